What follows belongs to an exercise in optimizing a design on an open flow for small area, a short achievable clock period and few clock cycles per item; a production flow would make more cautious choices.
In this exercise RTL edits were held to simulation tests only and were not proved equivalent to the original.
Runs are listed by start time; runs that overlapped did not see each other's results, and the first one shown may already differ from the original design.
The series may have gaps, and a smaller design here may also do less where the tests do not look.
No activity file was given, so power comes from the tool's default toggle rates.

$ cat design/flow/design.v
`timescale 1ns/1ps
`default_nettype none
package mini_mips_pkg;
    typedef logic [31:0] word_t;
    typedef logic [4:0]  reg_addr_t;
    typedef logic [4:0]  shamt_t;
    typedef logic [3:0]  alu_op_t;
    typedef enum logic [1:0] {
        FETCH_REQ,
        FETCH_RELEASE,
        FETCH_IDLE
    } fetch_state_t;
    localparam alu_op_t ALU_ADD  = 4'd0;
    localparam alu_op_t ALU_SUB  = 4'd1;
    localparam alu_op_t ALU_AND  = 4'd2;
    localparam alu_op_t ALU_OR   = 4'd3;
    localparam alu_op_t ALU_XOR  = 4'd4;
    localparam alu_op_t ALU_NOR  = 4'd5;
    localparam alu_op_t ALU_SLT  = 4'd6;
    localparam alu_op_t ALU_SLTU = 4'd7;
    localparam alu_op_t ALU_SLL  = 4'd8;
    localparam alu_op_t ALU_SRL  = 4'd9;
    localparam alu_op_t ALU_LUI  = 4'd10;
    localparam logic [5:0] OP_RTYPE = 6'h00;
    localparam logic [5:0] OP_ADDIU = 6'h09;
    localparam logic [5:0] OP_SLTI  = 6'h0a;
    localparam logic [5:0] OP_ANDI  = 6'h0c;
    localparam logic [5:0] OP_ORI   = 6'h0d;
    localparam logic [5:0] OP_XORI  = 6'h0e;
    localparam logic [5:0] OP_LUI   = 6'h0f;
    localparam logic [5:0] FN_SLL  = 6'h00;
    localparam logic [5:0] FN_SRL  = 6'h02;
    localparam logic [5:0] FN_ADDU = 6'h21;
    localparam logic [5:0] FN_SUBU = 6'h23;
    localparam logic [5:0] FN_AND  = 6'h24;
    localparam logic [5:0] FN_OR   = 6'h25;
    localparam logic [5:0] FN_XOR  = 6'h26;
    localparam logic [5:0] FN_NOR  = 6'h27;
    localparam logic [5:0] FN_SLT  = 6'h2a;
    localparam logic [5:0] FN_SLTU = 6'h2b;
    localparam word_t RESET_PC = 32'h0000_0000;
    localparam word_t PC_STEP  = 32'd4;
endpackage
`default_nettype wire
`timescale 1ns/1ps
`default_nettype none
module fetch_stage (
    input  wire                  clk,
    input  wire                  rst,
    input  mini_mips_pkg::word_t boot_addr,
    output logic                 imem_req,
    output mini_mips_pkg::word_t imem_addr,
    input  wire                  imem_ack,
    input  mini_mips_pkg::word_t imem_data,
    output logic                 instr_valid,
    output mini_mips_pkg::word_t instr
);
    mini_mips_pkg::fetch_state_t state;
    mini_mips_pkg::word_t        pc;
    logic         capture;
    assign imem_req  = (state == mini_mips_pkg::FETCH_REQ);
    assign imem_addr = pc;
    assign capture   = (state == mini_mips_pkg::FETCH_REQ) && imem_ack;
    always_ff @(posedge clk) begin
        if (rst) begin
            state       <= mini_mips_pkg::FETCH_IDLE;
            pc          <= boot_addr;
            instr_valid <= 1'b0;
        end else begin
            instr_valid <= 1'b0;
            case (state)
                mini_mips_pkg::FETCH_IDLE: begin
                    state <= mini_mips_pkg::FETCH_REQ;
                end
                mini_mips_pkg::FETCH_REQ: begin
                    if (imem_ack) begin
                        state       <= mini_mips_pkg::FETCH_RELEASE;
                        pc          <= pc + mini_mips_pkg::PC_STEP;
                        instr_valid <= 1'b1;
                    end
                end
                mini_mips_pkg::FETCH_RELEASE: begin
                    if (!imem_ack) begin
                        state <= mini_mips_pkg::FETCH_REQ;
                    end
                end
                default: begin
                    state <= mini_mips_pkg::FETCH_IDLE;
                end
            endcase
        end
    end
    always_ff @(posedge clk) begin
        if (capture) begin
            instr <= imem_data;
        end
    end
endmodule
`default_nettype wire
`timescale 1ns/1ps
`default_nettype none
module reg_file (
    input  wire                       clk,
    input  wire                       rst,
    input  mini_mips_pkg::reg_addr_t  rd_rs_addr,
    input  mini_mips_pkg::reg_addr_t  rd_rt_addr,
    output mini_mips_pkg::word_t      rd_rs_data,
    output mini_mips_pkg::word_t      rd_rt_data,
    input  wire                       we,
    input  mini_mips_pkg::reg_addr_t  waddr,
    input  mini_mips_pkg::word_t      wdata
);
    mini_mips_pkg::word_t regs [1:31];
    logic  wr_hit;
    assign wr_hit = we && (waddr != '0);
    always_ff @(posedge clk) begin
        if (rst) begin
            for (int i = 1; i < 32; i++) begin
                regs[i] <= '0;
            end
        end else if (wr_hit) begin
            regs[waddr] <= wdata;
        end
    end
    assign rd_rs_data = (rd_rs_addr == '0) ? '0 :
                        (wr_hit && waddr == rd_rs_addr) ? wdata : regs[rd_rs_addr];
    assign rd_rt_data = (rd_rt_addr == '0) ? '0 :
                        (wr_hit && waddr == rd_rt_addr) ? wdata : regs[rd_rt_addr];
endmodule
`default_nettype wire
`timescale 1ns/1ps
`default_nettype none
module decode_stage (
    input  wire                      clk,
    input  wire                      rst,
    input  wire                      instr_valid,
    input  mini_mips_pkg::word_t     instr,
    output mini_mips_pkg::reg_addr_t rd_rs_addr,
    output mini_mips_pkg::reg_addr_t rd_rt_addr,
    input  mini_mips_pkg::word_t     rd_rs_data,
    input  mini_mips_pkg::word_t     rd_rt_data,
    input  wire                      fwd_en,
    input  mini_mips_pkg::reg_addr_t fwd_addr,
    input  mini_mips_pkg::word_t     fwd_data,
    output logic                     ex_valid,
    output mini_mips_pkg::alu_op_t   ex_alu_op,
    output mini_mips_pkg::reg_addr_t ex_dest,
    output logic                     ex_write_en,
    output mini_mips_pkg::word_t     ex_operand_a,
    output mini_mips_pkg::word_t     ex_operand_b
);
    logic [5:0] opcode;
    logic [5:0] funct;
    mini_mips_pkg::reg_addr_t  rs_idx;
    mini_mips_pkg::reg_addr_t  rt_idx;
    mini_mips_pkg::reg_addr_t  rd_idx;
    mini_mips_pkg::shamt_t     shamt;
    logic [15:0] imm;
    mini_mips_pkg::alu_op_t    alu_op;
    mini_mips_pkg::reg_addr_t  dest;
    logic       known;
    logic       is_shift;
    logic       imm_signed;
    mini_mips_pkg::word_t      rs_val;
    mini_mips_pkg::word_t      rt_val;
    mini_mips_pkg::word_t      imm_ext;
    mini_mips_pkg::word_t      op_a;
    mini_mips_pkg::word_t      op_b;
    function automatic [31:0] pick_src(input [4:0] idx, input [31:0] file_val);
        if (fwd_en && idx != 5'd0 && fwd_addr == idx) begin
            pick_src = fwd_data;
        end else begin
            pick_src = file_val;
        end
    endfunction
    assign opcode = instr[31:26];
    assign rs_idx = instr[25:21];
    assign rt_idx = instr[20:16];
    assign rd_idx = instr[15:11];
    assign shamt  = instr[10:6];
    assign funct  = instr[5:0];
    assign imm    = instr[15:0];
    assign rd_rs_addr = rs_idx;
    assign rd_rt_addr = rt_idx;
    assign rs_val = pick_src(rs_idx, rd_rs_data);
    assign rt_val = pick_src(rt_idx, rd_rt_data);
    always_comb begin
        alu_op     = mini_mips_pkg::ALU_ADD;
        dest       = rt_idx;
        known      = 1'b1;
        is_shift   = 1'b0;
        imm_signed = 1'b0;
        case (opcode)
            mini_mips_pkg::OP_RTYPE: begin
                dest = rd_idx;
                case (funct)
                    mini_mips_pkg::FN_ADDU: alu_op = mini_mips_pkg::ALU_ADD;
                    mini_mips_pkg::FN_SUBU: alu_op = mini_mips_pkg::ALU_SUB;
                    mini_mips_pkg::FN_AND:  alu_op = mini_mips_pkg::ALU_AND;
                    mini_mips_pkg::FN_OR:   alu_op = mini_mips_pkg::ALU_OR;
                    mini_mips_pkg::FN_XOR:  alu_op = mini_mips_pkg::ALU_XOR;
                    mini_mips_pkg::FN_NOR:  alu_op = mini_mips_pkg::ALU_NOR;
                    mini_mips_pkg::FN_SLT:  alu_op = mini_mips_pkg::ALU_SLT;
                    mini_mips_pkg::FN_SLTU: alu_op = mini_mips_pkg::ALU_SLTU;
                    mini_mips_pkg::FN_SLL: begin
                        alu_op   = mini_mips_pkg::ALU_SLL;
                        is_shift = 1'b1;
                    end
                    mini_mips_pkg::FN_SRL: begin
                        alu_op   = mini_mips_pkg::ALU_SRL;
                        is_shift = 1'b1;
                    end
                    default: known = 1'b0;
                endcase
            end
            mini_mips_pkg::OP_ADDIU: begin
                alu_op     = mini_mips_pkg::ALU_ADD;
                imm_signed = 1'b1;
            end
            mini_mips_pkg::OP_SLTI: begin
                alu_op     = mini_mips_pkg::ALU_SLT;
                imm_signed = 1'b1;
            end
            mini_mips_pkg::OP_ANDI: alu_op = mini_mips_pkg::ALU_AND;
            mini_mips_pkg::OP_ORI:  alu_op = mini_mips_pkg::ALU_OR;
            mini_mips_pkg::OP_XORI: alu_op = mini_mips_pkg::ALU_XOR;
            mini_mips_pkg::OP_LUI:  alu_op = mini_mips_pkg::ALU_LUI;
            default: known = 1'b0;
        endcase
    end
    assign imm_ext = imm_signed ? {{16{imm[15]}}, imm} : {16'h0000, imm};
    assign op_a = is_shift ? rt_val : rs_val;
    assign op_b = is_shift ? 32'(shamt) :
                  (opcode == mini_mips_pkg::OP_RTYPE) ? rt_val : imm_ext;
    always_ff @(posedge clk) begin
        if (rst) begin
            ex_valid <= 1'b0;
        end else begin
            ex_valid <= instr_valid;
        end
    end
    always_ff @(posedge clk) begin
        if (instr_valid) begin
            ex_alu_op    <= alu_op;
            ex_dest      <= dest;
            ex_write_en  <= known && (dest != '0);
            ex_operand_a <= op_a;
            ex_operand_b <= op_b;
        end
    end
endmodule
`default_nettype wire
`timescale 1ns/1ps
`default_nettype none
module execute_stage (
    input  wire                       clk,
    input  wire                       rst,
    input  wire                       ex_valid,
    input  mini_mips_pkg::alu_op_t    ex_alu_op,
    input  mini_mips_pkg::reg_addr_t  ex_dest,
    input  wire                       ex_write_en,
    input  mini_mips_pkg::word_t      ex_operand_a,
    input  mini_mips_pkg::word_t      ex_operand_b,
    output logic                      fwd_en,
    output mini_mips_pkg::reg_addr_t  fwd_addr,
    output mini_mips_pkg::word_t      fwd_data,
    output logic                      wb_valid,
    output mini_mips_pkg::reg_addr_t  wb_addr,
    output mini_mips_pkg::word_t      wb_data
);
    mini_mips_pkg::word_t  result;
    mini_mips_pkg::shamt_t sh;
    logic   do_write;
    assign sh = ex_operand_b[4:0];
    always_comb begin
        case (ex_alu_op)
            mini_mips_pkg::ALU_ADD:  result = ex_operand_a + ex_operand_b;
            mini_mips_pkg::ALU_SUB:  result = ex_operand_a - ex_operand_b;
            mini_mips_pkg::ALU_AND:  result = ex_operand_a & ex_operand_b;
            mini_mips_pkg::ALU_OR:   result = ex_operand_a | ex_operand_b;
            mini_mips_pkg::ALU_XOR:  result = ex_operand_a ^ ex_operand_b;
            mini_mips_pkg::ALU_NOR:  result = ~(ex_operand_a | ex_operand_b);
            mini_mips_pkg::ALU_SLT:  result = 32'($signed(ex_operand_a) < $signed(ex_operand_b));
            mini_mips_pkg::ALU_SLTU: result = 32'(ex_operand_a < ex_operand_b);
            mini_mips_pkg::ALU_SLL:  result = ex_operand_a << sh;
            mini_mips_pkg::ALU_SRL:  result = ex_operand_a >> sh;
            mini_mips_pkg::ALU_LUI:  result = {ex_operand_b[15:0], 16'h0000};
            default:  result = '0;
        endcase
    end
    assign do_write = ex_valid && ex_write_en;
    assign fwd_en   = do_write;
    assign fwd_addr = ex_dest;
    assign fwd_data = result;
    always_ff @(posedge clk) begin
        if (rst) begin
            wb_valid <= 1'b0;
        end else begin
            wb_valid <= do_write;
        end
    end
    always_ff @(posedge clk) begin
        if (do_write) begin
            wb_addr <= ex_dest;
            wb_data <= result;
        end
    end
endmodule
`default_nettype wire
`timescale 1ns/1ps
`default_nettype none
module mini_mips_core (
    input  wire                       clk,
    input  wire                       rst,
    input  mini_mips_pkg::word_t      boot_addr,
    output logic                      imem_req,
    output mini_mips_pkg::word_t      imem_addr,
    input  wire                       imem_ack,
    input  mini_mips_pkg::word_t      imem_data,
    output logic                      wb_valid,
    output mini_mips_pkg::reg_addr_t  wb_addr,
    output mini_mips_pkg::word_t      wb_data
);
    logic      instr_valid;
    mini_mips_pkg::word_t     instr;
    logic      fwd_en;
    mini_mips_pkg::reg_addr_t fwd_addr;
    mini_mips_pkg::word_t     fwd_data;
    mini_mips_pkg::reg_addr_t rd_rs_addr;
    mini_mips_pkg::reg_addr_t rd_rt_addr;
    mini_mips_pkg::word_t     rd_rs_data;
    mini_mips_pkg::word_t     rd_rt_data;
    logic      ex_valid;
    mini_mips_pkg::alu_op_t   ex_alu_op;
    mini_mips_pkg::reg_addr_t ex_dest;
    logic      ex_write_en;
    mini_mips_pkg::word_t     ex_operand_a;
    mini_mips_pkg::word_t     ex_operand_b;
    fetch_stage u_fetch (
        .clk         (clk),
        .rst         (rst),
        .boot_addr   (boot_addr),
        .imem_req    (imem_req),
        .imem_addr   (imem_addr),
        .imem_ack    (imem_ack),
        .imem_data   (imem_data),
        .instr_valid (instr_valid),
        .instr       (instr)
    );
    decode_stage u_decode (
        .clk          (clk),
        .rst          (rst),
        .instr_valid  (instr_valid),
        .instr        (instr),
        .rd_rs_addr   (rd_rs_addr),
        .rd_rt_addr   (rd_rt_addr),
        .rd_rs_data   (rd_rs_data),
        .rd_rt_data   (rd_rt_data),
        .fwd_en       (fwd_en),
        .fwd_addr     (fwd_addr),
        .fwd_data     (fwd_data),
        .ex_valid     (ex_valid),
        .ex_alu_op    (ex_alu_op),
        .ex_dest      (ex_dest),
        .ex_write_en  (ex_write_en),
        .ex_operand_a (ex_operand_a),
        .ex_operand_b (ex_operand_b)
    );
    reg_file u_reg_file (
        .clk        (clk),
        .rst        (rst),
        .rd_rs_addr (rd_rs_addr),
        .rd_rt_addr (rd_rt_addr),
        .rd_rs_data (rd_rs_data),
        .rd_rt_data (rd_rt_data),
        .we         (wb_valid),
        .waddr      (wb_addr),
        .wdata      (wb_data)
    );
    execute_stage u_execute (
        .clk          (clk),
        .rst          (rst),
        .ex_valid     (ex_valid),
        .ex_alu_op    (ex_alu_op),
        .ex_dest      (ex_dest),
        .ex_write_en  (ex_write_en),
        .ex_operand_a (ex_operand_a),
        .ex_operand_b (ex_operand_b),
        .fwd_en       (fwd_en),
        .fwd_addr     (fwd_addr),
        .fwd_data     (fwd_data),
        .wb_valid     (wb_valid),
        .wb_addr      (wb_addr),
        .wb_data      (wb_data)
    );
endmodule
`default_nettype wire
$ cat design/flow/run.sh
#!/bin/bash
# synth_recipe.tcl (not shown) runs the flow's synth.tcl, then flattens the netlist and writes it again
# the make line also repeats each setting of config.mk as NAME=value (left out here)
make -C /OpenROAD-flow-scripts/flow DESIGN_CONFIG=/design/flow/config.mk WORK_HOME=/design/flow/orfs CLKGATE_MAP_FILE= SYNTH_SCRIPT=/design/flow/synth_recipe.tcl finish
$ cat design/flow/config.mk
export PLATFORM = sky130hd
export DESIGN_NAME = mini_mips_core
export DESIGN_NICKNAME = mini_mips_core
export VERILOG_FILES = /design/flow/design.v
export SDC_FILE = /design/flow/constraint.sdc
export NUM_CORES = 4
export LEC_CHECK = 0
export CAP_MARGIN = 20
export CORE_MARGIN = 2
export CORE_UTILIZATION = 40
export SLEW_MARGIN = 20
$ cat design/flow/constraint.sdc
create_clock -name core_clock -period 6.0 [get_ports {clk}]
set_input_delay 1.2000 -clock core_clock [delete_from_list [all_inputs] [get_ports {clk}]]
set_output_delay 1.2000 -clock core_clock [all_outputs]
set_load 0.01 [all_outputs]
==> flow_summary.toml, run 1 <==
[cts]
cts_buffer_depth = 3
cts_tree = "built"
clkSinkCount = 1214
ctsHoldBuffers = 0
clk_pin_slew_worst_paths_ns = 0.06
htree_levels = 4
cts_root_buffer = "clkbuf_16"
cts-resized-gates = 0
cts_buffers = 141
cts_setup_buffers = 0
clk_latency_ns = 0.80

[setup_path]
r2r_end = "u_decode.ex_operand_a[0]$_DFFE_PP_"
cp-start-kind = "flip-flop"
crit_slowest_cell = "a211oi_1"
path_cells = "inv_1 > ha_1 > or4_1 > a211oi_1 > o311ai_1 > a2111oi_2 > o21ai_0 > a21o_1 > a221oi_1 > a21oi_1"
cp.arrival_ns = 5.39
required_ns = 6.53
critical_path_class = "reg2reg"
cpPeakStageDelay_ns = 0.79
r2r_cells = 10
ff2ff_setup_slack_ns = 1.14
critPathCaptureType = "flip-flop"
cp_max_fo = 14
rr_startpoint = "u_decode.ex_operand_a[10]$_DFFE_PP_"

[floorplanning]
dieArea_um2 = 182700
core.rowCount = 155
coreArea_um2 = 178200
floorplan.initialDensity_pct = 40.24
die_h_um = 427.4
ios = 138
dieWidth_um = 427.4

[sta]
slew_headroom_pct = 21.45
finalSetupTns_ns = 0
timing.final.crit_period_ns = 4.863
skew_ns = 0.04129
setup_violations = 0
final.period_utilization_pct = 81.05
worst_pin_slew_ns = 1.175
rsz0062_at_grt = "false"
drv_slew = 0
hold_viol_final = 0
fmax_ghz = 0.2056
worst_hold_slack_ns = 0.4732

[global_routing]
grt_max_degree = 83
antenna_found_initial = 18
grt_first_pass_wirelength_um = 366700
grt-ovfl-total = 0
grt_pass1_vias = 48270
grt_util_all_layers_pct = 28.30

[finish]
drive_gt1_share_pct = 23.29
fill_cells = 15599
area_growth_pct = 12.56
fin_nets = 5363

[power]
p_seq_share_pct = 46.7
peakVddDrop_mv = 0.3155
switching_power_w = 0.005540
internal-power_w = 0.01570
power_density_nw_per_um2 = 263.2
swShare_pct = 26.08
combPwrFrac_pct = 13.4
p_leak_nw = 28.58
pwr-share-clk_pct = 39.9

[hold_path]
min_from = "u_fetch.state[1]$_SDFFE_PP1P_"
min-delay-path-class = "reg2reg"
whs_path_depth = 1
hold_end = "u_fetch.state[1]$_SDFFE_PP1P_"

[routing]
drc = 0
drtAntennaViolNets = 0
routedWlPerCell_um = 33.69
wl_um = 258300
vias = 48761
dr.pass1.iters = 9
viasPerCell = 6.361
drt_iter0_drc = 6766

[synth]
avgSynthCellArea_um2 = 13.81
synth_edf_count = 1199
synthesis.area_um2 = 71710
yosys.cell_types.count = 93
yosys_warnings = 4
synthArstFlopShare_pct = 0
ys_ff_latch = 1214
postSynthCellCount = 5191
synthFlopType = "edfxtp_1"
yosysSeqAreaShare_pct = 50.63

[job]
maxCapViolCount = 0

[place]
port_buffers = 137
gp_congestion = 1.022
place_hpwl_um = 169400

[run_status]
status = "no timing/DRC/antenna violations"
kinds of logic after synthesis:
family	after synthesis	share of synthesized area [%]
compound gates	670	6.451
fa+ha+maj	100	1.766
flops	1214	50.63
other cells	1	0.005229
simple gates	1723	13.45
xor+xnor	49	0.5985
buf+inv	603	3.272
mux	831	23.83
flip-flops by register name (all words and copies together), names as in the netlist, named ones only:
| name | flops |
|---|---|
| u_fetch.pc | 32 |
| u_execute.wb_data | 32 |
| u_decode.ex_dest | 5 |
| u_fetch.state | 2 |
| u_decode.ex_operand_a | 32 |
| u_decode.ex_valid | 1 |
| u_execute.wb_addr | 5 |
| u_decode.ex_alu_op | 4 |
| u_fetch.instr | 32 |
| u_decode.ex_write_en | 1 |
| u_execute.wb_valid | 1 |
| u_decode.ex_operand_b | 32 |
| u_reg_file.regs | 1024 |
| u_fetch.instr_valid | 1 |
through the flow:
step / cell area (µm²) / worst slack, ns / total power, W / instances / util, %
floorplan: 71830 / 1.558 / 0.01174 / 5222 / -
global placement: 76210 / 1.243 / 0.01287 / 7406 / 42.76
detailed placement: 76230 / 1.197 / 0.01290 / 7407 / 42.77
CTS: 80680 / 1.189 / 0.02129 / 7660 / 45.27
global route: 80710 / 0.9185 / 0.02181 / 7662 / 45.28
finish: 80720 / 1.137 / 0.02124 / 7666 / 45.29
per-layer routing:
layer  vias to the layer above  wire (µm)  GRT usage [%]  share of wire (%)
met5                         -         49              0              0.019
met4                         8      12010          11.84                4.6
met3                       585      23630          6.073                9.1
met2                      2808     123400          45.67                 48
met1                     25318      99180          37.06                 38
li1                      20042          -              -                  -
cell usage in the layout (no fill, tap or decap), types with 12 or more instances in the layout:
cell type        count
or2_2               35
nand4_1             15
buf_12              19
and3_1              12
o211ai_1            35
clkdlybuf4s50_1    136
nor2b_1             20
conb_1              32
o31ai_1             15
a21o_1              17
mux2i_1            103
nor2_4              33
xor2_1              28
and2_1            1009
clkinv_1            27
clkinv_2            17
ha_1                98
nor3_1              42
clkbuf_1            36
a31oi_1             12
a21oi_1            143
o21ai_0            150
edfxtp_1          1199
xnor2_1             21
mux2_2              30
mux4_2             698
buf_4              172
a221oi_1            27
a22oi_1             42
nand3_1             46
inv_1              102
clkbuf_16          146
nor4_1              15
nand2_1            217
a221o_1             32
o21bai_1            12
a211oi_1            54
o221ai_1            16
nor2_1             204
worst max path at each step:
stage / end / start / cells after the start / slack [ns]
6_report: u_decode.ex_operand_a[0]$_DFFE_PP_ / u_decode.ex_operand_a[10]$_DFFE_PP_ / 10 / 1.14
5_1_grt: u_decode.ex_operand_a[30]$_DFFE_PP_ / u_decode.ex_operand_a[10]$_DFFE_PP_ / 10 / 0.92
4_1_cts: u_decode.ex_operand_a[30]$_DFFE_PP_ / u_decode.ex_operand_a[12]$_DFFE_PP_ / 10 / 1.19
3_5_place_dp: u_decode.ex_operand_a[0]$_DFFE_PP_ / u_decode.ex_operand_a[12]$_DFFE_PP_ / 10 / 1.20
3_3_place_gp: u_decode.ex_operand_a[0]$_DFFE_PP_ / u_decode.ex_operand_a[10]$_DFFE_PP_ / 10 / 1.24
2_1_floorplan: u_decode.ex_operand_a[20]$_DFFE_PP_ / u_decode.ex_operand_b[3]$_DFFE_PP_ / 15 / 1.56
power by group through the flow:
| stage | Combinational [W] | Clock [W] | Sequential (W) |
|---|---|---|---|
| 3_3_place_gp | 0.00279 | 0 | 0.0101 |
| 6_report | 0.00285 | 0.00847 | 0.00993 |
| 3_5_place_dp | 0.00280 | 0 | 0.0101 |
| 5_1_grt | 0.00297 | 0.00888 | 0.00996 |
| 4_1_cts | 0.00281 | 0.00856 | 0.00993 |
| 2_1_floorplan | 0.00181 | 0 | 0.00993 |
cell usage after synthesis, drive strengths merged (9+ instances only):
| library cell | count | area [µm²] |
|---|---|---|
| a21oi | 143 | 715.7 |
| o211ai | 36 | 275.3 |
| nand2 | 218 | 818.3 |
| or3 | 9 | 56.30 |
| or2 | 41 | 259.0 |
| a221o | 32 | 320.3 |
| o221ai | 16 | 140.1 |
| and2 | 1009 | 6312 |
| a211o | 10 | 87.58 |
| a221oi | 28 | 251.5 |
| xnor2 | 21 | 183.9 |
| nand3 | 47 | 235.2 |
| nor4 | 19 | 125.1 |
| nand4 | 15 | 93.84 |
| clkbuf | 374 | 1404 |
| o21ai | 156 | 784.5 |
| a21o | 17 | 127.6 |
| dfxtp | 15 | 300.3 |
| nand2b | 11 | 68.82 |
| buf | 124 | 548.0 |
| o21bai | 13 | 108.9 |
| nor2b | 20 | 125.1 |
| ha | 98 | 1226 |
| and3 | 12 | 75.07 |
| nor2 | 239 | 899.6 |
| mux2 | 30 | 337.8 |
| mux2i | 103 | 1031 |
| o31ai | 15 | 112.6 |
| xor2 | 28 | 245.2 |
| edfxtp | 1199 | 36000 |
| nor3 | 43 | 215.2 |
| a211oi | 55 | 417.9 |
| inv | 105 | 394.1 |
| a22oi | 42 | 315.3 |
| mux4 | 698 | 15720 |
| a31oi | 12 | 75.07 |
worst max-delay path: cells and delay by family (launching register included):
family | cells | cell delay (ns)
buffers and inverters | 1 | 0.09
AND/OR/NAND/NOR | 1 | 0.69
flip-flops | 1 | 0.63
adder cells (fa/ha/maj) | 1 | 0.50
AO/OA/AOI/OAI | 7 | 2.69
cell type report:
type | count | area (µm²) | area share, %
Multi-Input combinational cell | 3405 | 33520 | 41.53
Tap cell | 2355 | 2947 | 3.651
Clock buffer | 185 | 3830 | 4.745
Sequential cell | 1214 | 36340 | 45.02
Inverter | 105 | 394.1 | 0.4883
Timing Repair Buffer | 329 | 3053 | 3.782
Antenna cell | 5 | 12.51 | 0.01550
Clock inverter | 68 | 619.3 | 0.7673
Testbench counts, summed over its fixed seeds: cycles 11,932, instrs 4,800.
==> run 2: changes to the inputs <==
==> design/flow/design.v (replaced) <==
`timescale 1ns/1ps
`default_nettype none
module mini_mips_core (
    input  wire         clk,
    input  wire         rst,
    input  wire  [31:0] boot_addr,
    output logic        imem_req,
    output logic [31:0] imem_addr,
    input  wire         imem_ack,
    input  wire  [31:0] imem_data,
    output logic        wb_valid,
    output logic [4:0]  wb_addr,
    output logic [31:0] wb_data
);
    logic        req_q;
    logic [31:0] pc_q;
    logic        fire;
    assign fire      = req_q & imem_ack;
    assign imem_req  = req_q;
    assign imem_addr = pc_q;
    always_ff @(posedge clk) begin
        if (rst) begin
            req_q <= 1'b1;
        end else if (fire) begin
            req_q <= 1'b0;
        end else if (!imem_ack) begin
            req_q <= 1'b1;
        end
    end
    always_ff @(posedge clk) begin
        if (rst) begin
            pc_q <= boot_addr;
        end else if (fire) begin
            pc_q <= {pc_q[31:2] + 30'd1, pc_q[1:0]};
        end
    end
    logic [31:0] ir;
    always_ff @(posedge clk) begin
        if (fire) begin
            ir <= imem_data;
        end
    end
    logic v1, v2;
    always_ff @(posedge clk) begin
        if (rst) begin
            v1 <= 1'b0;
            v2 <= 1'b0;
        end else begin
            v1 <= fire;
            v2 <= v1;
        end
    end
    logic [5:0]  opcode, funct;
    logic [15:0] imm;
    logic        rtype, known;
    logic [4:0]  dest;
    logic [31:0] immx;
    logic s_add, s_sub, s_slt, s_sltu, s_and, s_or, s_xor, s_nor, s_sll, s_srl, s_lui;
    assign opcode = ir[31:26];
    assign funct  = ir[5:0];
    assign imm    = ir[15:0];
    assign rtype  = (opcode == 6'h00);
    assign dest   = rtype ? ir[15:11] : ir[20:16];
    always_comb begin
        s_add = 1'b0; s_sub = 1'b0; s_slt = 1'b0; s_sltu = 1'b0;
        s_and = 1'b0; s_or = 1'b0; s_xor = 1'b0; s_nor = 1'b0;
        s_sll = 1'b0; s_srl = 1'b0; s_lui = 1'b0;
        known = 1'b1;
        case (opcode)
            6'h00: begin
                case (funct)
                    6'h00: s_sll  = 1'b1;
                    6'h02: s_srl  = 1'b1;
                    6'h21: s_add  = 1'b1;
                    6'h23: s_sub  = 1'b1;
                    6'h24: s_and  = 1'b1;
                    6'h25: s_or   = 1'b1;
                    6'h26: s_xor  = 1'b1;
                    6'h27: s_nor  = 1'b1;
                    6'h2a: s_slt  = 1'b1;
                    6'h2b: s_sltu = 1'b1;
                    default: known = 1'b0;
                endcase
            end
            6'h09: s_add = 1'b1;
            6'h0a: s_slt = 1'b1;
            6'h0c: s_and = 1'b1;
            6'h0d: s_or  = 1'b1;
            6'h0e: s_xor = 1'b1;
            6'h0f: s_lui = 1'b1;
            default: known = 1'b0;
        endcase
    end
    always_comb begin
        case (opcode[2:0])
            3'b001, 3'b010: immx = {{16{imm[15]}}, imm};    
            3'b111:         immx = {imm, 16'h0000};         
            default:        immx = {16'h0000, imm};         
        endcase
    end
    logic       ex_we;
    logic [4:0] ex_dest;
    logic [4:0] ex_sh;
    logic [4:0] ex_rot;
    logic       e_add, e_sub, e_slt, e_sltu, e_and, e_or, e_xor, e_nor, e_sll, e_srl, e_lui;
    always_ff @(posedge clk) begin
        if (rst) begin
            ex_we <= 1'b0;
        end else begin
            ex_we <= v2 && known && (dest != 5'd0);
        end
    end
    always_ff @(posedge clk) begin
        ex_dest <= dest;
        ex_sh   <= ir[10:6];
        ex_rot  <= funct[1] ? 5'(6'd32 - {1'b0, ir[10:6]}) : ir[10:6];
        e_add   <= s_add | s_sub;
        e_sub   <= s_sub | s_slt | s_sltu;
        e_slt   <= s_slt;
        e_sltu  <= s_sltu;
        e_and   <= s_and;
        e_or    <= s_or;
        e_xor   <= s_xor;
        e_nor   <= s_nor;
        e_sll   <= s_sll;
        e_srl   <= s_srl;
        e_lui   <= s_lui;
    end
    logic [31:0] regs [1:31];
    logic [31:0] wdata;
    logic [4:0]  raddr;
    logic [4:0]  raddr_d;
    logic [31:1] rsel;
    logic [31:0] rf_out;
    logic [31:0] rdata;
    assign wdata = rst ? 32'h0 : wb_data;
    always_ff @(posedge clk) begin
        for (int i = 1; i < 32; i++) begin
            if (rst || (wb_valid && wb_addr == 5'(i))) begin
                regs[i] <= wdata;
            end
        end
    end
    assign raddr_d = fire ? imem_data[25:21] : ir[20:16];
    always_ff @(posedge clk) begin
        raddr <= raddr_d;
        for (int i = 1; i < 32; i++) begin
            rsel[i] <= (raddr_d == 5'(i));
        end
    end
    always_comb begin
        rf_out = 32'h0;
        for (int i = 1; i < 32; i++) begin
            rf_out = rf_out | ({32{rsel[i]}} & regs[i]);
        end
    end
    assign rdata = (wb_valid && wb_addr == raddr) ? wb_data : rf_out;
    logic [31:0] x_q, y_q;
    logic [31:0] result;
    logic        fwd;
    always_ff @(posedge clk) begin
        fwd <= v1 && ex_we && (ex_dest == raddr);
    end
    logic [31:0] x_d;
    assign x_d = (v2 && !rtype) ? immx : rdata;
    always_ff @(posedge clk) begin
        x_q <= x_d ^ {32{v2 && (s_sub || s_slt || s_sltu)}};
        y_q <= fwd ? wb_data : x_q;
    end
    logic        sub;
    logic [32:0] sum;
    logic        slt, sltu;
    logic [63:0] rot2;
    logic [31:0] rot;
    logic [31:0] lmask, rmask, shres;
    assign sub  = e_sub;    
    logic [31:0] xs;
    logic [32:0] lo_c;
    logic        c31, p31;
    assign xs   = x_q;
    assign lo_c = {1'b0, y_q[30:0], 1'b1} + {1'b0, xs[30:0], sub};
    assign c31  = lo_c[32];
    assign p31  = y_q[31] ^ xs[31];
    assign sum  = {(y_q[31] & xs[31]) | (p31 & c31), p31 ^ c31, lo_c[31:1]};
    assign sltu = ~sum[32];
    assign slt  = p31 ? ~c31 : y_q[31];
    assign rot2 = {x_q, x_q} << ex_rot;
    assign rot  = rot2[63:32];
    always_comb begin
        for (int i = 0; i < 32; i++) begin
            lmask[i]      = (5'(i) >= ex_sh);
            rmask[31 - i] = lmask[i];
        end
    end
    assign shres = rot & (({32{e_sll}} & lmask) | ({32{e_srl}} & rmask));
    assign result = ({32{e_add}} & sum[31:0])
                  | {31'h0, (e_slt & slt) | (e_sltu & sltu)}
                  | ({32{e_and}} & (y_q & x_q))
                  | ({32{e_or}}  & (y_q | x_q))
                  | ({32{e_xor}} & (y_q ^ x_q))
                  | ({32{e_nor}} & ~(y_q | x_q))
                  | shres
                  | ({32{e_lui}} & x_q);
    always_ff @(posedge clk) begin
        if (rst) begin
            wb_valid <= 1'b0;
        end else begin
            wb_valid <= ex_we;
        end
    end
    always_ff @(posedge clk) begin
        wb_addr <= ex_dest;
        wb_data <= result;
    end
endmodule
`default_nettype wire
--- a/design/flow/config.mk
+++ b/design/flow/config.mk
@@ -8,4 +8,5 @@
 export CAP_MARGIN = 20
 export CORE_MARGIN = 2
 export CORE_UTILIZATION = 40
+export SETUP_SLACK_MARGIN = 3.4
 export SLEW_MARGIN = 20
==> run 2 against run 1 <==
Against the previous run: still clean; cell area decreased by 26%; setup slack improved by 1.9 ns; maximum frequency is 67% higher; first-iteration DRC count down 20%; synthesized area decreased by 31%; sequential share of layout area rose by 14 points; utilization rose by 3.5 points; wire length down 30%; largest cell class unchanged.
==> flow_summary.toml, run 2 <==
[run_status]
status = "no timing/DRC/antenna violations"

[global_routing]
grt_pass1_vias = 32490
grt_util_all_layers_pct = 27.88
grt_first_pass_wirelength_um = 249300
grt-ovfl-total = 0
grt_max_degree = 74
antenna_found_initial = 5

[sta]
drv_slew = 0
finalSetupTns_ns = 0
layout_setup_ws_ns = 3.085
rsz0062_at_grt = "true"
slew_headroom_pct = 20.39
hold_viol_final = 0
fmax_ghz = 0.3430
setup_violations = 0
final.period_utilization_pct = 48.58
worst_pin_slew_ns = 1.189
skew_ns = 0.04890
timing.final.crit_period_ns = 2.915

[setup_path]
r2r_end = "wb_data[25]$_DFF_P_"
crit_slowest_cell = "fa_2"
crit_top_cell = "buf_6"
path_cells = "fa_2 > a211oi_4 > nor4_2 > nor2_2 > a31oi_4 > buf_6 > buf_6 > buf_6 > a31o_4 > a211oi_4 > mux2i_1 > or3_1"
ff2ff_setup_slack_ns = 3.08
cpPeakStageDelay_ns = 0.40
cp.arrival_ns = 3.53
cp_max_fo = 3
r2r_cells = 12
critPathCaptureType = "flip-flop"
rr_startpoint = "e_sub$_DFF_P_"
required_ns = 6.62
cp-start-kind = "flip-flop"
critical_path_class = "reg2reg"
path_delay_family = "compound AO/OA/AOI/OAI gates"
critPathBufInv = 3

[finish]
drive_gt1_share_pct = 22.50
fin_util_pct = 48.83
final_cell_mix = "1051 x edfxtp_1, 196 x a22o_1, 190 x a221oi_1"
regArea_um2 = 35190
layout_commonest_cell = "edfxtp_1"
fill_cells = 10285
largest_reg_flops = 992
stdcell_count = 5321
area_growth_pct = 20.76
fin_nets = 3728
multiInputGateArea_um2 = 14770
largest-register = "regs"

[cts]
ctsHoldBuffers = 0
clkSinkCount = 1219
cts_tree = "built"
clk_pin_slew_worst_paths_ns = 0.06
clk_latency_ns = 0.77
cts_root_buffer = "clkbuf_16"
htree_levels = 4
cts_buffers = 130
cts_buffer_depth = 3

[power]
pwr-share-clk_pct = 37.4
p_total_w = 0.02097
p_leak_nw = 21.12
switching_power_w = 0.005598
swShare_pct = 26.69
power_density_nw_per_um2 = 351.5
p_seq_share_pct = 48.2
peakVddDrop_mv = 0.2781
internal-power_w = 0.01538
combPwrFrac_pct = 14.4

[routing]
drc = 0
wl_um = 180000
routedWlPerCell_um = 33.83
drt_iter0_drc = 5438
viasPerCell = 6.381
drtAntennaViolNets = 0
dr.pass1.iters = 9
vias = 33954

[floorplanning]
dieArea_um2 = 126400
die_h_um = 355.5
core.rowCount = 128
dieWidth_um = 355.5
coreArea_um2 = 122200
floorplan.initialDensity_pct = 40.44
ios = 138

[hold_path]
hold_end = "wb_addr[4]$_DFF_P_"
min-delay-path-class = "reg2reg"
min_from = "ex_dest[4]$_DFF_P_"
whs_path_depth = 0

[job]
maxCapViolCount = 0

[synth]
avgSynthCellArea_um2 = 14.97
yosys.cell_types.count = 72
synth_common_cells = "1051 x edfxtp_1, 197 x nand2_1, 196 x a22o_1, 193 x a221oi_1, 175 x clkbuf_1"
ys_ff_latch = 1219
yosysMostFrequentCell = "edfxtp_1"
synthesis.area_um2 = 49420
yosys-top-cells-area = "edfxtp_1 64%, dfxtp_1 6.8%, a22o_1 3.5%"
synth_edf_count = 1051
yosysSeqAreaShare_pct = 70.67
synthFlopType = "edfxtp_1"
synth_top_area_cell = "edfxtp_1"
synth_top_area_share_pct = 63.86
synthArstFlopShare_pct = 0
yosys_warnings = 2
postSynthCellCount = 3302

[place]
dp_slack_ns = 2.035
dp.cells = 4948
gp_congestion = 0.8930
port_buffers = 137
place_hpwl_um = 101700
run 2: changes by cell type in the layout (fill, tap and decap cells not counted), moves of 54 or more:
cell,change
a22o_1,+191
a21oi_1,-61
a221oi_1,+163
dfxtp_1,+61
o21ai_0,-59
nand4_1,+62
and2_1,-1003
ha_1,-60
clkdlybuf4s50_1,-71
edfxtp_1,-148
nor2_1,-126
mux4_2,-662
a222oi_1,+54
run 2: area by class of cell:
| cell class | instances | share of cell area [%] |
|---|---|---|
| tap | 1625 | 3.407 |
| sequential | 1219 | 58.97 |
| antenna | 2 | 0.008387 |
| timing repair inverter | 1 | 0.008387 |
| clock inverter | 65 | 1.101 |
| clock buffer | 168 | 5.776 |
| inverter | 93 | 0.5997 |
| multi-input combinational | 1783 | 24.76 |
| timing repair buffer | 365 | 5.378 |
run 2: repair_timing:
item                                    in CTS  in global routing
gates cloned                                 4                  1
endpoints found under the setup margin    1123                320
setup buffers                              100                 33
gates resized for setup                    482                125
pin swaps                                   39                 37
endpoints found under the hold margin        0                  0
run 2: stage by stage:
step / hold slack, ns / instance area (µm²)
finish: 0.3688 / 59670
global route: 0.3756 / 59670
CTS: 0.3662 / 58770
detailed placement: 0.3588 / 53170
global placement: 0.3540 / 53120
floorplan: 0.3499 / 49800
run 2: kinds of logic after synthesis:
group                    synth area share [%]
adder cells (fa/ha/maj)                 1.752
XOR/XNOR                                1.631
AND/OR/NAND/NOR                         5.692
multiplexers                            3.760
AO/OA/AOI/OAI                           14.07
flip-flops                              70.67
buffers and inverters                   2.428
run 2: worst max-delay path by stage:
stage | startpoint | end | slack, ns | depth (start not counted)
global placement | rst | regs[22][5]$_DFFE_PP_ | 2.19 | 5
CTS | x_q[9]$_DFF_P_ | wb_data[31]$_DFF_P_ | 3.00 | 12
global route | x_q[9]$_DFF_P_ | wb_data[31]$_DFF_P_ | 3.03 | 13
floorplan | rst | regs[12][0]$_DFFE_PP_ | 3.15 | 4
detailed placement | rst | regs[22][12]$_DFFE_PP_ | 2.03 | 5
finish | e_sub$_DFF_P_ | wb_data[25]$_DFF_P_ | 3.08 | 12
run 2: metal layers:
| layer | wire (µm) | track usage, % | vias up |
|---|---|---|---|
| met4 | 7941 | 11.37 | 6 |
| met1 | 67320 | 37.20 | 17274 |
| li1 | - | - | 13899 |
| met2 | 83830 | 44.31 | 2323 |
| met5 | 36 | 0 | - |
| met3 | 20850 | 6.028 | 452 |
run 2: power by group through the flow:
stage | logic [W] | registers [W] | clock network, W
after global placement | 0.00237 | 0.0103 | 0
final | 0.00302 | 0.0101 | 0.00784
after floorplan | 0.00157 | 0.0101 | 0
after global routing | 0.00318 | 0.0102 | 0.00824
after detailed placement | 0.00239 | 0.0103 | 0
after CTS | 0.00272 | 0.0101 | 0.00790
Testbench counts for the RTL of run 2, summed over its fixed seeds: cycles 11,934, instrs 4,800.
==> run 3: changes to the inputs <==
--- a/design/flow/design.v
+++ b/design/flow/design.v
@@ -54,7 +54,6 @@
     logic [15:0] imm;
     logic        rtype, known;
     logic [4:0]  dest;
-    logic [31:0] immx;
     logic s_add, s_sub, s_slt, s_sltu, s_and, s_or, s_xor, s_nor, s_sll, s_srl, s_lui;
     assign opcode = ir[31:26];
     assign funct  = ir[5:0];
@@ -91,13 +90,6 @@
             default: known = 1'b0;
         endcase
     end
-    always_comb begin
-        case (opcode[2:0])
-            3'b001, 3'b010: immx = {{16{imm[15]}}, imm};    
-            3'b111:         immx = {imm, 16'h0000};         
-            default:        immx = {16'h0000, imm};         
-        endcase
-    end
     logic       ex_we;
     logic [4:0] ex_dest;
     logic [4:0] ex_sh;
@@ -115,7 +107,7 @@
         ex_sh   <= ir[10:6];
         ex_rot  <= funct[1] ? 5'(6'd32 - {1'b0, ir[10:6]}) : ir[10:6];
         e_add   <= s_add | s_sub;
-        e_sub   <= s_sub | s_slt | s_sltu;
+        e_sub   <= s_sub;
         e_slt   <= s_slt;
         e_sltu  <= s_sltu;
         e_and   <= s_and;
@@ -128,62 +120,90 @@
     end
     logic [31:0] regs [1:31];
     logic [31:0] wdata;
-    logic [4:0]  raddr;
-    logic [4:0]  raddr_d;
-    logic [31:1] rsel;
-    logic [31:0] rf_out;
-    logic [31:0] rdata;
-    assign wdata = rst ? 32'h0 : wb_data;
-    always_ff @(posedge clk) begin
-        for (int i = 1; i < 32; i++) begin
-            if (rst || (wb_valid && wb_addr == 5'(i))) begin
+    logic        rst_q;
+    logic [31:1] we_q;
+    always_ff @(posedge clk) begin
+        rst_q <= rst;
+        for (int i = 1; i < 32; i++) begin
+            we_q[i] <= rst || (ex_we && ex_dest == 5'(i));
+        end
+    end
+    assign wdata = rst_q ? 32'h0 : wb_data;
+    always_ff @(posedge clk) begin
+        for (int i = 1; i < 32; i++) begin
+            if (we_q[i]) begin
                 regs[i] <= wdata;
             end
         end
     end
+    logic [4:0]  raddr_d;
+    logic        imm_d, byp_d;
+    logic [31:1] rsel;
+    logic        sel_wb, sel_ilo, sel_isx, sel_ihi;
+    logic [31:0] rdata;
     assign raddr_d = fire ? imem_data[25:21] : ir[20:16];
-    always_ff @(posedge clk) begin
-        raddr <= raddr_d;
-        for (int i = 1; i < 32; i++) begin
-            rsel[i] <= (raddr_d == 5'(i));
-        end
+    assign imm_d   = v1 && !rtype;
+    assign byp_d   = !imm_d && ex_we && (ex_dest == raddr_d);
+    always_ff @(posedge clk) begin
+        for (int i = 1; i < 32; i++) begin
+            rsel[i] <= (raddr_d == 5'(i)) && !imm_d && !byp_d;
+        end
+        sel_wb  <= byp_d;
+        sel_ilo <= imm_d && (opcode[2:0] != 3'b111);
+        sel_isx <= imm_d && (opcode[2:0] == 3'b001 || opcode[2:0] == 3'b010);
+        sel_ihi <= imm_d && (opcode[2:0] == 3'b111);
     end
     always_comb begin
-        rf_out = 32'h0;
-        for (int i = 1; i < 32; i++) begin
-            rf_out = rf_out | ({32{rsel[i]}} & regs[i]);
-        end
-    end
-    assign rdata = (wb_valid && wb_addr == raddr) ? wb_data : rf_out;
+        rdata = ({32{sel_wb}} & wb_data)
+              | {({16{sel_ihi}} & imm) | {16{sel_isx & imm[15]}}, {16{sel_ilo}} & imm};
+        for (int i = 1; i < 32; i++) begin
+            rdata = rdata | ({32{rsel[i]}} & regs[i]);
+        end
+    end
     logic [31:0] x_q, y_q;
     logic [31:0] result;
     logic        fwd;
-    always_ff @(posedge clk) begin
-        fwd <= v1 && ex_we && (ex_dest == raddr);
-    end
-    logic [31:0] x_d;
-    assign x_d = (v2 && !rtype) ? immx : rdata;
-    always_ff @(posedge clk) begin
-        x_q <= x_d ^ {32{v2 && (s_sub || s_slt || s_sltu)}};
-        y_q <= fwd ? wb_data : x_q;
-    end
-    logic        sub;
-    logic [32:0] sum;
-    logic        slt, sltu;
+    logic        inv;
+    always_ff @(posedge clk) begin
+        fwd <= v1 && ex_we && (ex_dest == ir[25:21]);
+        inv <= v1 && (s_sub || s_slt || s_sltu);
+    end
+    always_ff @(posedge clk) begin
+        x_q <= rdata;
+        y_q <= (fwd ? wb_data : x_q) ^ {32{inv}};
+    end
+    logic [31:0] g [0:5];
+    logic [31:0] p [0:5];
+    logic [31:0] c;
+    logic [31:0] pn;
+    logic [31:0] sum;
+    logic        c31, p31, slt, sltu;
+    assign g[0] = y_q & x_q;
+    assign p[0] = y_q | x_q;
+    assign pn   = y_q ^ x_q ^ {32{e_sub}};
+    genvar lv, b;
+    generate
+        for (lv = 0; lv < 5; lv++) begin : g_lv
+            for (b = 0; b < 32; b++) begin : g_b
+                if (b >= (1 << lv)) begin : g_op
+                    assign g[lv+1][b] = g[lv][b] | (p[lv][b] & g[lv][b - (1 << lv)]);
+                    assign p[lv+1][b] = p[lv][b] & p[lv][b - (1 << lv)];
+                end else begin : g_pass
+                    assign g[lv+1][b] = g[lv][b];
+                    assign p[lv+1][b] = p[lv][b];
+                end
+            end
+        end
+    endgenerate
+    assign c    = {g[5][30:0], 1'b0};
+    assign sum  = pn ^ c;
+    assign c31  = c[31];
+    assign p31  = y_q[31] ^ x_q[31];
+    assign sltu = p31 ? c31 : y_q[31];
+    assign slt  = p31 ? c31 : ~y_q[31];
     logic [63:0] rot2;
     logic [31:0] rot;
     logic [31:0] lmask, rmask, shres;
-    assign sub  = e_sub;    
-    logic [31:0] xs;
-    logic [32:0] lo_c;
-    logic        c31, p31;
-    assign xs   = x_q;
-    assign lo_c = {1'b0, y_q[30:0], 1'b1} + {1'b0, xs[30:0], sub};
-    assign c31  = lo_c[32];
-    assign p31  = y_q[31] ^ xs[31];
-    assign sum  = {(y_q[31] & xs[31]) | (p31 & c31), p31 ^ c31, lo_c[31:1]};
-    assign sltu = ~sum[32];
-    assign slt  = p31 ? ~c31 : y_q[31];
     assign rot2 = {x_q, x_q} << ex_rot;
     assign rot  = rot2[63:32];
     always_comb begin
@@ -193,7 +213,7 @@
         end
     end
     assign shres = rot & (({32{e_sll}} & lmask) | ({32{e_srl}} & rmask));
-    assign result = ({32{e_add}} & sum[31:0])
+    assign result = ({32{e_add}} & sum)
                   | {31'h0, (e_slt & slt) | (e_sltu & sltu)}
                   | ({32{e_and}} & (y_q & x_q))
                   | ({32{e_or}}  & (y_q | x_q))
==> design/flow/flow/run.sh (new file) <==
#!/bin/bash
# Own flow: the standard ORFS layout, except that the buffers that
# buffer_ports puts on every input and output port are buf_4 cells (the
# default choice here is a delay cell, clkdlybuf4s50_1, which the
# footprint-matching resizer can then not swap for a faster buffer).
# Synthesis is the standard synthesis, unchanged.
set -euo pipefail
bash standard.sh synth > synth.log 2>&1
export BUFFER_PORTS_ARGS="-buffer_cell sky130_fd_sc_hd__buf_4"
bash standard.sh finish > layout.log 2>&1
==> design/flow/standard.sh (new file) <==
#!/bin/bash
# synth_recipe.tcl (not shown) runs the flow's synth.tcl, then flattens the netlist and writes it again
# the make line also repeats each setting of config.mk as NAME=value (left out here)
make -C /OpenROAD-flow-scripts/flow DESIGN_CONFIG=/design/flow/config.mk WORK_HOME=/design/flow/orfs CLKGATE_MAP_FILE= SYNTH_SCRIPT=/design/flow/synth_recipe.tcl "${@:-finish}"
--- a/design/flow/config.mk
+++ b/design/flow/config.mk
@@ -7,6 +7,9 @@
 export LEC_CHECK = 0
 export CAP_MARGIN = 20
 export CORE_MARGIN = 2
-export CORE_UTILIZATION = 40
-export SETUP_SLACK_MARGIN = 3.4
+export CORE_UTILIZATION = 60
+export CTS_CLUSTER_DIAMETER = 80
+export CTS_CLUSTER_SIZE = 25
+export PLACE_DENSITY = 0.7
+export SETUP_SLACK_MARGIN = 3.6
 export SLEW_MARGIN = 20
removed: design/flow/run.sh
==> run 3 against run 2 <==
Against the previous run: sequential power rose by 4%; global-route usage rose by 12 points; largest power group unchanged; clock skew rose by 0.0023 ns; utilization rose by 19 points; cell area fell by 6.0%; clock power fell by about 40%; synthesized area rose by 1.1%; critical path type unchanged; flip-flop and latch count rose by 37; maximum frequency fell by 0.88%; combinational power fell by 22%; still clean on timing, DRC and antenna.
==> flow_summary.toml, run 3 <==
[finish]
largest-register = "regs"
fin_nets = 3626
area_growth_pct = 12.24
final_area_um2 = 56100
final_cell_mix = "1056 x edfxtp_1, 250 x a22oi_1, 248 x buf_4"
drive_gt1_share_pct = 19.50
largest_reg_flops = 992
layout_commonest_cell = "edfxtp_1"

[synth]
yosys.cell_types.count = 75
synthesis.area_um2 = 49990
synth_common_cells = "1056 x edfxtp_1, 250 x a22oi_1, 200 x dfxtp_1, 199 x nand2_1, 156 x clkbuf_1"
ys_ff_latch = 1256
postSynthCellCount = 3308
yosysSeqAreaShare_pct = 71.45
yosysMostFrequentCell = "edfxtp_1"
yosys_warnings = 4
synth_top_area_cell = "edfxtp_1"
synthFlopType = "edfxtp_1"
synth_edf_count = 1056
synth_top_area_share_pct = 63.44
synthArstFlopShare_pct = 0
yosys-top-cells-area = "edfxtp_1 63%, dfxtp_1 8.0%, a22oi_1 3.8%"
avgSynthCellArea_um2 = 15.11

[setup_path]
critPathCaptureType = "flip-flop"
required_ns = 6.56
critical_path_class = "reg2reg"
rr_startpoint = "x_q[5]$_DFF_P_"
r2r_cells = 11
cp.arrival_ns = 3.50
ff2ff_setup_slack_ns = 3.06
r2r_end = "wb_data[19]$_DFF_P_"
cp_max_fo = 3
cp-start-kind = "flip-flop"

[hold_path]
hold_end = "ex_we$_SDFF_PP0_"
whs_path_depth = 2
min_from = "v2$_SDFF_PP0_"
min-delay-path-class = "reg2reg"

[job]
maxCapViolCount = 0

[cts]
htree_levels = 2
clkSinkCount = 1256
clk_latency_ns = 0.71
cts_tree = "built"
ctsHoldBuffers = 0
cts_root_buffer = "clkbuf_16"
cts_buffers = 59
clk_pin_slew_worst_paths_ns = 0.10
cts_buffer_depth = 3

[sta]
hold_viol_final = 0
final.period_utilization_pct = 49.02
finalSetupTns_ns = 0
skew_ns = 0.05120
drv_slew = 0
slew_headroom_pct = 21.59
setup_violations = 0
timing.final.crit_period_ns = 2.941
fmax_ghz = 0.3400
rsz0062_at_grt = "true"
worst_pin_slew_ns = 1.171

[floorplanning]
floorplan.initialDensity_pct = 60.78
ios = 138
core.rowCount = 105
dieWidth_um = 292.6
coreArea_um2 = 82240
die_h_um = 292.6
dieArea_um2 = 85640

[routing]
drtAntennaViolNets = 0
vias = 33804
dr.pass1.iters = 8
routedWlPerCell_um = 37.25
drc = 0
viasPerCell = 7.318
wl_um = 172100
drt_iter0_drc = 6032

[global_routing]
grt-ovfl-total = 0
grt_pass1_vias = 31874
grt_first_pass_wirelength_um = 237200
grt_max_degree = 74
antenna_found_initial = 15
grt_util_all_layers_pct = 39.64

[place]
port_buffers = 137
dpl-instance-area_um2 = 52460
gp_congestion = 0.9132
place_hpwl_um = 94590

[power]
peakVddDrop_mv = 0.2692
power_density_nw_per_um2 = 313.3
p_total_w = 0.01758
p_leak_nw = 19.89

[run_status]
status = "no timing/DRC/antenna violations"
run 3: per-layer routing:
| layer | global-route usage, % | routed length, µm | vias up |
|---|---|---|---|
| li1 | - | - | 13517 |
| met1 | 53.39 | 58860 | 16925 |
| met2 | 61.33 | 78510 | 2842 |
| met3 | 8.703 | 24210 | 498 |
| met4 | 20.38 | 10310 | 22 |
| met5 | 0 | 155 | - |
run 3: what timing repair did:
item	CTS	global route
pin swaps	28	34
endpoints found under the setup margin	133	123
setup buffers	80	23
gates cloned	1	1
gates resized for setup	186	93
run 3: cell families after synthesis:
family / count (synthesis) / share of synthesized area [%]
AO/OA/AOI/OAI: 810 / 12.58
multiplexers: 158 / 4.035
XOR/XNOR: 130 / 2.278
flip-flops: 1256 / 71.45
buffers and inverters: 293 / 2.215
adder cells (fa/ha/maj): 66 / 1.652
AND/OR/NAND/NOR: 595 / 5.795
run 3: worst max-delay path by stage:
stage,startpoint,slack (ns),to
4_1_cts,x_q[5]$_DFF_P_,3.05,wb_data[25]$_DFF_P_
2_1_floorplan,x_q[4]$_DFF_P_,3.19,wb_data[25]$_DFF_P_
5_1_grt,x_q[5]$_DFF_P_,3.02,wb_data[19]$_DFF_P_
6_report,x_q[5]$_DFF_P_,3.06,wb_data[19]$_DFF_P_
3_3_place_gp,x_q[15]$_DFF_P_,2.69,wb_data[0]$_DFF_P_
3_5_place_dp,x_q[15]$_DFF_P_,2.57,wb_data[0]$_DFF_P_
run 3: per-stage QoR:
step                util (%)  hold WS, ns  worst slack, ns  cells
floorplan                  -       0.3290            3.190   3308
global placement       63.79       0.4271            2.692   4397
detailed placement     63.79       0.4337            2.574   4397
CTS                    67.55       0.4471            3.050   4589
global route           68.20       0.4713            3.018   4615
finish                 68.22       0.4401            3.059   4619
run 3: where the power goes:
| group | total, W | switching [W] | leakage [nW] | internal, W |
|---|---|---|---|---|
| Clock | 0.00474 | 0.00274 | 0.878 | 0.00200 |
| Combinational | 0.00237 | 0.00138 | 6.44 | 0.000989 |
| Sequential | 0.0105 | 0.000508 | 12.6 | 0.00996 |
run 3: critical path: stages, from the launching register on:
cell and delay, ns:
dfxtp_4 0.37, inv_4 0.03, ha_4 0.14, or2_1 0.24, or3_1 0.33, o221a_4 0.28
a2111o_1 0.44, a311oi_2 0.30, o21bai_2 0.11, nor2b_4 0.15, mux2i_1 0.11, a221o_1 0.31
run 3: final cells by class:
type                       instances  area, µm²
clock inverter                    11      182.7
timing repair buffer             317       2678
clock buffer                     100       1673
inverter                          99      394.1
fill                            5598      26140
timing repair inverter             1      5.005
tap                             1070       1339
antenna                            6      15.01
multi-input combinational       1759      13800
sequential                      1256      36020
Testbench counts for the RTL of run 3, summed over its fixed seeds: cycles 11,934, instrs 4,800.
==> run 4: changes to the inputs <==
--- a/design/flow/design.v
+++ b/design/flow/design.v
@@ -27,11 +27,18 @@
             req_q <= 1'b1;
         end
     end
+    logic [31:2] pc_ones;
+    always_comb begin
+        pc_ones[2] = 1'b1;
+        for (int i = 3; i < 32; i++) begin
+            pc_ones[i] = pc_ones[i-1] & pc_q[i-1];
+        end
+    end
     always_ff @(posedge clk) begin
         if (rst) begin
             pc_q <= boot_addr;
-        end else if (fire) begin
-            pc_q <= {pc_q[31:2] + 30'd1, pc_q[1:0]};
+        end else begin
+            pc_q[31:2] <= pc_q[31:2] ^ (pc_ones & {30{fire}});
         end
     end
     logic [31:0] ir;
@@ -102,6 +109,16 @@
             ex_we <= v2 && known && (dest != 5'd0);
         end
     end
+    logic       e2_we;
+    logic [4:0] e2_dest;
+    always_ff @(posedge clk) begin
+        if (rst) begin
+            e2_we <= 1'b0;
+        end else begin
+            e2_we <= ex_we;
+        end
+        e2_dest <= ex_dest;
+    end
     always_ff @(posedge clk) begin
         ex_dest <= dest;
         ex_sh   <= ir[10:6];
@@ -121,47 +138,45 @@
     logic [31:0] regs [1:31];
     logic [31:0] wdata;
     logic        rst_q;
-    logic [31:1] we_q;
     always_ff @(posedge clk) begin
         rst_q <= rst;
+    end
+    assign wdata = rst_q ? 32'h0 : wb_data;
+    always_ff @(posedge clk) begin
         for (int i = 1; i < 32; i++) begin
-            we_q[i] <= rst || (ex_we && ex_dest == 5'(i));
-        end
-    end
-    assign wdata = rst_q ? 32'h0 : wb_data;
-    always_ff @(posedge clk) begin
-        for (int i = 1; i < 32; i++) begin
-            if (we_q[i]) begin
+            if (rst_q || (wb_valid && wb_addr == 5'(i))) begin
                 regs[i] <= wdata;
             end
         end
     end
     logic [4:0]  raddr_d;
-    logic        imm_d, byp_d;
+    logic        imm_d, bye_d, byw_d;
     logic [31:1] rsel;
-    logic        sel_wb, sel_ilo, sel_isx, sel_ihi;
+    logic        sel_e2, sel_wb, sel_ilo, sel_isx, sel_ihi;
     logic [31:0] rdata;
+    logic [31:0] result2;
     assign raddr_d = fire ? imem_data[25:21] : ir[20:16];
     assign imm_d   = v1 && !rtype;
-    assign byp_d   = !imm_d && ex_we && (ex_dest == raddr_d);
+    assign bye_d   = !imm_d && ex_we && (ex_dest == raddr_d);
+    assign byw_d   = !imm_d && !bye_d && e2_we && (e2_dest == raddr_d);
     always_ff @(posedge clk) begin
         for (int i = 1; i < 32; i++) begin
-            rsel[i] <= (raddr_d == 5'(i)) && !imm_d && !byp_d;
-        end
-        sel_wb  <= byp_d;
+            rsel[i] <= (raddr_d == 5'(i)) && !imm_d && !bye_d && !byw_d;
+        end
+        sel_e2  <= bye_d;
+        sel_wb  <= byw_d;
         sel_ilo <= imm_d && (opcode[2:0] != 3'b111);
-        sel_isx <= imm_d && (opcode[2:0] == 3'b001 || opcode[2:0] == 3'b010);
+        sel_isx <= imm_d && (opcode[2:0] == 3'b001 || opcode[2:0] == 3'b010) && imm[15];
         sel_ihi <= imm_d && (opcode[2:0] == 3'b111);
     end
     always_comb begin
-        rdata = ({32{sel_wb}} & wb_data)
-              | {({16{sel_ihi}} & imm) | {16{sel_isx & imm[15]}}, {16{sel_ilo}} & imm};
+        rdata = ({32{sel_e2}} & result2) | ({32{sel_wb}} & wb_data)
+              | {({16{sel_ihi}} & imm) | {16{sel_isx}}, {16{sel_ilo}} & imm};
         for (int i = 1; i < 32; i++) begin
             rdata = rdata | ({32{rsel[i]}} & regs[i]);
         end
     end
     logic [31:0] x_q, y_q;
-    logic [31:0] result;
     logic        fwd;
     logic        inv;
     always_ff @(posedge clk) begin
@@ -170,22 +185,22 @@
     end
     always_ff @(posedge clk) begin
         x_q <= rdata;
-        y_q <= (fwd ? wb_data : x_q) ^ {32{inv}};
-    end
-    logic [31:0] g [0:5];
-    logic [31:0] p [0:5];
-    logic [31:0] c;
+        y_q <= (fwd ? result2 : x_q) ^ {32{inv}};
+    end
+    logic [31:0] g [0:4];
+    logic [31:0] p [0:4];
+    logic [31:0] c0, c1;      
     logic [31:0] pn;
-    logic [31:0] sum;
-    logic        c31, p31, slt, sltu;
+    logic [31:0] s0, s1;      
+    logic        p31, slt0, slt1, sltu0, sltu1;
     assign g[0] = y_q & x_q;
     assign p[0] = y_q | x_q;
     assign pn   = y_q ^ x_q ^ {32{e_sub}};
     genvar lv, b;
     generate
-        for (lv = 0; lv < 5; lv++) begin : g_lv
+        for (lv = 0; lv < 4; lv++) begin : g_lv
             for (b = 0; b < 32; b++) begin : g_b
-                if (b >= (1 << lv)) begin : g_op
+                if ((b % 16) >= (1 << lv)) begin : g_op
                     assign g[lv+1][b] = g[lv][b] | (p[lv][b] & g[lv][b - (1 << lv)]);
                     assign p[lv+1][b] = p[lv][b] & p[lv][b - (1 << lv)];
                 end else begin : g_pass
@@ -195,12 +210,15 @@
             end
         end
     endgenerate
-    assign c    = {g[5][30:0], 1'b0};
-    assign sum  = pn ^ c;
-    assign c31  = c[31];
-    assign p31  = y_q[31] ^ x_q[31];
-    assign sltu = p31 ? c31 : y_q[31];
-    assign slt  = p31 ? c31 : ~y_q[31];
+    assign c0 = {g[4][30:16], 1'b0, g[4][14:0], 1'b0};
+    assign c1 = {g[4][30:16] | p[4][30:16], 1'b1, g[4][14:0], 1'b0};
+    assign s0 = pn ^ c0;
+    assign s1 = pn ^ c1;
+    assign p31   = y_q[31] ^ x_q[31];
+    assign sltu0 = p31 ? c0[31] : y_q[31];
+    assign sltu1 = p31 ? c1[31] : y_q[31];
+    assign slt0  = p31 ? c0[31] : ~y_q[31];
+    assign slt1  = p31 ? c1[31] : ~y_q[31];
     logic [63:0] rot2;
     logic [31:0] rot;
     logic [31:0] lmask, rmask, shres;
@@ -213,24 +231,34 @@
         end
     end
     assign shres = rot & (({32{e_sll}} & lmask) | ({32{e_srl}} & rmask));
-    assign result = ({32{e_add}} & sum)
-                  | {31'h0, (e_slt & slt) | (e_sltu & sltu)}
-                  | ({32{e_and}} & (y_q & x_q))
-                  | ({32{e_or}}  & (y_q | x_q))
-                  | ({32{e_xor}} & (y_q ^ x_q))
-                  | ({32{e_nor}} & ~(y_q | x_q))
-                  | shres
-                  | ({32{e_lui}} & x_q);
+    logic [31:0] rest;
+    assign rest = ({32{e_and}} & (y_q & x_q))
+                | ({32{e_or}}  & (y_q | x_q))
+                | ({32{e_xor}} & (y_q ^ x_q))
+                | ({32{e_nor}} & ~(y_q | x_q))
+                | shres
+                | ({32{e_lui}} & x_q);
+    logic [15:0] r_lo, r_h0, r_h1;
+    logic        r_c16, r_cmp0, r_cmp1;
+    always_ff @(posedge clk) begin
+        r_lo   <= e_add ? s0[15:0]  : rest[15:0];
+        r_h0   <= e_add ? s0[31:16] : rest[31:16];
+        r_h1   <= e_add ? s1[31:16] : rest[31:16];
+        r_c16  <= g[4][15];
+        r_cmp0 <= (e_slt & slt0) | (e_sltu & sltu0);
+        r_cmp1 <= (e_slt & slt1) | (e_sltu & sltu1);
+    end
+    assign result2 = {r_c16 ? r_h1 : r_h0, r_lo[15:1], r_lo[0] | (r_c16 ? r_cmp1 : r_cmp0)};
     always_ff @(posedge clk) begin
         if (rst) begin
             wb_valid <= 1'b0;
         end else begin
-            wb_valid <= ex_we;
-        end
-    end
-    always_ff @(posedge clk) begin
-        wb_addr <= ex_dest;
-        wb_data <= result;
+            wb_valid <= e2_we;
+        end
+    end
+    always_ff @(posedge clk) begin
+        wb_addr <= e2_dest;
+        wb_data <= result2;
     end
 endmodule
 `default_nettype wire
--- a/design/flow/config.mk
+++ b/design/flow/config.mk
@@ -11,5 +11,5 @@
 export CTS_CLUSTER_DIAMETER = 80
 export CTS_CLUSTER_SIZE = 25
 export PLACE_DENSITY = 0.7
-export SETUP_SLACK_MARGIN = 3.6
+export SETUP_SLACK_MARGIN = 3.55
 export SLEW_MARGIN = 20
==> run 4 against run 3 <==
Against the previous run: die area up 2.4%; global-route usage up 2.1 points; critical endpoint is now rsel[9]$_DFF_P_; cell area up 2.8%; still clean on timing, DRC and antenna; synthesized area up 2.4%; clock-buffer cell count up 5; wire length up 6.7%.
==> flow_summary.toml, run 4 <==
[finish]
fill_cells = 5917
area_growth_pct = 12.64
largest-register = "regs"
fin_nets = 3816
layout_commonest_cell = "edfxtp_1"
drive_gt1_share_pct = 19.51
final_cell_mix = "1026 x edfxtp_1, 422 x a22oi_1, 254 x buf_4"
largest_reg_flops = 992

[cts]
htree_levels = 3
clk_latency_ns = 0.67
clk_pin_slew_worst_paths_ns = 0.10
ctsHoldBuffers = 0
cts_buffer_depth = 3
clkSinkCount = 1283
cts_root_buffer = "clkbuf_16"
cts_tree = "built"
cts_buffers = 66

[sta]
finalSetupTns_ns = 0
layout_setup_ws_ns = 3.495
timing.final.crit_period_ns = 2.505
drv_slew = 0
final.period_utilization_pct = 41.75
skew_ns = 0.03185
setup_violations = 0
rsz0062_at_grt = "true"
hold_viol_final = 0
worst_pin_slew_ns = 1.111
slew_headroom_pct = 25.59
fmax_ghz = 0.3992
worst_hold_slack_ns = 0.3764

[hold_path]
min-delay-path-class = "reg2reg"

[power]
combPwrFrac_pct = 13.5
switching_power_w = 0.004904
p_leak_nw = 20.49
swShare_pct = 27.05
peakVddDrop_mv = 0.2389
pwr-share-clk_pct = 28.4
power_density_nw_per_um2 = 314.4
internal-power_w = 0.01322
p_seq_share_pct = 58.0

[setup_path]
critical_path_class = "in2reg"
critPathCaptureType = "flip-flop"
required_ns = 6.55
cp-start-kind = "input pin"
cp.arrival_ns = 3.05
cp_max_fo = 8

[floorplanning]
coreArea_um2 = 84880
dieWidth_um = 296.1
floorplan.initialDensity_pct = 60.30
die_h_um = 296.1
ios = 138
dieArea_um2 = 87660
core.rowCount = 107

[synth]
synth_top_area_cell = "edfxtp_1"
synth_edf_count = 1026
yosys_warnings = 4
synth_xor_xnor_area_share_pct = 2.515
synth_top_area_share_pct = 60.20
postSynthCellCount = 3535
synth-adder-area-share_pct = 1.613
synth_compound_area_share_pct = 12.35
synth-simple-area-share_pct = 6.529
ys_ff_latch = 1283
yosysMostFrequentCell = "edfxtp_1"
yosysSeqAreaShare_pct = 70.25
synthFlopType = "edfxtp_1"
synthArstFlopShare_pct = 0
yosys-top-cells-area = "edfxtp_1 60%, dfxtp_1 10%, a22oi_1 6.2%"
synthesis.area_um2 = 51180
synth_comb_area_leader = "compound AO/OA/AOI/OAI gates"
synth_common_cells = "1026 x edfxtp_1, 422 x a22oi_1, 257 x dfxtp_1, 194 x nand2_1, 167 x clkbuf_1"
yosys.cell_types.count = 72
synthMuxAreaShare_pct = 4.444
avgSynthCellArea_um2 = 14.48

[routing]
drtAntennaViolNets = 0
drc = 0
viasPerCell = 7.196
dr.pass1.iters = 6
routedWlPerCell_um = 37.58
vias = 35139
wl_um = 183500
drt_iter0_drc = 5370

[job]
maxCapViolCount = 0

[run_status]
status = "no timing/DRC/antenna violations"

[global_routing]
grt_pass1_vias = 33434
antenna_found_initial = 6
grt_util_all_layers_pct = 41.71
grt_max_degree = 82
grt_first_pass_wirelength_um = 252300
grt-ovfl-total = 0

[place]
port_buffers = 137
dp_slack_ns = 2.252
place_hpwl_um = 108200
gp_congestion = 0.9673
run 4: per-stage QoR:
| step | cell area [µm²] | utilization (%) | total power (W) | std cells |
|---|---|---|---|---|
| 3_5_place_dp | 54130 | 63.78 | 0.01289 | 4718 |
| 2_1_floorplan | 51410 | - | 0.01189 | 3535 |
| 4_1_cts | 56940 | 67.09 | 0.01793 | 4861 |
| 6_report | 57650 | 67.92 | 0.01813 | 4883 |
| 5_1_grt | 57650 | 67.91 | 0.01856 | 4880 |
| 3_3_place_gp | 54130 | 63.78 | 0.01283 | 4718 |
run 4: area by class of cell:
type | count | area [µm²] | area share, %
sequential | 1283 | 36140 | 62.69
multi-input combinational | 1949 | 15240 | 26.44
timing repair buffer | 285 | 2364 | 4.100
clock buffer | 105 | 1841 | 3.192
tap | 1144 | 1431 | 2.483
inverter | 97 | 382.9 | 0.6641
clock inverter | 16 | 234.0 | 0.4058
timing repair inverter | 1 | 7.507 | 0.01302
antenna | 3 | 7.507 | 0.01302
run 4: cell families after synthesis:
group | count (synthesis)
flip-flops | 1283
AND/OR/NAND/NOR | 664
AO/OA/AOI/OAI | 889
buffers and inverters | 303
XOR/XNOR | 147
adder cells (fa/ha/maj) | 66
multiplexers | 183
run 4: power groups by stage:
| stage | Combinational [W] | Sequential (W) | Clock [W] |
|---|---|---|---|
| after CTS | 0.00230 | 0.0105 | 0.00513 |
| after global routing | 0.00257 | 0.0105 | 0.00544 |
| after detailed placement | 0.00219 | 0.0107 | 0 |
| final | 0.00245 | 0.0105 | 0.00515 |
| after floorplan | 0.00140 | 0.0105 | 0 |
| after global placement | 0.00216 | 0.0107 | 0 |
run 4: final timing paths:
kind                            cells after the start  slack (ns)               start                 end
worst min register to register                      0        0.38  e2_dest[4]$_DFF_P_  wb_addr[4]$_DFF_P_
worst max-delay path                                8        3.50            imem_ack     rsel[9]$_DFF_P_
worst max register to register                      6        3.52    rsel[17]$_DFF_P_      x_q[4]$_DFF_P_
worst min-delay path                                0        0.38  e2_dest[4]$_DFF_P_  wb_addr[4]$_DFF_P_
run 4: timing repair:
action / in CTS / in global routing
hold endpoints to repair: 0 / 0
resized for setup: 167 / 118
cloned: 2 / 2
endpoints found under the setup margin: 994 / 186
setup buffers: 20 / 17
pin swaps: 13 / 19
run 4: per-layer routing:
| layer | GRT usage [%] | vias to the layer above | wire length, µm |
|---|---|---|---|
| met4 | 27.20 | 6 | 14130 |
| met1 | 52.06 | 17461 | 60730 |
| li1 | - | 14125 | - |
| met3 | 10.03 | 624 | 24480 |
| met2 | 65.57 | 2923 | 84150 |
| met5 | 0 | - | 25 |
run 4: critical path, stage by stage:
cell and delay (ns):
buf_12 0.11, a21bo_4 0.21, and3_4 0.14, or4_4 0.50, or4_4 0.43, and2b_4 0.26
nand2_8 0.14, nor2_1 0.05
Testbench counts for the RTL of run 4, summed over its fixed seeds: cycles 11,942, instrs 4,800.
==> run 5: changes to the inputs <==
--- a/design/flow/config.mk
+++ b/design/flow/config.mk
@@ -7,9 +7,9 @@
 export LEC_CHECK = 0
 export CAP_MARGIN = 20
 export CORE_MARGIN = 2
-export CORE_UTILIZATION = 60
+export CORE_UTILIZATION = 50
 export CTS_CLUSTER_DIAMETER = 80
 export CTS_CLUSTER_SIZE = 25
-export PLACE_DENSITY = 0.7
+export PLACE_DENSITY = 0.65
 export SETUP_SLACK_MARGIN = 3.55
 export SLEW_MARGIN = 20
==> run 5 against run 4 <==
Against the previous run: clock power rose by 2%; non-clock buffer count fell by 11; wire length fell by 3.5%; combinational power fell by 7%; via count fell by 1.4%; clock skew rose by 0.0063 ns.
==> flow_summary.toml, run 5 <==
[sta]
rsz0062_at_grt = "true"
drv_slew = 0
worst_pin_slew_ns = 1.092
final.period_utilization_pct = 41.67
timing.final.crit_period_ns = 2.500
finalSetupTns_ns = 0
skew_ns = 0.03816
setup_violations = 0
slew_headroom_pct = 26.86
hold_viol_final = 0
fmax_ghz = 0.3999

[setup_path]
cp_max_fo = 20
cp.arrival_ns = 2.89
path_cells = "buf_6 > a22o_1 > a221oi_1 > nand3_1 > nor4_1 > nand4_1"
required_ns = 6.38
crit_end = "x_q[23]$_DFF_P_"
critical_path_class = "reg2reg"
critPathBufInv = 1
critPathCaptureType = "flip-flop"
crit_slowest_cell = "dfxtp_4"
ff2ff_setup_slack_ns = 3.50
cp.depth = 6
setup.worst_path.start = "rsel[2]$_DFF_P_"
cp-start-kind = "flip-flop"
rr_startpoint = "rsel[2]$_DFF_P_"
r2r_end = "x_q[23]$_DFF_P_"
path_delay_family = "simple AND/OR/NAND/NOR gates"
cpPeakStageDelay_ns = 0.52
r2r_cells = 6

[power]
switching_power_w = 0.004799
swShare_pct = 26.60
pwr-share-clk_pct = 29.2
p_leak_nw = 20.44
p_total_w = 0.01805
internal-power_w = 0.01325
combPwrFrac_pct = 12.6
p_seq_share_pct = 58.2
peakVddDrop_mv = 0.2287
power_density_nw_per_um2 = 313.1

[floorplanning]
dieArea_um2 = 104900
ios = 138
floorplan.initialDensity_pct = 50.38
dieWidth_um = 323.9
core.rowCount = 117
die_h_um = 323.9
coreArea_um2 = 101600

[synth]
synth_edf_count = 1026
avgSynthCellArea_um2 = 14.48
synth_top_area_share_pct = 60.20
synth_common_cells = "1026 x edfxtp_1, 422 x a22oi_1, 257 x dfxtp_1, 194 x nand2_1, 167 x clkbuf_1"
ys_ff_latch = 1283
yosys-top-cells-area = "edfxtp_1 60%, dfxtp_1 10%, a22oi_1 6.2%"
yosys.cell_types.count = 72
synthesis.area_um2 = 51180
synthArstFlopShare_pct = 0
synthFlopType = "edfxtp_1"
synth_top_area_cell = "edfxtp_1"
yosysSeqAreaShare_pct = 70.25
yosysMostFrequentCell = "edfxtp_1"
postSynthCellCount = 3535
yosys_warnings = 4

[routing]
dr.pass1.iters = 6
drc = 0
routedWlPerCell_um = 34.76
viasPerCell = 6.799
wl_um = 177200
drt_iter0_drc = 5283
drtAntennaViolNets = 0
vias = 34654

[global_routing]
use_met3_pct = 7.317
grt_max_degree = 68
met2_usage_pct = 53.81
antenna_found_initial = 9
grt_util_all_layers_pct = 33.43
grt_first_pass_wirelength_um = 244500
grt_pass1_vias = 32448
grtUsageMet1_pct = 44.37
grt.busiest_layer = "met2"
grt-ovfl-total = 0

[cts]
cts_root_buffer = "clkbuf_16"
clk_latency_ns = 0.69
clk_pin_slew_worst_paths_ns = 0.10
cts_tree = "built"
cts_buffers = 67
clkSinkCount = 1283
cts_buffer_depth = 3
htree_levels = 3

[place]
place_hpwl_um = 100500
port_buffers = 137
gp_congestion = 0.9145

[finish]
largest_reg_flops = 992
area_growth_pct = 12.61
final_cell_mix = "1026 x edfxtp_1, 422 x a22oi_1, 241 x buf_4"
fill_cells = 7965
largest-register = "regs"
layout_commonest_cell = "edfxtp_1"
fin_nets = 3806
drive_gt1_share_pct = 18.17

[hold_path]
min-delay-path-class = "reg2reg"

[job]
maxCapViolCount = 0

[run_status]
status = "no timing/DRC/antenna violations"
run 5: stage by stage:
step	instances	hold slack [ns]	utilization, %	area [µm²]	setup slack [ns]
6_report	5097	0.3669	56.73	57640	3.500
5_1_grt	5093	0.3790	56.72	57630	3.509
4_1_cts	5079	0.3680	56.25	57150	3.528
3_5_place_dp	4940	0.3623	53.57	54420	2.300
3_3_place_gp	4939	0.3642	53.55	54400	2.369
2_1_floorplan	3535	0.3446	-	51410	2.855
run 5: how the worst min path moves through the flow:
stage | from | end | slack [ns] | depth (start not counted)
2_1_floorplan | e2_dest[1]$_DFF_P_ | wb_addr[1]$_DFF_P_ | 0.34 | 0
3_5_place_dp | e2_dest[1]$_DFF_P_ | wb_addr[1]$_DFF_P_ | 0.36 | 0
3_3_place_gp | e2_dest[1]$_DFF_P_ | wb_addr[1]$_DFF_P_ | 0.36 | 0
4_1_cts | e2_dest[1]$_DFF_P_ | wb_addr[1]$_DFF_P_ | 0.37 | 0
5_1_grt | e2_dest[3]$_DFF_P_ | wb_addr[3]$_DFF_P_ | 0.38 | 0
6_report | e2_dest[1]$_DFF_P_ | wb_addr[1]$_DFF_P_ | 0.37 | 0
run 5: power by group through the flow:
| stage | combinational (W) | sequential, W | clock, W |
|---|---|---|---|
| 3_5_place_dp | 0.00210 | 0.0107 | 0 |
| 3_3_place_gp | 0.00207 | 0.0107 | 0 |
| 2_1_floorplan | 0.00140 | 0.0105 | 0 |
| 4_1_cts | 0.00217 | 0.0105 | 0.00527 |
| 5_1_grt | 0.00241 | 0.0105 | 0.00557 |
| 6_report | 0.00228 | 0.0105 | 0.00526 |
run 5: layout make-up:
| cell class | count | area (µm²) | share of cell area, % |
|---|---|---|---|
| inverters | 97 | 382.9 | 0.6643 |
| diodes | 4 | 10.01 | 0.01737 |
| clock buffers | 104 | 1889 | 3.278 |
| well taps | 1368 | 1712 | 2.970 |
| repair buffers | 274 | 2262 | 3.925 |
| clock inverters | 17 | 259.0 | 0.4494 |
| flip-flops and latches | 1283 | 36160 | 62.74 |
| multi-input cells | 1949 | 14960 | 25.95 |
| repair inverters | 1 | 7.507 | 0.01303 |
run 5: kinds of logic (layout without fill, tap and decap cells):
group                      count (synthesis)  after routing  synth area share (%)
and+or+nand+nor                          664            664                 6.529
DFF                                     1283           1283                 70.25
AOI/OAI and AO/OA                        889            889                 12.35
buffers and inverters                    303            493                 2.295
other                                      0              4                     0
muxes                                    183            183                 4.444
xor gates and xnor gates                 147            147                 2.515
adders and majority gates                 66             66                 1.613
run 5: layer usage:
| layer | part of all wire [%] | wire length (µm) |
|---|---|---|
| met3 | 12 | 22020 |
| met2 | 47 | 82550 |
| met5 | 0.014 | 24 |
| met1 | 36 | 64020 |
| met4 | 4.8 | 8543 |
run 5: what timing repair did:
item,CTS,global route
pin swaps,12,13
setup buffers,17,11
cloned,1,2
setup endpoints to repair,990,202
hold buffers,0,0
gates resized for setup,133,99
==> run 6: changes to the inputs <==
--- a/design/flow/design.v
+++ b/design/flow/design.v
@@ -138,33 +138,45 @@
     logic [31:0] regs [1:31];
     logic [31:0] wdata;
     logic        rst_q;
+    logic [31:1] we_q;
     always_ff @(posedge clk) begin
         rst_q <= rst;
+        for (int i = 1; i < 32; i++) begin
+            we_q[i] <= rst || (e2_we && e2_dest == 5'(i));
+        end
     end
     assign wdata = rst_q ? 32'h0 : wb_data;
     always_ff @(posedge clk) begin
         for (int i = 1; i < 32; i++) begin
-            if (rst_q || (wb_valid && wb_addr == 5'(i))) begin
+            if (we_q[i]) begin
                 regs[i] <= wdata;
             end
         end
     end
-    logic [4:0]  raddr_d;
-    logic        imm_d, bye_d, byw_d;
+    logic [4:0]  ra_a, ra_b;
+    logic        imm_d, bye_a, byw_a, bye_b, byw_b;
+    logic [31:1] rsel_a, rsel_b;
     logic [31:1] rsel;
     logic        sel_e2, sel_wb, sel_ilo, sel_isx, sel_ihi;
     logic [31:0] rdata;
     logic [31:0] result2;
-    assign raddr_d = fire ? imem_data[25:21] : ir[20:16];
-    assign imm_d   = v1 && !rtype;
-    assign bye_d   = !imm_d && ex_we && (ex_dest == raddr_d);
-    assign byw_d   = !imm_d && !bye_d && e2_we && (e2_dest == raddr_d);
-    always_ff @(posedge clk) begin
-        for (int i = 1; i < 32; i++) begin
-            rsel[i] <= (raddr_d == 5'(i)) && !imm_d && !bye_d && !byw_d;
-        end
-        sel_e2  <= bye_d;
-        sel_wb  <= byw_d;
+    assign ra_a  = imem_data[25:21];
+    assign ra_b  = ir[20:16];
+    assign imm_d = v1 && !rtype;
+    assign bye_a = ex_we && (ex_dest == ra_a);
+    assign byw_a = !bye_a && e2_we && (e2_dest == ra_a);
+    assign bye_b = !imm_d && ex_we && (ex_dest == ra_b);
+    assign byw_b = !imm_d && !bye_b && e2_we && (e2_dest == ra_b);
+    always_comb begin
+        for (int i = 1; i < 32; i++) begin
+            rsel_a[i] = (ra_a == 5'(i)) && !bye_a && !byw_a;
+            rsel_b[i] = (ra_b == 5'(i)) && !imm_d && !bye_b && !byw_b;
+        end
+    end
+    always_ff @(posedge clk) begin
+        rsel    <= fire ? rsel_a : rsel_b;
+        sel_e2  <= fire ? bye_a : bye_b;
+        sel_wb  <= fire ? byw_a : byw_b;
         sel_ilo <= imm_d && (opcode[2:0] != 3'b111);
         sel_isx <= imm_d && (opcode[2:0] == 3'b001 || opcode[2:0] == 3'b010) && imm[15];
         sel_ihi <= imm_d && (opcode[2:0] == 3'b111);
==> run 6 against run 5 <==
Against the previous run: non-clock buffer count fell by 40; synthesized cell count grew 0.71%; clock skew is 0.0060 ns lower; combinational power down 11%; setup slack gained 0.030 ns; final cell count shrank 0.24%; worst hold slack improved by 0.051 ns; still clean on timing, DRC and antenna; die area rose by 1.7%; power is essentially flat; global-route usage is 1.1 points lower; wire length is 0.43% lower.
==> flow_summary.toml, run 6 <==
[run_status]
status = "no timing/DRC/antenna violations"

[finish]
fin_util_pct = 55.65
largest-register = "regs"
final_area_um2 = 57510
layout_commonest_cell = "edfxtp_1"
drive_gt1_share_pct = 16.72
fill_cells = 8280
largest_reg_flops = 992
area_growth_pct = 10.42
final_cell_mix = "1026 x edfxtp_1, 306 x a22oi_1, 219 x buf_4"
fin_nets = 3785

[synth]
yosys-top-cells-area = "edfxtp_1 59%, dfxtp_1 11%, a22oi_1 4.4%"
synthFlopType = "edfxtp_1"
yosysSeqAreaShare_pct = 70.23
postSynthCellCount = 3560
synth_edf_count = 1026
synth_top_area_share_pct = 59.16
synth_common_cells = "1026 x edfxtp_1, 306 x a22oi_1, 288 x dfxtp_1, 179 x nand2_1, 163 x clkbuf_1"
avgSynthCellArea_um2 = 14.63
synth_top_area_cell = "edfxtp_1"
yosys.cell_types.count = 76
synthArstFlopShare_pct = 0
yosysMostFrequentCell = "edfxtp_1"
yosys_warnings = 4
ys_ff_latch = 1314
synthesis.area_um2 = 52080

[setup_path]
cp-start-kind = "flip-flop"
required_ns = 6.41
cp.arrival_ns = 2.88
crit_slowest_cell = "dfxtp_2"
r2r_end = "x_q[12]$_DFF_P_"
ff2ff_setup_slack_ns = 3.53
critPathCaptureType = "flip-flop"
path_cells = "buf_4 > buf_6 > a22o_1 > a221oi_1 > nand4_1 > nor3_1 > nand4_1"
cp_max_fo = 17
r2r_cells = 7
critical_path_class = "reg2reg"
setup.worst_path.start = "rsel[19]$_DFF_P_"
crit_top_cell = "nand4_1"
cpPeakStageDelay_ns = 0.39
rr_startpoint = "rsel[19]$_DFF_P_"
cp.depth = 7
path_delay_family = "simple AND/OR/NAND/NOR gates"
critPathBufInv = 2

[routing]
routedWlPerCell_um = 34.69
dr.pass1.iters = 8
wl_um = 176400
drtAntennaViolNets = 0
viasPerCell = 6.767
drc = 0
drt_iter0_drc = 5462
vias = 34409

[place]
place_hpwl_um = 97170
dpl-instance-area_um2 = 54790
gp_congestion = 0.9271
port_buffers = 137

[sta]
skew_ns = 0.03216
drv_slew = 0
slew_headroom_pct = 24.37
rsz0062_at_grt = "true"
final.period_utilization_pct = 41.17
timing.final.crit_period_ns = 2.470
hold_viol_final = 0
worst_pin_slew_ns = 1.129
finalSetupTns_ns = 0
fmax_ghz = 0.4048
setup_violations = 0

[global_routing]
grt_util_all_layers_pct = 32.31
grt-ovfl-total = 0
grt_max_degree = 73
grt_first_pass_wirelength_um = 243600
antenna_found_initial = 5
grt_pass1_vias = 32061

[floorplanning]
coreArea_um2 = 103300
floorplan.initialDensity_pct = 50.39
dieArea_um2 = 106800
core.rowCount = 118
dieWidth_um = 326.7
die_h_um = 326.7
ios = 138

[hold_path]
hold_end = "wb_data[7]$_DFF_P_"
min_from = "r_lo[7]$_DFF_P_"
whs_path_depth = 0
min-delay-path-class = "reg2reg"

[cts]
cts_tree = "built"
htree_levels = 3
cts_buffers = 66
cts_buffer_depth = 3
cts_root_buffer = "clkbuf_16"
clk_latency_ns = 0.67
clk_pin_slew_worst_paths_ns = 0.10
clkSinkCount = 1314

[job]
maxCapViolCount = 0

[power]
p_leak_nw = 20.33
peakVddDrop_mv = 0.2802
power_density_nw_per_um2 = 313.6
[run 6: cell count changes after synthesis, sizes merged, moves of 10 or more]
cell,before,now
a22oi,422,306
a221oi,73,131
a22o,76,130
dfxtp,257,288
o22ai,8,36
nor2,88,62
nand2,199,179
nor4,25,9
nor3,38,53
xor2,41,52
buf,38,48
[run 6: power breakdown]
part / internal (W) / leakage, nW / switching [W]
logic: 0.000830 / 6.39 / 0.00119
registers: 0.0103 / 13.0 / 0.000582
clock network: 0.00218 / 0.954 / 0.00293
[run 6: worst max path at each step]
stage	slack [ns]	to
6_report	3.53	x_q[12]$_DFF_P_
5_1_grt	3.46	r_h0[13]$_DFF_P_
4_1_cts	3.53	rsel[3]$_DFF_P_
3_5_place_dp	2.87	pc_q[2]$_DFF_P_
3_3_place_gp	2.92	pc_q[2]$_DFF_P_
2_1_floorplan	3.21	pc_q[29]$_DFF_P_
[run 6: final cells by class]
type                    instances  area (µm²)  share of cell area [%]
flip-flops and latches       1314       36840                   64.05
multi-input cells            1936       14680                   25.53
repair buffers                234        1883                   3.274
clock buffers                 105        1829                   3.181
well taps                    1380        1727                   3.002
inverters                      98       375.4                  0.6527
clock inverters                14       161.4                  0.2807
repair inverters                2       12.51                 0.02176
diodes                          2       5.005                0.008702
[run 6: through the flow]
stage | instances | hold slack (ns) | setup WS [ns] | power (W)
CTS | 5068 | 0.4150 | 3.530 | 0.01793
finish | 5085 | 0.4179 | 3.530 | 0.01803
global route | 5083 | 0.4362 | 3.462 | 0.01853
detailed placement | 4941 | 0.3832 | 2.868 | 0.01295
global placement | 4941 | 0.3784 | 2.917 | 0.01291
floorplan | 3560 | 0.3258 | 3.209 | 0.01209
[run 6: kinds of logic after synthesis]
kind of cell,share of synthesized area (%)
flops,70.23
compound gates,12.86
simple gates,6.078
buf+inv,2.325
xor+xnor,2.623
mux,4.303
fa+ha+maj,1.586
[run 6: repair_timing]
item,4_1_cts,5_1_grt
setup endpoints to repair,102,101
hold buffers,0,0
hold endpoints to repair,0,0
gates cloned,1,4
gates resized for setup,79,84
pin swaps,5,21
setup buffers,7,10
[run 6: layer usage]
layer	wire [µm]	vias up	share of wire [%]	GRT usage, %
met2	82850	2348	47	52.16
li1	-	14180	-	-
met3	19700	415	11	5.459
met1	65310	17462	37	43.43
met5	27	-	0.015	0
met4	8502	4	4.8	13.94
Testbench counts for the RTL of run 6, summed over its fixed seeds: cycles 11,942, instrs 4,800.

-- re-timing with driven ports --
No port has a modelled driver above. Below, the same layouts with a new extraction and two added sets of constraints.
Step 1 (the two cells are an assumption about what drives the block):
set clk [get_ports {clk}]
set_driving_cell -lib_cell sky130_fd_sc_hd__clkbuf_16 $clk
set_driving_cell -lib_cell sky130_fd_sc_hd__buf_2 [delete_from_list [all_inputs] $clk]
Step 2 also shifts input and output timing later by t, the mid clock arrival at the registers, as if the neighbouring blocks saw the same clock.
Three values: ideal, step 1, step 2; two values: the first two.
run | t, ns | setup slack, ns | worst hold slack (ns) | latest minus earliest clock arrival (ns) | worst register clock-pin slew, ns
run 1 | 0.863 | 1.137 / 1.137 / 1.137 | 0.473 / 0.473 / 0.473 | 0.042 / 0.042 | 0.07 / 0.07
run 2 | 0.816 | 3.085 / 3.085 / 2.598 | 0.369 / 0.369 / 0.369 | 0.050 / 0.050 | 0.08 / 0.08
run 3 | 0.752 | 3.059 / 3.059 / 3.049 | 0.440 / 0.440 / 0.440 | 0.057 / 0.057 | 0.10 / 0.10
run 4 | 0.726 | 3.495 / 3.480 / 2.759 | 0.376 / 0.376 / 0.376 | 0.033 / 0.033 | 0.10 / 0.10
run 5 | 0.734 | 3.500 / 3.500 / 2.831 | 0.367 / 0.367 / 0.367 | 0.039 / 0.039 | 0.10 / 0.10
run 6 | 0.736 | 3.530 / 3.483 / 2.950 | 0.418 / 0.418 / 0.418 | 0.035 / 0.035 | 0.10 / 0.10
After both steps every run listed still meets setup and hold. The setup slack of run 4, which loses most, moves by -0.015 ns with the drivers and by -0.736 ns with both steps.
